Context: an optimization exercise on an open-source flow, tuned for small area, a short achievable clock period and few clock cycles per item. The choices shown serve that exercise and are no tape-out recipe.
Function was checked by simulation only, so behaviour that the tests miss may differ from the original.
Runs are listed by start time; runs that overlapped did not see each other's results, and the first one shown may already differ from the original design.
Not every run is shown, and edits may drop behaviour that the tests do not exercise.

==> design.v <==
package fap_pkg;
  localparam int unsigned FractionBitsDef = 14;
  localparam int unsigned DataW = 32;
  localparam int unsigned CmdW = 4;
  typedef enum logic [CmdW-1:0] {
    CmdToFix = 4'd0,
    CmdTrunc = 4'd1,
    CmdRound = 4'd2,
    CmdAddFF = 4'd3,
    CmdSubFF = 4'd4,
    CmdAddFI = 4'd5,
    CmdSubFI = 4'd6,
    CmdMulFF = 4'd7,
    CmdMulFI = 4'd8,
    CmdDivFF = 4'd9,
    CmdDivFI = 4'd10
  } cmd_e;
  typedef struct packed {
    logic [DataW-1:0] res;
    logic             ovf;
    logic             dz;
    logic             is_div;
    logic             neg;
  } carry_t;
endpackage
module fixed_point_alu #(
  parameter int unsigned FRACTION_BITS = fap_pkg::FractionBitsDef
) (
  input  logic                       clk_i,
  input  logic                       rst_ni,
  input  logic                       in_valid_i,
  output logic                       in_ready_o,
  input  logic [fap_pkg::CmdW-1:0]   in_cmd_i,
  input  logic [fap_pkg::DataW-1:0]  in_operand_a_i,
  input  logic [fap_pkg::DataW-1:0]  in_operand_b_i,
  output logic                       out_valid_o,
  input  logic                       out_ready_i,
  output logic [fap_pkg::DataW-1:0]  out_result_o,
  output logic                       out_overflow_o,
  output logic                       out_divide_by_zero_o
);
  localparam int unsigned FB = FRACTION_BITS;
  localparam logic [1:0] PhFirst = 2'd0, PhStep = 2'd1, PhFin = 2'd2;
  logic        busy_q, rvalid_q;
  logic [1:0]  ph_q, ph_d;
  logic [3:0]  cmd_q;
  logic [31:0] a_q, a_d, b_q;
  logic [33:0] r_q, r_d;
  logic [5:0]  cnt_q, cnt_d;
  logic        pb_q, pb_d, neg_q, neg_d, stk_q, stk_d;
  logic        busy_d, rvalid_d;
  logic        en, accept;
  logic        is_mul, is_div, ff, bz;
  logic [33:0] x, y, s;
  logic        cin;
  assign is_mul = (cmd_q == fap_pkg::CmdMulFF) || (cmd_q == fap_pkg::CmdMulFI);
  assign is_div = (cmd_q == fap_pkg::CmdDivFF) || (cmd_q == fap_pkg::CmdDivFI);
  assign ff     = cmd_q[0];   
  assign bz     = (b_q == '0);
  assign en         = !rvalid_q || out_ready_i;
  assign in_ready_o = !busy_q || (ph_q == PhFin);
  assign accept     = in_ready_o;
  assign s = x + y + {33'b0, cin};
  logic       bneg, b1, b2;
  always_comb begin
    unique case ({a_q[1:0], pb_q && (ph_q != PhFirst)})
      3'b000, 3'b111: begin bneg = 1'b0; b1 = 1'b0; b2 = 1'b0; end
      3'b001, 3'b010: begin bneg = 1'b0; b1 = 1'b1; b2 = 1'b0; end
      3'b011:         begin bneg = 1'b0; b1 = 1'b0; b2 = 1'b1; end
      3'b100:         begin bneg = 1'b1; b1 = 1'b0; b2 = 1'b1; end
      default:        begin bneg = 1'b1; b1 = 1'b1; b2 = 1'b0; end   
    endcase
  end
  logic [31:0] dest, td, tr;
  logic        skip4, skip16, fin_div;
  logic [5:0]  n_steps;
  logic        hi_phase;   
  logic [32:0] xd;         
  logic        fbit, ge;
  assign n_steps  = ff ? 6'd46 : 6'd32;
  assign hi_phase = cnt_q[5];
  assign dest     = b_q ^ {32{b_q[31]}};   
  always_comb begin
    td[31] = dest[31];
    tr[31] = r_q[31];
    for (int j = 30; j >= 0; j--) begin
      td[j] = td[j+1] | dest[j];
      tr[j] = tr[j+1] | r_q[j];
    end
  end
  function automatic logic can_skip(input logic [31:0] t_r, input logic [31:0] t_d, input int k);
    logic ok;
    ok = t_d[k];
    for (int j = 0; j < 32; j++)
      if (t_r[j] && (j + k + 1 > 31 || !t_d[(j + k + 1) % 32])) ok = 1'b0;
    can_skip = ok;
  endfunction
  logic room4, room16;
  always_comb begin
    room4  = hi_phase ? ({1'b0, cnt_q} + 7'd4  <= {1'b0, n_steps}) : ({1'b0, cnt_q} + 7'd4  <= 7'd32);
    room16 = hi_phase ? ({1'b0, cnt_q} + 7'd16 <= {1'b0, n_steps}) : ({1'b0, cnt_q} + 7'd16 <= 7'd32);
    skip16 = room16 && can_skip(tr, td, 16);
    skip4  = room4  && can_skip(tr, td, 4);
  end
  assign fbit = !hi_phase && a_q[31];
  assign xd   = {r_q[31:0], fbit};
  assign ge   = !s[33];
  function automatic logic nonuni(input logic [33:0] v, input int lo);
    logic a1, a0;
    a1 = 1'b1; a0 = 1'b1;
    for (int j = 0; j < 34; j++)
      if (j >= lo) begin
        a1 = a1 & v[j];
        a0 = a0 & !v[j];
      end
    nonuni = !(a1 || a0);
  endfunction
  logic [33:0] simple_res, mul_res, div_res;
  logic [63:0] prod;
  assign prod = {r_q[31:0], a_q};
  always_comb begin
    simple_res = '0;
    unique case (cmd_q)
      fap_pkg::CmdToFix: simple_res = {1'b0, nonuni(s, 17), s[17:0], {FB{1'b0}}};
      fap_pkg::CmdTrunc, fap_pkg::CmdRound: simple_res = {2'b0, {12{s[33]}}, s[33:14]};
      fap_pkg::CmdAddFF, fap_pkg::CmdSubFF: simple_res = {1'b0, nonuni(s, 31), s[31:0]};
      fap_pkg::CmdAddFI, fap_pkg::CmdSubFI: simple_res = {1'b0, nonuni(s, 17), s[17:0], a_q[FB-1:0]};
      fap_pkg::CmdDivFF, fap_pkg::CmdDivFI: simple_res = {1'b1, 33'b0};   
      default: simple_res = '0;
    endcase
    if (ff) mul_res = {1'b0, nonuni({{2{prod[63]}}, prod[63:32]}, 13) , prod[45:14]};
    else    mul_res = {1'b0, nonuni({{2{prod[63]}}, prod[63:32]}, 0) || (prod[31] != prod[63]), prod[31:0]};
    div_res = {1'b0, stk_q || (a_q[31] && (!neg_q || (|a_q[30:0]))), s[31:0]};
  end
  always_comb begin
    x = '0; y = '0; cin = 1'b0;
    a_d = a_q; r_d = r_q; cnt_d = cnt_q; pb_d = pb_q; neg_d = neg_q; stk_d = stk_q;
    ph_d = ph_q; busy_d = busy_q;
    rvalid_d = rvalid_q && !out_ready_i;
    if (ph_q == PhFirst && !is_mul && !(is_div && !bz)) begin
      unique case (cmd_q)
        fap_pkg::CmdToFix: begin x = '0; y = {{2{b_q[31]}}, b_q}; end
        fap_pkg::CmdTrunc: begin x = {{2{a_q[31]}}, a_q}; y = a_q[31] ? 34'd16383 : 34'd0; end
        fap_pkg::CmdRound: begin x = {{2{a_q[31]}}, a_q}; y = a_q[31] ? 34'd8191 : 34'd8192; end
        fap_pkg::CmdAddFF: begin x = {{2{a_q[31]}}, a_q}; y = {{2{b_q[31]}}, b_q}; end
        fap_pkg::CmdSubFF: begin x = {{2{a_q[31]}}, a_q}; y = ~{{2{b_q[31]}}, b_q}; cin = 1'b1; end
        fap_pkg::CmdAddFI: begin x = {{16{a_q[31]}}, a_q[31:FB]}; y = {{2{b_q[31]}}, b_q}; end
        fap_pkg::CmdSubFI: begin x = {{16{a_q[31]}}, a_q[31:FB]}; y = ~{{2{b_q[31]}}, b_q}; cin = 1'b1; end
        default: ;
      endcase
    end else if (is_mul) begin
      x = (ph_q == PhFirst) ? '0 : r_q;
      y = b2 ? {b_q[31], b_q, 1'b0} : b1 ? {{2{b_q[31]}}, b_q} : '0;
      if (bneg) begin y = ~y; cin = 1'b1; end
    end else begin
      if (ph_q == PhStep) begin
        x = {1'b0, xd};
        y = b_q[31] ? {{2{b_q[31]}}, b_q} : ~{2'b0, b_q};
        cin = !b_q[31];
      end else begin
        x = '0;
        if ((ph_q == PhFirst) ? a_q[31] : neg_q) begin y = ~{2'b0, a_q}; cin = 1'b1; end
        else y = {2'b0, a_q};
      end
    end
    if (busy_q) begin
      unique case (ph_q)
        PhFirst: if (en) begin
          if (is_mul) begin
            r_d   = {s[33], s[33], s[33:2]};
            a_d   = {s[1:0], a_q[31:2]};
            pb_d  = a_q[1];
            cnt_d = 6'd1;
            ph_d  = PhStep;
          end else if (is_div && !bz) begin
            a_d   = s[31:0];
            r_d   = '0;
            cnt_d = '0;
            neg_d = a_q[31] ^ b_q[31];
            stk_d = 1'b0;
            ph_d  = PhStep;
          end else begin
            r_d      = simple_res;
            rvalid_d = 1'b1;
            busy_d   = 1'b0;
          end
        end
        PhStep: begin
          if (is_mul) begin
            r_d   = {s[33], s[33], s[33:2]};
            a_d   = {s[1:0], a_q[31:2]};
            pb_d  = a_q[1];
            cnt_d = cnt_q + 6'd1;
            if (cnt_q == 6'd15) ph_d = PhFin;
          end else if (skip16) begin
            r_d   = {2'b0, r_q[15:0], hi_phase ? 16'b0 : a_q[31:16]};
            a_d   = {a_q[15:0], 16'b0};
            stk_d = stk_q || (hi_phase && (|a_q[31:16]));
            cnt_d = cnt_q + 6'd16;
            if (cnt_q + 6'd16 == n_steps) ph_d = PhFin;
          end else if (skip4) begin
            r_d   = {2'b0, r_q[27:0], hi_phase ? 4'b0 : a_q[31:28]};
            a_d   = {a_q[27:0], 4'b0};
            stk_d = stk_q || (hi_phase && (|a_q[31:28]));
            cnt_d = cnt_q + 6'd4;
            if (cnt_q + 6'd4 == n_steps) ph_d = PhFin;
          end else begin
            r_d   = {2'b0, ge ? s[31:0] : xd[31:0]};
            a_d   = {a_q[30:0], ge};
            stk_d = stk_q || (hi_phase && a_q[31]);
            cnt_d = cnt_q + 6'd1;
            if (cnt_q + 6'd1 == n_steps) ph_d = PhFin;
          end
        end
        default: begin   
          r_d      = is_mul ? mul_res : div_res;
          rvalid_d = 1'b1;
          busy_d   = 1'b0;
        end
      endcase
    end
    if (accept) begin
      busy_d = in_valid_i;
      ph_d   = PhFirst;
    end
  end
  always_ff @(posedge clk_i or negedge rst_ni) begin
    if (!rst_ni) begin
      busy_q   <= 1'b0;
      rvalid_q <= 1'b0;
    end else begin
      busy_q   <= busy_d;
      rvalid_q <= rvalid_d;
    end
  end
  always_ff @(posedge clk_i) begin
    ph_q  <= ph_d;
    r_q   <= r_d;
    cnt_q <= cnt_d;
    pb_q  <= pb_d;
    neg_q <= neg_d;
    stk_q <= stk_d;
    if (accept) begin
      cmd_q <= in_cmd_i;
      a_q   <= in_operand_a_i;
      b_q   <= in_operand_b_i;
    end else begin
      a_q   <= a_d;
    end
  end
  assign out_valid_o          = rvalid_q;
  assign out_result_o         = r_q[31:0];
  assign out_overflow_o       = r_q[32];
  assign out_divide_by_zero_o = r_q[33];
endmodule
==> run.sh <==
#!/bin/bash
# synth_recipe.tcl (not shown) runs the flow's synth.tcl, then flattens the netlist and writes it again
# the make line also repeats each setting of config.mk as NAME=value (left out here)
make -C /OpenROAD-flow-scripts/flow DESIGN_CONFIG=/design/flow/config.mk WORK_HOME=/design/flow/orfs CLKGATE_MAP_FILE= SYNTH_SCRIPT=/design/flow/synth_recipe.tcl finish
==> config.mk <==
export PLATFORM = sky130hd
export DESIGN_NAME = fixed_point_alu
export DESIGN_NICKNAME = fixed_point_alu
export VERILOG_FILES = /design/flow/design.v
export SDC_FILE = /design/flow/constraint.sdc
export NUM_CORES = 4
export LEC_CHECK = 0
export CAP_MARGIN = 20
export CORE_MARGIN = 2
export CORE_UTILIZATION = 45
export PLACE_DENSITY = 0.6
export SLEW_MARGIN = 20
export TNS_END_PERCENT = 10
==> constraint.sdc <==
create_clock -name core_clock -period 12.0 [get_ports {clk_i}]
set_input_delay 2.4000 -clock core_clock [delete_from_list [all_inputs] [get_ports {clk_i}]]
set_output_delay 2.4000 -clock core_clock [all_outputs]
set_load 0.01 [all_outputs]
==> impl_metrics.ini, run 1 <==
[status]
run_status = timing/DRC/antenna clean

[sta]
tns_ps = 0
worst_slew_pin_slew_ps = 1290
timing.final.crit_share = 0.647
skew_ps = 11.1
period_minus_slack_ps = 7760
drv_slew = 0
rsz0062_at_grt = false
setup_viol_count_final = 0
max_freq_ghz = 0.129
hold_viol = 0
slew_headroom = 0.132

[synthesis]
synth-seq-cells = 115
synthTopCellsByArea = edfxtp_1 22%, a21oi_1 6.8%, o21ai_0 5.4%
synth_area_per_cell_sq_um = 7.44
synth_area_leader_cell = edfxtp_1
synth_cell_types = 89
yosys_warnings = 1
synth_edf_count = 111
synth_ff_type = edfxtp_1
async_flop_share = 0.0174
synth_fp_nets = 2164
yosys.area.top_type_share = 0.219
yosysSeqAreaShare = 0.225
syn_area_sq_um = 15200
synthCells = 2044

[worst_setup_path]
critPathSlowestCell = xor2_1
cp_common_cell = a21oi_1
crit_buf_inv = 3
worstSetupStartpointType = flip-flop
crit_type = flip-flop to flip-flop
slowest_delay_ps = 860
crit_chain = buf_4, inv_1, ha_1, nor3b_1, nand4_1, nor4_2, o21a_2, buf_4, a211oi_1, a21oi_1, ha_1, a21oi_1, o21ai_0, nor4b_1, a21oi_1, o2111ai_1, nand2_1, xor2_1, nand4_1, nor4_1, o41ai_1
crit_required_ps = 12190
critPathArrivalTime_ps = 7940
crit_path_end_kind = flip-flop
path_max_fanout = 62
path_delay_family = simple AND/OR/NAND/NOR gates

[clock_network]
hold_buffers = 0
clockBufferDepth = 2
clk_pin_slew_ps = 60
cts_setup_buffers = 0
numCtsBuffers = 17
insertion_delay_ps = 460
clockRootBuffer = clkbuf_16
clock_sinks = 115
cts_resized = 0
cts_tree = done
cts_max_level = 4

[place]
place_hpwl_mm = 52.9
place_inst = 2442
place_congestion = 0.987
portBuffers = 107

[floorplanning]
die_x_microns = 188
start_util = 0.455
num_rows = 67
die_y_microns = 188
io_pins = 108
die_area_sq_um = 35300
core-area_sq_um = 33400

[layout]
final_cells = 2477
final_cell_mix = 205 x a21oi_1, 203 x nor2_1, 160 x o21ai_0
final_common_cell = a21oi_1
regArea_sq_um = 3420
multiInputGateArea_sq_um = 10900
drive_above_1_share = 0.0829
fill_cells = 3254
final_nets = 2133
syn_to_final_growth_pct = 12.8

[drt]
ant_nets = 0
dr.pass1.iters = 7
vias = 18000
remaining_drc_errors = 0
route.final.wire_length_mm = 77.6
drtIter0Drc = 2653
viasPerCell = 7.26
wl_per_cell_microns = 31.3

[global_route]
grt_pass1_vias = 16300
grt_overflow = 0
grt_pass1_wl_mm = 113
grt_max_degree = 130
antenna_found_initial = 6
grt_usage = 0.431

[worst_hold_path]
hp-class = flip-flop to flip-flop

[flow_run]
cap_violations = 0
==> worst register-to-register path, stage by stage (launching register included) <==
cell       delay, ps
edfxtp_1         350
buf_4            380
inv_1            320
ha_1             190
nor3b_1          180
nand4_1          130
nor4_2           580
o21a_2           470
buf_4            580
a211oi_1         110
a21oi_1          270
ha_1             390
a21oi_1          270
o21ai_0          270
nor4b_1          760
a21oi_1          290
o2111ai_1        310
nand2_1          100
xor2_1           860
nand4_1          220
nor4_1           320
o41ai_1          130
==> path summary, 6_finish.rpt <==
check,from,to,slack (ps),depth (start not counted)
min in group asynchronous,rst_ni,rvalid_q,2100,1
hold / removal,stk_q,stk_q,610,2
hold reg to reg,stk_q,stk_q,610,2
setup / recovery,b_q[31],r_q[32],4240,21
max in group asynchronous,rst_ni,busy_q,9780,1
setup reg to reg,b_q[31],r_q[32],4240,21
==> layer usage <==
layer | track usage | wire, microns | vias up | part of all wire
met5 | 0 | 17 | - | 0.00022
met4 | 0.267 | 5780 | 4 | 0.074
met3 | 0.124 | 10700 | 364 | 0.14
met2 | 0.624 | 31900 | 1499 | 0.41
met1 | 0.565 | 29200 | 8456 | 0.38
li1 | - | - | 7667 | -
==> metrics by stage <==
step	area (sq um)	hold WS (ps)	worst slack (ps)	utilization
CTS	17100	601	4520	0.513
floorplan	15200	490	6470	-
global route	17200	640	3940	0.513
finish	17200	607	4240	0.513
global placement	16600	569	4430	0.497
detailed placement	16600	591	4550	0.497
==> cells by family after synthesis <==
family                     after synthesis  synth area share
DFF                                    115             0.225
xor gates and xnor gates               134            0.0771
buffers and inverters                  260            0.0674
and+or+nand+nor                        609             0.192
AOI/OAI and AO/OA                      802             0.347
muxes                                   76            0.0517
adders and majority gates               48            0.0405
==> cell type report <==
type / count / area share
inverter: 29 / 0.00634
antenna: 3 / 0.000437
sequential: 115 / 0.199
clock buffer: 23 / 0.0267
clock inverter: 9 / 0.00350
tap: 448 / 0.0327
multi-input combinational: 1669 / 0.635
timing repair buffer: 181 / 0.0955
==> cell usage after synthesis, types with 7 or more instances <==
library cell and count:
a211oi_1 69, a21o_1 12, a21oi_1 207, a221oi_1 57
a22oi_1 75, a31oi_1 8, and2_1 11, and3_1 18
and4_1 8, buf_1 21, buf_2 20, clkbuf_1 183
edfxtp_1 111, ha_1 46, inv_1 27, mux2_2 21
mux2i_1 55, nand2_1 160, nand2b_1 16, nand3_1 38
nand4_1 21, nor2_1 206, nor2b_1 25, nor3_1 35
nor4_1 22, o211ai_1 47, o21a_1 20, o21ai_0 163
o221ai_1 11, o22ai_1 31, o31ai_1 8, o32a_1 7
or2_2 8, or3_1 15, xnor2_1 62, xor2_1 72
==> sequential cells by signal, indices dropped and copies added (netlist names) <==
name and cells:
rvalid_q 1, busy_q 1, stk_q 1, r_q 34
ph_q 2, cmd_q 4, pb_q 1, neg_q 1
b_q 32, cnt_q 6, a_q 32
Testbench counts, summed over its fixed seeds: cycles 118,456, items 16,000.
Power of run 1 is not shown: default switching activity piles up to over one toggle a cycle in this logic, so the estimate is an artifact.
==> run 2, diff against run 1 <==
==> design.v (replaced) <==
package fap_pkg;
  localparam int unsigned FractionBitsDef = 14;
  localparam int unsigned DataW = 32;
  localparam int unsigned CmdW = 4;
  typedef enum logic [CmdW-1:0] {
    CmdToFix = 4'd0,
    CmdTrunc = 4'd1,
    CmdRound = 4'd2,
    CmdAddFF = 4'd3,
    CmdSubFF = 4'd4,
    CmdAddFI = 4'd5,
    CmdSubFI = 4'd6,
    CmdMulFF = 4'd7,
    CmdMulFI = 4'd8,
    CmdDivFF = 4'd9,
    CmdDivFI = 4'd10
  } cmd_e;
  typedef struct packed {
    logic [DataW-1:0] res;
    logic             ovf;
    logic             dz;
    logic             is_div;
    logic             neg;
  } carry_t;
endpackage
module fixed_point_alu #(
  parameter int unsigned FRACTION_BITS = fap_pkg::FractionBitsDef
) (
  input  logic                       clk_i,
  input  logic                       rst_ni,
  input  logic                       in_valid_i,
  output logic                       in_ready_o,
  input  logic [fap_pkg::CmdW-1:0]   in_cmd_i,
  input  logic [fap_pkg::DataW-1:0]  in_operand_a_i,
  input  logic [fap_pkg::DataW-1:0]  in_operand_b_i,
  output logic                       out_valid_o,
  input  logic                       out_ready_i,
  output logic [fap_pkg::DataW-1:0]  out_result_o,
  output logic                       out_overflow_o,
  output logic                       out_divide_by_zero_o
);
  localparam int unsigned FB = FRACTION_BITS;
  logic        busy_q, rvalid_q;
  logic        first_q, fin_q, last_q;    
  logic [31:0] a_q, b_q;
  logic [33:0] r_q;
  logic [5:0]  cnt_q;
  logic        pb_q, neg_q, stk_q;
  logic        mul_q, div_q, ff_q;        
  logic        xa_q, xah_q, yb_q, sub_q, cs_q, f2_q, f2z_q, dz_q, tofix_ovf_q;
  logic mul_i, div_i, ff_i, xa_i, xah_i, yb_i, sub_i, cs_i, f2_i, f2z_i, dz_i;
  always_comb begin
    mul_i = 1'b0; div_i = 1'b0; xa_i = 1'b0; xah_i = 1'b0; yb_i = 1'b0; sub_i = 1'b0;
    cs_i = 1'b0; f2_i = 1'b0; f2z_i = 1'b0; dz_i = 1'b0;
    ff_i = in_cmd_i[0];
    unique case (in_cmd_i)
      fap_pkg::CmdToFix: begin yb_i = 1'b1; f2z_i = 1'b1; end
      fap_pkg::CmdTrunc: begin xah_i = 1'b1;
        cs_i = in_operand_a_i[31] && (|in_operand_a_i[FB-1:0]); end
      fap_pkg::CmdRound: begin xah_i = 1'b1;
        cs_i = in_operand_a_i[FB-1] && (!in_operand_a_i[31] || (|in_operand_a_i[FB-2:0])); end
      fap_pkg::CmdAddFF: begin xa_i = 1'b1; yb_i = 1'b1; end
      fap_pkg::CmdSubFF: begin xa_i = 1'b1; yb_i = 1'b1; sub_i = 1'b1; end
      fap_pkg::CmdAddFI: begin xah_i = 1'b1; yb_i = 1'b1; f2_i = 1'b1; end
      fap_pkg::CmdSubFI: begin xah_i = 1'b1; yb_i = 1'b1; sub_i = 1'b1; f2_i = 1'b1; end
      fap_pkg::CmdMulFF, fap_pkg::CmdMulFI: mul_i = 1'b1;
      fap_pkg::CmdDivFF, fap_pkg::CmdDivFI: begin
        if (in_operand_b_i == '0) dz_i = 1'b1;
        else div_i = 1'b1;
      end
      default: ;
    endcase
  end
  logic en, accept, go;
  assign en = !rvalid_q || out_ready_i;
  assign in_ready_o = !busy_q || fin_q || last_q;
  assign accept     = in_valid_i && in_ready_o;
  assign go         = busy_q && first_q && en;    
  logic [33:0] x, y, s, bx;
  logic        cin;
  assign bx = {{2{b_q[31]}}, b_q};
  assign s  = x + y + {33'b0, cin};
  logic bneg, b1, b2;
  always_comb begin
    unique case ({a_q[1:0], pb_q && !first_q})
      3'b000, 3'b111: begin bneg = 1'b0; b1 = 1'b0; b2 = 1'b0; end
      3'b001, 3'b010: begin bneg = 1'b0; b1 = 1'b1; b2 = 1'b0; end
      3'b011:         begin bneg = 1'b0; b1 = 1'b0; b2 = 1'b1; end
      3'b100:         begin bneg = 1'b1; b1 = 1'b0; b2 = 1'b1; end
      default:        begin bneg = 1'b1; b1 = 1'b1; b2 = 1'b0; end   
    endcase
  end
  logic [31:0] td;
  logic        hi_phase, fbit, radd, dinv, skip4, skip16, ok4, ok16, room4, room16;
  logic [5:0]  n_steps;
  assign n_steps  = ff_q ? 6'd46 : 6'd32;
  assign hi_phase = cnt_q[5];
  assign fbit     = !hi_phase && a_q[31];
  assign radd     = r_q[33];
  assign dinv     = radd ^ !b_q[31];    
  always_comb begin
    logic [31:0] dest;
    dest = b_q ^ {32{b_q[31]}};
    td[31] = dest[31];
    for (int j = 30; j >= 0; j--) td[j] = td[j+1] | dest[j];
  end
  always_comb begin
    ok4 = td[4] && !radd;
    ok16 = td[16] && !radd;
    for (int j = 0; j < 32; j++) begin
      if (j + 5 > 31)  ok4  = ok4  & !r_q[j];
      else             ok4  = ok4  & !(r_q[j] & !td[j+5]);
      if (j + 17 > 31) ok16 = ok16 & !r_q[j];
      else             ok16 = ok16 & !(r_q[j] & !td[j+17]);
    end
    room4  = hi_phase ? (cnt_q + 6'd4  <= n_steps) : (cnt_q <= 6'd28);
    room16 = hi_phase ? (cnt_q + 6'd16 <= n_steps) : (cnt_q <= 6'd16);
    skip16 = room16 && ok16;
    skip4  = room4 && ok4;
  end
  function automatic logic nonuni(input logic [33:0] v, input int lo);
    logic a1, a0;
    a1 = 1'b1; a0 = 1'b1;
    for (int j = 0; j < 34; j++)
      if (j >= lo) begin
        a1 = a1 & v[j];
        a0 = a0 & !v[j];
      end
    nonuni = !(a1 || a0);
  endfunction
  logic [31:0] a_d;
  logic [33:0] r_d;
  logic [5:0]  cnt_d;
  logic        pb_d, neg_d, stk_d, busy_d, rvalid_d, first_d, fin_d, last_d;
  always_comb begin
    x = '0; y = '0; cin = 1'b0;
    if (mul_q) begin
      x = first_q ? '0 : r_q;
      y = (b2 ? {bx[32:0], 1'b0} : b1 ? bx : '0) ^ {34{bneg}};
      cin = bneg;
    end else if (div_q && !first_q && !fin_q) begin
      x = {r_q[32:0], fbit};
      y = bx ^ {34{dinv}};
      cin = dinv;
    end else begin
      logic sa;
      sa = div_q && (fin_q ? neg_q : a_q[31]);
      if (xah_q)      x = {{16{a_q[31]}}, a_q[31:FB]};
      else if (xa_q || div_q) x = {{2{a_q[31]}}, a_q} ^ {34{sa}};
      if (yb_q) y = bx ^ {34{sub_q}};
      cin = sub_q || cs_q || sa;
    end
    a_d = a_q; r_d = r_q; cnt_d = cnt_q; pb_d = pb_q; neg_d = neg_q; stk_d = stk_q;
    busy_d = busy_q; first_d = first_q; fin_d = fin_q; last_d = last_q;
    rvalid_d = rvalid_q && !out_ready_i;
    if (go) begin
      first_d = 1'b0;
      if (mul_q) begin
        r_d   = {s[33], s[33], s[33:2]};
        a_d   = {s[1:0], a_q[31:2]};
        pb_d  = a_q[1];
        cnt_d = 6'd1;
      end else if (div_q) begin
        a_d   = s[31:0];
        r_d   = '0;
        cnt_d = '0;
        neg_d = a_q[31] ^ b_q[31];
        stk_d = 1'b0;
      end else begin
        if (dz_q)       r_d = {1'b1, 33'b0};
        else if (f2z_q) r_d = {1'b0, tofix_ovf_q, s[17:0], {FB{1'b0}}};
        else if (f2_q)  r_d = {1'b0, nonuni(s, 17), s[17:0], a_q[FB-1:0]};
        else if (xa_q || xah_q) r_d = {1'b0, nonuni(s, 31), s[31:0]};
        else            r_d = '0;
        rvalid_d = 1'b1;
        busy_d   = 1'b0;
      end
    end else if (busy_q && !first_q && mul_q) begin
      a_d   = {s[1:0], a_q[31:2]};
      pb_d  = a_q[1];
      cnt_d = cnt_q + 6'd1;
      last_d = (cnt_q == 6'd14);
      if (last_q) begin
        if (ff_q) r_d = {1'b0, nonuni(s, 15), s[15:0], a_q[31:16]};
        else      r_d = {1'b0, nonuni(s, 1), s[1:0], a_q[31:2]};
        rvalid_d = 1'b1;
        busy_d   = 1'b0;
      end else begin
        r_d = {s[33], s[33], s[33:2]};
      end
    end else if (busy_q && fin_q) begin
      r_d      = {1'b0, stk_q || (a_q[31] && (!neg_q || (|a_q[30:0]))), s[31:0]};
      rvalid_d = 1'b1;
      busy_d   = 1'b0;
      fin_d    = 1'b0;
    end else if (busy_q && !first_q) begin
      if (skip16) begin
        r_d   = {2'b0, r_q[15:0], hi_phase ? 16'b0 : a_q[31:16]};
        a_d   = {a_q[15:0], 16'b0};
        stk_d = stk_q || (hi_phase && (|a_q[31:16]));
        cnt_d = cnt_q + 6'd16;
      end else if (skip4) begin
        r_d   = {2'b0, r_q[27:0], hi_phase ? 4'b0 : a_q[31:28]};
        a_d   = {a_q[27:0], 4'b0};
        stk_d = stk_q || (hi_phase && (|a_q[31:28]));
        cnt_d = cnt_q + 6'd4;
      end else begin
        r_d   = s;
        a_d   = {a_q[30:0], !s[33]};
        stk_d = stk_q || (hi_phase && a_q[31]);
        cnt_d = cnt_q + 6'd1;
      end
      fin_d = (cnt_d == n_steps);
    end
    if (accept) begin
      busy_d  = in_valid_i;
      first_d = 1'b1;
      fin_d   = 1'b0;
      last_d  = 1'b0;
    end
  end
  always_ff @(posedge clk_i or negedge rst_ni) begin
    if (!rst_ni) begin
      busy_q   <= 1'b0;
      rvalid_q <= 1'b0;
    end else begin
      busy_q   <= busy_d;
      rvalid_q <= rvalid_d;
    end
  end
  always_ff @(posedge clk_i) begin
    first_q <= first_d;
    fin_q   <= fin_d;
    last_q  <= last_d;
    r_q     <= r_d;
    cnt_q   <= cnt_d;
    pb_q    <= pb_d;
    neg_q   <= neg_d;
    stk_q   <= stk_d;
    if (in_ready_o) begin
      a_q   <= in_operand_a_i;
      b_q   <= in_operand_b_i;
      mul_q <= mul_i;
      div_q <= div_i;
      ff_q  <= ff_i;
      xa_q  <= xa_i;
      xah_q <= xah_i;
      yb_q  <= yb_i;
      sub_q <= sub_i;
      cs_q  <= cs_i;
      f2_q  <= f2_i;
      f2z_q <= f2z_i;
      dz_q  <= dz_i;
      tofix_ovf_q <= !((&in_operand_b_i[31:17]) || !(|in_operand_b_i[31:17]));
    end else begin
      a_q   <= a_d;
    end
  end
  assign out_valid_o          = rvalid_q;
  assign out_result_o         = r_q[31:0];
  assign out_overflow_o       = r_q[32];
  assign out_divide_by_zero_o = r_q[33];
endmodule
==> run 2 against run 1 <==
- clock skew up 4.1 ps
- critical path depth down 1
- worst hold slack better by 95 ps
- critical endpoint unchanged
==> impl_metrics.ini, run 2 <==
[clock_network]
hold_buffers = 0
cts_tree = done
cts_max_level = 4
clk_pin_slew_ps = 70
clock_sinks = 124
clockRootBuffer = clkbuf_16
clockBufferDepth = 2
cts_resized = 0
insertion_delay_ps = 460
cts_setup_buffers = 0
numCtsBuffers = 17

[layout]
final_cell_mix = 207 x nor2_1, 169 x nand2_1, 169 x a21oi_1
diodes = 0
final_nets = 2053
syn_to_final_growth_pct = 12.3
largest_register_ff_count = 34
drive_above_1_share = 0.0750
regMostFlops = r_q
final_common_cell = nor2_1
fill_cells = 3283
reg.largest.list = r_q (34), a_q (32), b_q (32)

[sta]
drv_slew = 0
period_minus_slack_ps = 6510
setup_viol_count_final = 0
slew_headroom = 0.183
hold_viol = 0
max_freq_ghz = 0.154
rsz0062_at_grt = false
skew_ps = 15.2
timing.final.crit_share = 0.543
worst_slew_pin_slew_ps = 1230
tns_ps = 0

[worst_setup_path]
r2r_slack_ps = 5490
path_max_fanout = 31
crit_path_end_kind = flip-flop
reg2regPathDepth = 20
crit_type = flip-flop to flip-flop
critPathArrivalTime_ps = 6710
timing.rr.end = r_q[32]
rr_startpoint = fin_q
worstSetupStartpointType = flip-flop
crit_required_ps = 12200

[synthesis]
synthCells = 1971
async_flop_share = 0.0161
synth_commonest_cells = 208 x nor2_1, 180 x clkbuf_1, 169 x a21oi_1, 169 x nand2_1, 133 x o21ai_0
synth_area_leader_cell = edfxtp_1
synth_area_per_cell_sq_um = 7.70
yosysSeqAreaShare = 0.243
yosys_warnings = 1
synth_fp_nets = 2091
synth_ff_type = edfxtp_1
synth.most_common_cell = nor2_1
synth-seq-cells = 124
synth_edf_count = 119
yosys.area.top_type_share = 0.235
syn_area_sq_um = 15200
synthTopCellsByArea = edfxtp_1 24%, xnor2_1 7.0%, a21oi_1 5.6%
synth_cell_types = 95

[worst_hold_path]
holdPathStages = 2
hp-class = flip-flop to flip-flop
worstHoldStart = rvalid_q
worstHoldEndpoint = rvalid_q

[global_route]
grt_pass1_vias = 15500
antenna_found_initial = 3
grt_usage = 0.392
grt_pass1_wl_mm = 104
grt_max_degree = 77
grt_overflow = 0

[drt]
vias = 16900
dr.pass1.iters = 10
route.final.wire_length_mm = 71.0
wl_per_cell_microns = 29.7
ant_nets = 0
remaining_drc_errors = 0
drtIter0Drc = 3002
viasPerCell = 7.06

[place]
place_hpwl_mm = 50.2
place_congestion = 1.07
portBuffers = 107

[floorplanning]
die_area_sq_um = 35200
core-area_sq_um = 33400
num_rows = 67
start_util = 0.455
io_pins = 108
die_x_microns = 188
die_y_microns = 188

[status]
run_status = timing/DRC/antenna clean

[flow_run]
cap_violations = 0
run 2: cell types whose count changed after synthesis, moves of 11 or more:
| cell | change |
|---|---|
| a211oi_1 | -15 |
| a21oi_1 | -38 |
| a221o_1 | +15 |
| a222oi_1 | +25 |
| a22o_1 | +11 |
| a22oi_1 | -46 |
| a31oi_1 | +16 |
| nand3_1 | -13 |
| o211ai_1 | -31 |
| o21ai_0 | -30 |
| o21ai_1 | +30 |
| o22ai_1 | -19 |
| xnor2_1 | +60 |
| xor2_1 | -24 |
run 2: layer usage:
layer  global-route usage  wire length (microns)
met3                0.101                   8520
met2                0.580                  29800
met4                0.224                   4610
met1                0.518                  28000
met5                    0                     83
run 2: kinds of logic (layout without fill, tap and decap cells):
logic type | count (synthesis) | after routing | synth area share
xor gates and xnor gates | 171 | 171 | 0.0992
muxes | 84 | 84 | 0.0578
DFF | 124 | 124 | 0.243
buffers and inverters | 246 | 221 | 0.0633
AOI/OAI and AO/OA | 700 | 700 | 0.312
adders and majority gates | 48 | 48 | 0.0406
and+or+nand+nor | 598 | 598 | 0.185
run 2: area by class of cell:
class	count	area, sq um	area share
well taps	448	561	0.0329
flip-flops and latches	124	3680	0.216
inverters	28	106	0.00624
clock buffers	20	437	0.0256
multi-input cells	1601	10600	0.621
clock inverters	12	195	0.0115
repair buffers	161	1480	0.0866
run 2: per-stage QoR:
stage          cell area [sq um]  hold slack [ps]  instances  setup WS, ps  utilization
2_1_floorplan              15200              424       1971          6290            -
3_3_place_gp               16400              641       2362          5850        0.492
3_5_place_dp               16400              661       2362          5720        0.492
4_1_cts                    17000              677       2394          5650        0.511
5_1_grt                    17000              705       2394          5200        0.511
6_report                   17000              702       2394          5490        0.511
run 2: worst max-delay path by stage:
stage / startpoint / to / slack (ps)
after detailed placement: fin_q / r_q[32] / 5720
after floorplan: out_ready_i / a_q[0] / 6290
final: fin_q / r_q[32] / 5490
after global routing: fin_q / r_q[32] / 5200
after CTS: fin_q / r_q[32] / 5650
after global placement: fin_q / r_q[32] / 5850
run 2: critical path: stages, from the launching register on:
cell	delay, ps
dfxtp_1	650
or3b_1	240
buf_4	300
and2_0	170
buf_4	350
a22oi_1	130
nor2_1	140
a31oi_1	80
fa_1	510
fa_1	450
nand2b_2	220
a21oi_2	210
o311a_1	180
or3b_1	450
a31oi_1	270
o21ai_1	200
xor2_1	770
and3_1	280
nand4_1	90
o311ai_0	390
a22oi_1	160
Testbench counts for the RTL of run 2, summed over its fixed seeds: cycles 115,704, items 16,000.
Power of run 2 is left out for the same reason.
==> run 3, diff against run 2 <==
==> design.v (replaced) <==
package fap_pkg;
  localparam int unsigned FractionBitsDef = 14;
  localparam int unsigned DataW = 32;
  localparam int unsigned CmdW = 4;
  typedef enum logic [CmdW-1:0] {
    CmdToFix = 4'd0,
    CmdTrunc = 4'd1,
    CmdRound = 4'd2,
    CmdAddFF = 4'd3,
    CmdSubFF = 4'd4,
    CmdAddFI = 4'd5,
    CmdSubFI = 4'd6,
    CmdMulFF = 4'd7,
    CmdMulFI = 4'd8,
    CmdDivFF = 4'd9,
    CmdDivFI = 4'd10
  } cmd_e;
  typedef struct packed {
    logic [DataW-1:0] res;
    logic             ovf;
    logic             dz;
    logic             is_div;
    logic             neg;
  } carry_t;
endpackage
module fixed_point_alu #(
  parameter int unsigned FRACTION_BITS = fap_pkg::FractionBitsDef
) (
  input  logic                       clk_i,
  input  logic                       rst_ni,
  input  logic                       in_valid_i,
  output logic                       in_ready_o,
  input  logic [fap_pkg::CmdW-1:0]   in_cmd_i,
  input  logic [fap_pkg::DataW-1:0]  in_operand_a_i,
  input  logic [fap_pkg::DataW-1:0]  in_operand_b_i,
  output logic                       out_valid_o,
  input  logic                       out_ready_i,
  output logic [fap_pkg::DataW-1:0]  out_result_o,
  output logic                       out_overflow_o,
  output logic                       out_divide_by_zero_o
);
  localparam int unsigned FB = FRACTION_BITS;
  logic        busy_q, rvalid_q;
  logic        first_q;                        
  logic        m_simple_q, m_mul_q, m_last_q, m_dabs_q, m_dstep_q, m_dfin_q;
  logic [31:0] a_q, b_q;
  logic [33:0] r_q;
  logic [5:0]  cnt_q;
  logic        neg_q, stk_q, ff_q;
  logic        xa_q, xah_q, xr_q, yb_q, y2b_q, ya_q, yinv_q, cin_q;
  logic        f1_q, f2_q, f2z_q, dz_q, tofix_ovf_q;
  logic en, accept, exec;
  assign en = !rvalid_q || out_ready_i;
  assign in_ready_o = !busy_q || m_dfin_q || m_last_q;
  assign accept     = in_valid_i && in_ready_o;
  assign exec       = busy_q && (!first_q || en);
  function automatic logic [2:0] booth(input logic [2:0] t);   
    unique case (t)
      3'b000, 3'b111: booth = 3'b000;
      3'b001, 3'b010: booth = 3'b010;
      3'b011:         booth = 3'b001;
      3'b100:         booth = 3'b101;
      default:        booth = 3'b110;   
    endcase
  endfunction
  logic [33:0] x, y, s;
  logic        fbit, hi_phase;
  assign hi_phase = cnt_q[5];         
  assign fbit     = !hi_phase && a_q[31];
  always_comb begin
    x = ({34{xa_q}}  & {{2{a_q[31]}}, a_q})
      | ({34{xah_q}} & {{16{a_q[31]}}, a_q[31:FB]})
      | ({34{xr_q}}  & r_q)
      | ({34{m_dstep_q}} & {r_q[32:0], fbit});
    y = (({34{yb_q}}  & {{2{b_q[31]}}, b_q})
      |  ({34{y2b_q}} & {b_q[31], b_q, 1'b0})
      |  ({34{ya_q}}  & {2'b0, a_q})) ^ {34{yinv_q}};
  end
  assign s = x + y + {33'b0, cin_q};
  logic [31:0] td;
  logic        skip4, skip16, ok4, ok16, room4, room16;
  logic [5:0]  n_steps;
  assign n_steps = ff_q ? 6'd46 : 6'd32;
  always_comb begin
    logic [31:0] dest;
    dest = b_q ^ {32{b_q[31]}};
    td[31] = dest[31];
    for (int j = 30; j >= 0; j--) td[j] = td[j+1] | dest[j];
  end
  always_comb begin
    ok4 = td[4] && !r_q[33];
    ok16 = td[16] && !r_q[33];
    for (int j = 0; j < 33; j++) begin
      if (j + 5 > 31)  ok4  = ok4  & !r_q[j];
      else             ok4  = ok4  & !(r_q[j] & !td[j+5]);
      if (j + 17 > 31) ok16 = ok16 & !r_q[j];
      else             ok16 = ok16 & !(r_q[j] & !td[j+17]);
    end
    room4  = hi_phase ? (cnt_q + 6'd4  <= n_steps) : (cnt_q <= 6'd28);
    room16 = hi_phase ? (cnt_q + 6'd16 <= n_steps) : (cnt_q <= 6'd16);
    skip16 = room16 && ok16;
    skip4  = room4 && ok4;
  end
  function automatic logic nonuni(input logic [33:0] v, input int lo);
    logic a1, a0;
    a1 = 1'b1; a0 = 1'b1;
    for (int j = 0; j < 34; j++)
      if (j >= lo) begin
        a1 = a1 & v[j];
        a0 = a0 & !v[j];
      end
    nonuni = !(a1 || a0);
  endfunction
  logic [31:0] a_d;
  logic [33:0] r_d;
  logic [5:0]  cnt_d;
  logic        neg_d, stk_d, busy_d, rvalid_d, first_d;
  logic        m_simple_d, m_mul_d, m_last_d, m_dabs_d, m_dstep_d, m_dfin_d;
  logic        xa_d, xah_d, xr_d, yb_d, y2b_d, ya_d, yinv_d, cin_d;
  logic [2:0]  bth;
  always_comb begin
    a_d = a_q; r_d = r_q; cnt_d = cnt_q; neg_d = neg_q; stk_d = stk_q;
    busy_d = busy_q; first_d = first_q;
    m_simple_d = m_simple_q; m_mul_d = m_mul_q; m_last_d = m_last_q;
    m_dabs_d = m_dabs_q; m_dstep_d = m_dstep_q; m_dfin_d = m_dfin_q;
    xa_d = xa_q; xah_d = xah_q; xr_d = xr_q; yb_d = yb_q; y2b_d = y2b_q; ya_d = ya_q;
    yinv_d = yinv_q; cin_d = cin_q;
    rvalid_d = rvalid_q && !out_ready_i;
    bth = booth(a_q[3:1]);
    if (exec) begin
      first_d = 1'b0;
      if (m_simple_q) begin
        if (dz_q)       r_d = {1'b1, 33'b0};
        else if (f2z_q) r_d = {1'b0, tofix_ovf_q, s[17:0], {FB{1'b0}}};
        else if (f2_q)  r_d = {1'b0, nonuni(s, 17), s[17:0], a_q[FB-1:0]};
        else if (f1_q)  r_d = {1'b0, nonuni(s, 31), s[31:0]};
        else            r_d = '0;
        rvalid_d = 1'b1;
        busy_d   = 1'b0;
        m_simple_d = 1'b0;
      end else if (m_mul_q) begin
        a_d   = {s[1:0], a_q[31:2]};
        cnt_d = cnt_q + 6'd1;
        if (m_last_q) begin
          if (ff_q) r_d = {1'b0, nonuni(s, 15), s[15:0], a_q[31:16]};
          else      r_d = {1'b0, nonuni(s, 1), s[1:0], a_q[31:2]};
          rvalid_d = 1'b1;
          busy_d   = 1'b0;
          m_mul_d  = 1'b0;
          m_last_d = 1'b0;
        end else begin
          r_d = {s[33], s[33], s[33:2]};
          m_last_d = (cnt_q == 6'd14);
          xr_d = 1'b1;
          {yinv_d, yb_d, y2b_d} = bth;
          cin_d = bth[2];
        end
      end else if (m_dabs_q) begin
        a_d   = s[31:0];
        r_d   = '0;
        cnt_d = '0;
        neg_d = a_q[31] ^ b_q[31];
        stk_d = 1'b0;
        m_dabs_d  = 1'b0;
        m_dstep_d = 1'b1;
        ya_d = 1'b0; yb_d = 1'b1;
        yinv_d = !b_q[31]; cin_d = !b_q[31];    
      end else if (m_dstep_q) begin
        if (skip16) begin
          r_d   = {2'b0, r_q[15:0], hi_phase ? 16'b0 : a_q[31:16]};
          a_d   = {a_q[15:0], 16'b0};
          stk_d = stk_q || (hi_phase && (|a_q[31:16]));
          cnt_d = cnt_q + 6'd16;
        end else if (skip4) begin
          r_d   = {2'b0, r_q[27:0], hi_phase ? 4'b0 : a_q[31:28]};
          a_d   = {a_q[27:0], 4'b0};
          stk_d = stk_q || (hi_phase && (|a_q[31:28]));
          cnt_d = cnt_q + 6'd4;
        end else begin
          r_d   = s;
          a_d   = {a_q[30:0], !s[33]};
          stk_d = stk_q || (hi_phase && a_q[31]);
          cnt_d = cnt_q + 6'd1;
        end
        if (cnt_d == n_steps) begin
          m_dstep_d = 1'b0;
          m_dfin_d  = 1'b1;
          ya_d = 1'b1; yb_d = 1'b0;
          yinv_d = neg_q; cin_d = neg_q;
        end else begin
          yinv_d = (s[33] && !skip16 && !skip4) ^ !b_q[31];
          cin_d  = yinv_d;
        end
      end else if (m_dfin_q) begin
        r_d      = {1'b0, stk_q || (a_q[31] && (!neg_q || (|a_q[30:0]))), s[31:0]};
        rvalid_d = 1'b1;
        busy_d   = 1'b0;
        m_dfin_d = 1'b0;
      end
    end
    if (accept) begin
      logic [2:0] b0;
      b0 = booth({in_operand_a_i[1:0], 1'b0});
      busy_d  = 1'b1;
      first_d = 1'b1;
      cnt_d   = '0;
      m_simple_d = 1'b0; m_mul_d = 1'b0; m_last_d = 1'b0;
      m_dabs_d = 1'b0; m_dstep_d = 1'b0; m_dfin_d = 1'b0;
      xa_d = 1'b0; xah_d = 1'b0; xr_d = 1'b0; yb_d = 1'b0; y2b_d = 1'b0; ya_d = 1'b0;
      yinv_d = 1'b0; cin_d = 1'b0;
      unique case (in_cmd_i)
        fap_pkg::CmdToFix: begin m_simple_d = 1'b1; yb_d = 1'b1; end
        fap_pkg::CmdTrunc: begin m_simple_d = 1'b1; xah_d = 1'b1;
          cin_d = in_operand_a_i[31] && (|in_operand_a_i[FB-1:0]); end
        fap_pkg::CmdRound: begin m_simple_d = 1'b1; xah_d = 1'b1;
          cin_d = in_operand_a_i[FB-1] && (!in_operand_a_i[31] || (|in_operand_a_i[FB-2:0])); end
        fap_pkg::CmdAddFF: begin m_simple_d = 1'b1; xa_d = 1'b1; yb_d = 1'b1; end
        fap_pkg::CmdSubFF: begin m_simple_d = 1'b1; xa_d = 1'b1; yb_d = 1'b1;
          yinv_d = 1'b1; cin_d = 1'b1; end
        fap_pkg::CmdAddFI: begin m_simple_d = 1'b1; xah_d = 1'b1; yb_d = 1'b1; end
        fap_pkg::CmdSubFI: begin m_simple_d = 1'b1; xah_d = 1'b1; yb_d = 1'b1;
          yinv_d = 1'b1; cin_d = 1'b1; end
        fap_pkg::CmdMulFF, fap_pkg::CmdMulFI: begin
          m_mul_d = 1'b1;
          {yinv_d, yb_d, y2b_d} = b0;
          cin_d = b0[2];
        end
        fap_pkg::CmdDivFF, fap_pkg::CmdDivFI: begin
          if (in_operand_b_i == '0) m_simple_d = 1'b1;
          else begin
            m_dabs_d = 1'b1;
            ya_d = 1'b1; yinv_d = in_operand_a_i[31]; cin_d = in_operand_a_i[31];
          end
        end
        default: m_simple_d = 1'b1;
      endcase
    end else if (!busy_d) begin
      xa_d = 1'b0; xah_d = 1'b0; xr_d = 1'b0; yb_d = 1'b0; y2b_d = 1'b0; ya_d = 1'b0;
    end
  end
  always_ff @(posedge clk_i or negedge rst_ni) begin
    if (!rst_ni) begin
      busy_q     <= 1'b0;
      rvalid_q   <= 1'b0;
      m_simple_q <= 1'b0;
      m_mul_q    <= 1'b0;
      m_last_q   <= 1'b0;
      m_dabs_q   <= 1'b0;
      m_dstep_q  <= 1'b0;
      m_dfin_q   <= 1'b0;
    end else begin
      busy_q     <= busy_d;
      rvalid_q   <= rvalid_d;
      m_simple_q <= m_simple_d;
      m_mul_q    <= m_mul_d;
      m_last_q   <= m_last_d;
      m_dabs_q   <= m_dabs_d;
      m_dstep_q  <= m_dstep_d;
      m_dfin_q   <= m_dfin_d;
    end
  end
  always_ff @(posedge clk_i) begin
    first_q <= first_d;
    r_q     <= r_d;
    cnt_q   <= cnt_d;
    neg_q   <= neg_d;
    stk_q   <= stk_d;
    xa_q    <= xa_d;
    xah_q   <= xah_d;
    xr_q    <= xr_d;
    yb_q    <= yb_d;
    y2b_q   <= y2b_d;
    ya_q    <= ya_d;
    yinv_q  <= yinv_d;
    cin_q   <= cin_d;
    if (accept) begin
      a_q   <= in_operand_a_i;
      b_q   <= in_operand_b_i;
      ff_q  <= in_cmd_i[0];
      f1_q  <= (in_cmd_i == fap_pkg::CmdTrunc) || (in_cmd_i == fap_pkg::CmdRound) ||
               (in_cmd_i == fap_pkg::CmdAddFF) || (in_cmd_i == fap_pkg::CmdSubFF);
      f2_q  <= (in_cmd_i == fap_pkg::CmdAddFI) || (in_cmd_i == fap_pkg::CmdSubFI);
      f2z_q <= (in_cmd_i == fap_pkg::CmdToFix);
      dz_q  <= ((in_cmd_i == fap_pkg::CmdDivFF) || (in_cmd_i == fap_pkg::CmdDivFI)) &&
               (in_operand_b_i == '0);
      tofix_ovf_q <= !((&in_operand_b_i[31:17]) || !(|in_operand_b_i[31:17]));
    end else begin
      a_q   <= a_d;
    end
  end
  assign out_valid_o          = rvalid_q;
  assign out_result_o         = r_q[31:0];
  assign out_overflow_o       = r_q[32];
  assign out_divide_by_zero_o = r_q[33];
endmodule
==> run 3 against run 2 <==
- synthesized area shrank 14%
- setup slack gained 450 ps
- synthesized cell count shrank 17%
- core utilization grew 1.3 points
- non-clock buffer count shrank 1
- critical endpoint is now r_q[22]
- largest cell class unchanged
==> impl_metrics.ini, run 3 <==
[floorplanning]
start_util = 0.457
num_rows = 62
io_pins = 108
core-area_sq_um = 28600
die_x_microns = 174
die_area_sq_um = 30400
die_y_microns = 174

[layout]
final_cells = 2048
final_common_cell = nand2_1
multiInputGateArea_sq_um = 8600
regMostFlops = r_q
final_cell_mix = 154 x nand2_1, 130 x nor2_1, 113 x edfxtp_1
largest_register_ff_count = 34
diodes = 0
final_area_sq_um = 15000
final_nets = 1771
regArea_sq_um = 3750
fill_cells = 2704
drive_above_1_share = 0.0751
reg.largest.list = r_q (34), a_q (32), b_q (32)
syn_to_final_growth_pct = 14.7

[synthesis]
synthTopCellsByArea = edfxtp_1 26%, a22oi_1 5.2%, nand2_1 4.4%
synth_commonest_cells = 154 x nand2_1, 139 x clkbuf_1, 131 x nor2_1, 113 x edfxtp_1, 109 x o21ai_0
synth_ff_type = edfxtp_1
yosys.area.top_type_share = 0.259
synth_area_leader_cell = edfxtp_1
synth_fp_nets = 1754
synth.most_common_cell = nand2_1
synth_edf_count = 113
syn_area_sq_um = 13100
synth_cell_types = 92
yosysSeqAreaShare = 0.287
yosys_warnings = 1
async_flop_share = 0.0620
synthCells = 1634
synth_area_per_cell_sq_um = 8.00
synth-seq-cells = 129

[drt]
dr.pass1.iters = 9
vias = 14600
route.final.wire_length_mm = 61.5
viasPerCell = 7.13
remaining_drc_errors = 0
wl_per_cell_microns = 30.0
ant_nets = 0
drtIter0Drc = 2436

[clock_network]
cts_tree = done
cts_setup_buffers = 0
hold_buffers = 0
insertion_delay_ps = 440
clock_sinks = 129
clockRootBuffer = clkbuf_16
cts_max_level = 4
cts_resized = 0
numCtsBuffers = 17
clk_pin_slew_ps = 70
clockBufferDepth = 2

[place]
portBuffers = 107
placed_area_sq_um = 14400
place_hpwl_mm = 43.5
place_congestion = 1.05
place_inst = 2015

[worst_setup_path]
slowest_delay_ps = 930
worstSetupStartpointType = flip-flop
crit_required_ps = 12160
reg2regPathDepth = 14
path_delay_family = compound AO/OA/AOI/OAI gates
crit_chain = buf_4, clkinv_1, ha_1, nor2b_1, o21a_1, o22ai_1, a21oi_1, a2111oi_2, o21a_1, nor2_1, nor2_1, nor2_1, a222oi_1, o22ai_1
critPathSlowestCell = nor2_1
r2r_slack_ps = 5940
cp_common_cell = nor2_1
crit_type = flip-flop to flip-flop
crit_path_end_kind = flip-flop
critPathArrivalTime_ps = 6220
cp.depth = 14
crit_buf_inv = 2
path_max_fanout = 34

[sta]
rsz0062_at_grt = false
period_minus_slack_ps = 6060
drv_slew = 0
max_freq_ghz = 0.165
hold_viol = 0
timing.final.crit_share = 0.505
setup_viol_count_final = 0
skew_ps = 12.6
slew_headroom = 0.229
tns_ps = 0
worst_slew_pin_slew_ps = 1150

[global_route]
grt_pass1_wl_mm = 90.2
grt_overflow = 0
antenna_found_initial = 2
grt_pass1_vias = 13400
grt_max_degree = 79
grt_usage = 0.397

[worst_hold_path]
holdPathStages = 2
hp-class = flip-flop to flip-flop

[status]
run_status = timing/DRC/antenna clean

[flow_run]
cap_violations = 0
[run 3: worst paths after layout]
| check | startpoint | end |
|---|---|---|
| max | ff_q | r_q[22] |
| min in group asynchronous | rst_ni | busy_q |
| max in group asynchronous | rst_ni | m_dstep_q |
| max reg2reg | ff_q | r_q[22] |
| min reg2reg | first_q | first_q |
| min | first_q | first_q |
[run 3: through the flow]
step                      utilization  setup slack, ps  hold WS (ps)
final                           0.524             5940           450
after floorplan                     -             7090           423
after CTS                       0.524             6150           449
after global placement          0.504             6330           438
after detailed placement        0.504             6180           438
after global routing            0.524             5570           475
[run 3: kinds of logic after synthesis]
family                     synth area share
DFF                                   0.287
muxes                                0.0477
adders and majority gates            0.0471
AOI/OAI and AO/OA                     0.324
buffers and inverters                0.0577
and+or+nand+nor                       0.184
xor gates and xnor gates             0.0526
[run 3: cell type report]
type,count,area share
Clock buffer,17,0.0283
Clock inverter,15,0.00892
Inverter,36,0.00901
Multi-Input combinational cell,1307,0.573
Sequential cell,129,0.250
Tap cell,384,0.0320
Timing Repair Buffer,160,0.0984
[run 3: routing by layer]
metal  wire length (microns)  GRT usage
met5                      13          0
met4                    3750      0.208
met2                   25700      0.577
met3                    7640      0.108
met1                   24400      0.536
[run 3: tightest hold or removal path, stage by stage, from the launching register on]
cell	delay (ps)
dfxtp_1	310
nand2_1	50
nand2_1	40
Testbench counts for the RTL of run 3, summed over its fixed seeds: cycles 115,704, items 16,000.
Power of run 3 is left out for the same reason.
==> run 4, diff against run 3 <==
--- a/design.v
+++ b/design.v
@@ -45,8 +45,8 @@
   logic        m_simple_q, m_mul_q, m_last_q, m_dabs_q, m_dstep_q, m_dfin_q;
   logic [31:0] a_q, b_q;
   logic [33:0] r_q;
-  logic [5:0]  cnt_q;
-  logic        neg_q, stk_q, ff_q;
+  logic [5:0]  cnt_q;                          
+  logic        neg_q, stk_q, ff_q, hi_q, pb_q;   
   logic        xa_q, xah_q, xr_q, yb_q, y2b_q, ya_q, yinv_q, cin_q;
   logic        f1_q, f2_q, f2z_q, dz_q, tofix_ovf_q;
   logic en, accept, exec;
@@ -65,7 +65,7 @@
   endfunction
   logic [33:0] x, y, s;
   logic        fbit, hi_phase;
-  assign hi_phase = cnt_q[5];         
+  assign hi_phase = hi_q;             
   assign fbit     = !hi_phase && a_q[31];
   always_comb begin
     x = ({34{xa_q}}  & {{2{a_q[31]}}, a_q})
@@ -79,8 +79,6 @@
   assign s = x + y + {33'b0, cin_q};
   logic [31:0] td;
   logic        skip4, skip16, ok4, ok16, room4, room16;
-  logic [5:0]  n_steps;
-  assign n_steps = ff_q ? 6'd46 : 6'd32;
   always_comb begin
     logic [31:0] dest;
     dest = b_q ^ {32{b_q[31]}};
@@ -96,8 +94,8 @@
       if (j + 17 > 31) ok16 = ok16 & !r_q[j];
       else             ok16 = ok16 & !(r_q[j] & !td[j+17]);
     end
-    room4  = hi_phase ? (cnt_q + 6'd4  <= n_steps) : (cnt_q <= 6'd28);
-    room16 = hi_phase ? (cnt_q + 6'd16 <= n_steps) : (cnt_q <= 6'd16);
+    room4  = |cnt_q[5:2];
+    room16 = |cnt_q[5:4];
     skip16 = room16 && ok16;
     skip4  = room4 && ok4;
   end
@@ -114,12 +112,14 @@
   logic [31:0] a_d;
   logic [33:0] r_d;
   logic [5:0]  cnt_d;
-  logic        neg_d, stk_d, busy_d, rvalid_d, first_d;
+  logic        neg_d, stk_d, busy_d, rvalid_d, first_d, hi_d, pb_d;
+  logic        mskip;
+  assign mskip = xr_q && (cnt_q <= 6'd9) && ((&{a_q[11:0], pb_q}) || !(|{a_q[11:0], pb_q}));
   logic        m_simple_d, m_mul_d, m_last_d, m_dabs_d, m_dstep_d, m_dfin_d;
   logic        xa_d, xah_d, xr_d, yb_d, y2b_d, ya_d, yinv_d, cin_d;
   logic [2:0]  bth;
   always_comb begin
-    a_d = a_q; r_d = r_q; cnt_d = cnt_q; neg_d = neg_q; stk_d = stk_q;
+    a_d = a_q; r_d = r_q; cnt_d = cnt_q; neg_d = neg_q; stk_d = stk_q; hi_d = hi_q; pb_d = pb_q;
     busy_d = busy_q; first_d = first_q;
     m_simple_d = m_simple_q; m_mul_d = m_mul_q; m_last_d = m_last_q;
     m_dabs_d = m_dabs_q; m_dstep_d = m_dstep_q; m_dfin_d = m_dfin_q;
@@ -138,8 +138,17 @@
         rvalid_d = 1'b1;
         busy_d   = 1'b0;
         m_simple_d = 1'b0;
+      end else if (m_mul_q && mskip) begin
+        r_d   = {{12{r_q[33]}}, r_q[33:12]};
+        a_d   = {r_q[11:0], a_q[31:12]};
+        pb_d  = a_q[11];
+        cnt_d = cnt_q + 6'd6;
+        m_last_d = (cnt_q == 6'd9);
+        {yinv_d, yb_d, y2b_d} = booth(a_q[13:11]);
+        cin_d = yinv_d;
       end else if (m_mul_q) begin
         a_d   = {s[1:0], a_q[31:2]};
+        pb_d  = a_q[1];
         cnt_d = cnt_q + 6'd1;
         if (m_last_q) begin
           if (ff_q) r_d = {1'b0, nonuni(s, 15), s[15:0], a_q[31:16]};
@@ -158,7 +167,8 @@
       end else if (m_dabs_q) begin
         a_d   = s[31:0];
         r_d   = '0;
-        cnt_d = '0;
+        cnt_d = 6'd32;
+        hi_d  = 1'b0;
         neg_d = a_q[31] ^ b_q[31];
         stk_d = 1'b0;
         m_dabs_d  = 1'b0;
@@ -170,19 +180,23 @@
           r_d   = {2'b0, r_q[15:0], hi_phase ? 16'b0 : a_q[31:16]};
           a_d   = {a_q[15:0], 16'b0};
           stk_d = stk_q || (hi_phase && (|a_q[31:16]));
-          cnt_d = cnt_q + 6'd16;
+          cnt_d = cnt_q - 6'd16;
         end else if (skip4) begin
           r_d   = {2'b0, r_q[27:0], hi_phase ? 4'b0 : a_q[31:28]};
           a_d   = {a_q[27:0], 4'b0};
           stk_d = stk_q || (hi_phase && (|a_q[31:28]));
-          cnt_d = cnt_q + 6'd4;
+          cnt_d = cnt_q - 6'd4;
         end else begin
           r_d   = s;
           a_d   = {a_q[30:0], !s[33]};
           stk_d = stk_q || (hi_phase && a_q[31]);
-          cnt_d = cnt_q + 6'd1;
+          cnt_d = cnt_q - 6'd1;
         end
-        if (cnt_d == n_steps) begin
+        if (cnt_d == '0 && ff_q && !hi_q) begin
+          cnt_d = 6'd14;
+          hi_d  = 1'b1;
+        end
+        if (cnt_d == '0) begin
           m_dstep_d = 1'b0;
           m_dfin_d  = 1'b1;
           ya_d = 1'b1; yb_d = 1'b0;
@@ -204,6 +218,7 @@
       busy_d  = 1'b1;
       first_d = 1'b1;
       cnt_d   = '0;
+      pb_d    = 1'b0;
       m_simple_d = 1'b0; m_mul_d = 1'b0; m_last_d = 1'b0;
       m_dabs_d = 1'b0; m_dstep_d = 1'b0; m_dfin_d = 1'b0;
       xa_d = 1'b0; xah_d = 1'b0; xr_d = 1'b0; yb_d = 1'b0; y2b_d = 1'b0; ya_d = 1'b0;
@@ -265,6 +280,8 @@
     cnt_q   <= cnt_d;
     neg_q   <= neg_d;
     stk_q   <= stk_d;
+    hi_q    <= hi_d;
+    pb_q    <= pb_d;
     xa_q    <= xa_d;
     xah_q   <= xah_d;
     xr_q    <= xr_d;
==> run 4 against run 3 <==
- critical path depth up 2
- highest routed layer unchanged
- setup slack better by 730 ps
- via count up 13%
- final area up 7.0%
- synthesized area up 8.3%
- sequential share of layout area down 1.3 points
- first-iteration DRC count up 26%
- still clean on timing, DRC and antenna
- core utilization down 0.32 points
- maximum frequency up 14%
- final cell count up 8.2%
==> impl_metrics.ini, run 4 <==
[sta]
worst_slew_pin_slew_ps = 1120
tns_ps = 0
hold_viol = 0
period_minus_slack_ps = 5330
max_freq_ghz = 0.187
slew_headroom = 0.254
drv_slew = 0
rsz0062_at_grt = false
skew_ps = 15.2
setup_viol_count_final = 0
timing.final.crit_share = 0.445

[synthesis]
yosys.area.top_type_share = 0.242
synth_mux_area_frac = 0.0402
synthSimpleGateAreaFrac = 0.219
synth_commonest_cells = 169 x nand2_1, 159 x a21oi_1, 151 x nor2_1, 142 x clkbuf_1, 114 x edfxtp_1
syn_area_sq_um = 14200
yosys_warnings = 1
synth_area_per_cell_sq_um = 7.84
synth_xor_area_frac = 0.0421
synth_adder_area_share = 0.0408
synth_comb_area_leader = compound AO/OA/AOI/OAI gates
synth_fp_nets = 1923
synthTopCellsByArea = edfxtp_1 24%, a21oi_1 5.6%, nand2_1 4.5%
async_flop_share = 0.0611
yosysSeqAreaShare = 0.269
synth_edf_count = 114
synth_cell_types = 87
synthCells = 1806
synth_ff_type = edfxtp_1
synth.most_common_cell = nand2_1
synth-seq-cells = 131
synth_compound_area_frac = 0.328
synth_area_leader_cell = edfxtp_1

[global_route]
busiest_layer = met2
antenna_found_initial = 1
grtUsageMet2 = 0.588
grt_pass1_wl_mm = 99.0
grt_use_met1 = 0.540
grt_usage = 0.404
grt_overflow = 0
grt_util_met3 = 0.110
grt_max_degree = 75
grt_pass1_vias = 14800

[clock_network]
hold_buffers = 0
cts_setup_buffers = 0
clockRootBuffer = clkbuf_16
clk_pin_slew_ps = 70
cts_tree = done
numCtsBuffers = 17
clockBufferDepth = 2
insertion_delay_ps = 460
cts_resized = 0
cts_max_level = 4
clock_sinks = 131

[place]
portBuffers = 107
place_hpwl_mm = 47.1
place_congestion = 1.04

[floorplanning]
die_area_sq_um = 32900
die_x_microns = 181
die_y_microns = 181
core-area_sq_um = 30800
start_util = 0.459
num_rows = 64
io_pins = 108

[worst_setup_path]
crit_chain = a22oi_1, xnor2_1, fa_1, inv_1, fa_1, nor2b_1, o31a_1, o211ai_1, a211oi_1, o31ai_1, a21oi_1, xor2_1, o2111a_1, nand4_1, a41oi_1, o311ai_1
crit_required_ps = 12200
path_delay_family = compound AO/OA/AOI/OAI gates
r2r_slack_ps = 6670
critPathSlowestCell = edfxtp_1
slowest_delay_ps = 1030
critPathArrivalTime_ps = 5540
cp_common_cell = fa_1
crit_type = flip-flop to flip-flop
crit_path_end_kind = flip-flop
crit_buf_inv = 1
worstSetupStartpointType = flip-flop
path_max_fanout = 32

[layout]
final_cell_mix = 168 x nand2_1, 158 x a21oi_1, 151 x nor2_1
final_common_cell = nand2_1
regMostFlops = r_q
syn_to_final_growth_pct = 13.4
post-route-util = 0.521
reg.largest.list = r_q (34), a_q (32), b_q (32)
final_nets = 1924
drive_above_1_share = 0.0786
diodes = 0
largest_register_ff_count = 34

[drt]
drtIter0Drc = 3080
vias = 16500
route.final.wire_length_mm = 68.5
viasPerCell = 7.42
wl_per_cell_microns = 30.9
dr.pass1.iters = 10
ant_nets = 0
remaining_drc_errors = 0

[status]
run_status = timing/DRC/antenna clean

[flow_run]
cap_violations = 0

[worst_hold_path]
hp-class = flip-flop to flip-flop
## run 4: changes by cell type after synthesis, moves of 13 or more
cell / change
o22ai_1: -51
a21oi_1: +54
mux2i_1: -16
nor2_1: +20
a211oi_1: -13
nor3_1: +24
a221oi_1: +16
o32ai_1: +14
nor2b_1: +26
nand2_1: +15
## run 4: cell type report
class	instances	area (sq um)
repair buffers	164	1510
clock buffers	17	425
inverters	37	139
multi-input cells	1456	9520
flip-flops and latches	131	3810
clock inverters	15	170
fillers	2974	14800
well taps	396	495
## run 4: final timing paths
kind,to,depth (start not counted),from
hold / removal,first_q,2,first_q
min in group asynchronous,m_dfin_q,1,rst_ni
max in group asynchronous,m_mul_q,1,rst_ni
setup / recovery,r_q[32],16,ya_q
setup reg to reg,r_q[32],16,ya_q
hold reg to reg,first_q,2,first_q
## run 4: metal layers
metal	up-vias	share of wire	wire, microns
met4	2	0.068	4670
met5	-	0.00026	18
met3	308	0.14	9330
li1	6996	-	-
met2	1346	0.41	28200
met1	7799	0.38	26300
## run 4: kinds of logic (layout without fill, tap and decap cells)
group	Yosys count	count (layout)
compound gates	658	658
xor+xnor	68	68
fa+ha+maj	45	45
buf+inv	219	233
flops	131	131
mux	54	54
simple gates	631	631
## run 4: worst min-delay path, delay by kind of cell, from the launching register on
kind	cells	cell delay (ps)
simple gates	2	110
flops	1	310
## run 4: per-stage QoR
stage          hold WS (ps)  instance area [sq um]  cells  setup slack [ps]
2_1_floorplan           423                  14200   1806              7160
3_3_place_gp            433                  15400   2183              6770
3_5_place_dp            447                  15400   2183              6740
4_1_cts                 457                  16000   2215              6780
5_1_grt                 493                  16100   2216              6410
6_report                462                  16100   2216              6670
Testbench counts for the RTL of run 4, summed over its fixed seeds: cycles 104,734, items 16,000.
Power of run 4 is left out for the same reason.
==> run 5, diff against run 4 <==
==> flow/run.sh (new file) <==
#!/bin/bash
set -euo pipefail
bash standard.sh SETUP_SLACK_MARGIN=7.5 finish > make_finish.log 2>&1
==> standard.sh (new file) <==
#!/bin/bash
# synth_recipe.tcl (not shown) runs the flow's synth.tcl, then flattens the netlist and writes it again
# the make line also repeats each setting of config.mk as NAME=value (left out here)
make -C /OpenROAD-flow-scripts/flow DESIGN_CONFIG=/design/flow/config.mk WORK_HOME=/design/flow/orfs CLKGATE_MAP_FILE= SYNTH_SCRIPT=/design/flow/synth_recipe.tcl "${@:-finish}"
removed: run.sh
==> run 5 against run 4 <==
- non-clock buffer count rose by 54
- synthesized cell count is the same
- still clean on timing, DRC and antenna
- clock-buffer cell count grew 3
==> impl_metrics.ini, run 5 <==
[status]
run_status = timing/DRC/antenna clean

[worst_setup_path]
slowest_delay_ps = 550
crit_required_ps = 12200
critPathArrivalTime_ps = 4840
crit_path_end_kind = flip-flop
worstSetupStartpointType = flip-flop
crit_type = flip-flop to flip-flop
crit_buf_inv = 1
critPathSlowestCell = or4_4
path_delay_family = compound AO/OA/AOI/OAI gates
path_max_fanout = 4
crit_chain = a222oi_1, o21ai_1, fa_2, buf_6, a211oi_4, o211ai_4, a2111oi_4, o31ai_2, a21oi_2, xnor2_4, or4_4, nor4b_4, nand4_1, a41oi_2, o311ai_1

[floorplanning]
io_pins = 108
die_x_microns = 181
core-area_sq_um = 30800
num_rows = 64
die_area_sq_um = 32900
start_util = 0.459
die_y_microns = 181

[synthesis]
synth_ff_type = edfxtp_1
yosysSeqAreaShare = 0.269
async_flop_share = 0.0611
yosys.area.top_type_share = 0.242
yosys_warnings = 1
synth.most_common_cell = nand2_1
synth_area_per_cell_sq_um = 7.84
synth_cell_types = 87
synth_fp_nets = 1923
syn_area_sq_um = 14200
synth_area_leader_cell = edfxtp_1
synthCells = 1806
synth_commonest_cells = 169 x nand2_1, 159 x a21oi_1, 151 x nor2_1, 142 x clkbuf_1, 114 x edfxtp_1
synthTopCellsByArea = edfxtp_1 24%, a21oi_1 5.6%, nand2_1 4.5%
synth-seq-cells = 131
synth_edf_count = 114

[layout]
regMostFlops = r_q
final_cell_mix = 168 x nand2_1, 151 x a21oi_1, 148 x nor2_1
largest_register_ff_count = 34
final_common_cell = nand2_1
reg.largest.list = r_q (34), a_q (32), b_q (32)
syn_to_final_growth_pct = 19.6
fill_cells = 2895
final_nets = 1978
drive_above_1_share = 0.137

[sta]
timing.final.crit_share = 0.387
tns_ps = 0
setup_viol_count_final = 0
worst_slew_pin_slew_ps = 1190
hold_viol = 0
max_freq_ghz = 0.215
drv_slew = 0
slew_headroom = 0.202
period_minus_slack_ps = 4640
rsz0062_at_grt = true
skew_ps = 14.2

[global_route]
grt_pass1_wl_mm = 103
grt_use_met1 = 0.539
grt_usage = 0.421
grt_max_degree = 61
grt_util_met3 = 0.142
grt_overflow = 0
grt_pass1_vias = 15200
antenna_found_initial = 5
grtUsageMet2 = 0.600
busiest_layer = met2

[clock_network]
clockRootBuffer = clkbuf_16
cts_tree = done
clockBufferDepth = 2
clock_sinks = 131
cts_max_level = 4
numCtsBuffers = 17
insertion_delay_ps = 460
clk_pin_slew_ps = 70

[place]
place_congestion = 1.00
place_hpwl_mm = 47.0
portBuffers = 107

[drt]
ant_nets = 0
vias = 16700
drtIter0Drc = 3233
viasPerCell = 7.35
wl_per_cell_microns = 31.4
route.final.wire_length_mm = 71.5
dr.pass1.iters = 10
remaining_drc_errors = 0

[flow_run]
cap_violations = 0

[worst_hold_path]
hp-class = flip-flop to flip-flop
## run 5: cell counts after synthesis
Identical to the previous run, type by type.
## run 5: cell type report
| cell class | instances | area, sq um | share of cell area |
|---|---|---|---|
| clock inverters | 12 | 90.1 | 0.00532 |
| inverters | 37 | 139 | 0.00820 |
| flip-flops and latches | 131 | 3810 | 0.225 |
| well taps | 396 | 495 | 0.0292 |
| multi-input cells | 1456 | 9990 | 0.589 |
| clock buffers | 20 | 437 | 0.0258 |
| repair buffers | 218 | 1980 | 0.117 |
| diodes | 3 | 7.51 | 0.000443 |
## run 5: tightest hold or removal path, delay by kind of cell, from the launching register on
kind / cells / cell delay [ps]
flops: 1 / 310
simple gates: 2 / 90
## run 5: what timing repair did
item / CTS / global route
setup endpoints to repair: 40 / 23
setup buffers: 27 / 23
pin swaps: 14 / 52
gates resized for setup: 41 / 64
hold buffers: 0 / 0
## run 5: per-layer routing
metal  part of all wire  vias up
met5            0.00018        -
met2               0.41     1398
met1               0.37     7847
met4              0.080        2
met3               0.14      354
li1                   -     7100
## run 5: per-stage QoR
step           cells  setup WS, ps  area [sq um]  hold WS [ps]   util
5_1_grt         2272          7290         16900           466  0.550
2_1_floorplan   1806          7350         14200           423      -
3_3_place_gp    2188          6800         15500           433  0.502
6_report        2273          7360         16900           447  0.550
4_1_cts         2247          7480         16400           448  0.533
3_5_place_dp    2188          6750         15500           438  0.502
## run 5: logic make-up (layout without fill, tap and decap cells)
group	count (synthesis)	after routing	share of synthesized area
adder cells (fa/ha/maj)	45	45	0.0408
AO/OA/AOI/OAI	658	658	0.328
AND/OR/NAND/NOR	631	631	0.219
flip-flops	131	131	0.269
other	0	3	0
buffers and inverters	219	287	0.0616
multiplexers	54	54	0.0402
XOR/XNOR	68	68	0.0421
## run 5: path summary, 6_finish.rpt
| check | cells past startpoint | startpoint | slack [ps] | end |
|---|---|---|---|---|
| max | 15 | a_q[0] | 7360 | r_q[32] |
| min | 2 | first_q | 450 | first_q |
| max reg2reg | 15 | a_q[0] | 7360 | r_q[32] |
| min reg2reg | 2 | first_q | 450 | first_q |
| max in group asynchronous | 1 | rst_ni | 9460 | m_mul_q |
| min in group asynchronous | 1 | rst_ni | 2240 | m_simple_q |
Power of run 5 is left out for the same reason.
==> run 6, diff against run 5 <==
--- a/config.mk
+++ b/config.mk
@@ -6,6 +6,8 @@
 export NUM_CORES = 4
 export LEC_CHECK = 0
 export CAP_MARGIN = 20
+export CELL_PAD_IN_SITES_DETAIL_PLACEMENT = 1
+export CELL_PAD_IN_SITES_GLOBAL_PLACEMENT = 2
 export CORE_MARGIN = 2
 export CORE_UTILIZATION = 45
 export PLACE_DENSITY = 0.6
==> run 6 against run 5 <==
- wire length rose by 6.7%
- flip-flop and latch count is the same
- global-route usage rose by 3.4 points
- non-clock buffer count shrank 1
- sequential share of layout area increased by 0.24 points
- core utilization decreased by 0.59 points
- critical endpoint unchanged
- still clean on timing, DRC and antenna
- maximum frequency down 3.8%
- clock-buffer cell count decreased by 1
- clock skew up 15 ps
- highest routed layer unchanged
==> impl_metrics.ini, run 6 <==
[synthesis]
synthCells = 1806
synth_area_per_cell_sq_um = 7.84
yosysSeqAreaShare = 0.269
synth_edf_count = 114
async_flop_share = 0.0611
synth_fp_nets = 1923
synth_commonest_cells = 169 x nand2_1, 159 x a21oi_1, 151 x nor2_1, 142 x clkbuf_1, 114 x edfxtp_1
yosys.area.top_type_share = 0.242
yosys_warnings = 1
synth-seq-cells = 131
synth_ff_type = edfxtp_1
synth_area_leader_cell = edfxtp_1
synthTopCellsByArea = edfxtp_1 24%, a21oi_1 5.6%, nand2_1 4.5%
synth_cell_types = 87
syn_area_sq_um = 14200
synth.most_common_cell = nand2_1

[sta]
drv_slew = 0
timing.final.crit_share = 0.402
period_minus_slack_ps = 4830
skew_ps = 28.8
worst_slew_pin_slew_ps = 1260
hold_viol = 0
rsz0062_at_grt = true
slew_headroom = 0.155
max_freq_ghz = 0.207
tns_ps = 0
setup_viol_count_final = 0

[worst_setup_path]
critPathArrivalTime_ps = 5040
crit_type = flip-flop to flip-flop
crit_chain = a222oi_1, o21ai_1, fa_2, inv_2, fa_2, nor2b_1, o31a_1, o211ai_1, nand2_1, buf_4, nand2_1, xor2_2, nand4b_1, a211oi_1, nand4_1, a41oi_2, o311ai_1
path_delay_family = compound AO/OA/AOI/OAI gates
reg2regPathDepth = 17
critPathSlowestCell = edfxtp_1
worstSetupStartpointType = flip-flop
crit_buf_inv = 2
crit_required_ps = 12210
crit_path_end_kind = flip-flop
slowest_delay_ps = 560
path_max_fanout = 5
cp.depth = 17

[layout]
syn_to_final_growth_pct = 18.4
final_cell_mix = 167 x nand2_1, 156 x a21oi_1, 150 x nor2_1
largest_register_ff_count = 34
regMostFlops = r_q
reg.largest.list = r_q (34), a_q (32), b_q (32)
diodes = 0
final_common_cell = nand2_1
drive_above_1_share = 0.123
final_nets = 1977

[floorplanning]
die_x_microns = 181
io_pins = 108
start_util = 0.459
die_y_microns = 181
core-area_sq_um = 30800
die_area_sq_um = 32900
num_rows = 64

[drt]
vias = 17100
route.final.wire_length_mm = 76.2
viasPerCell = 7.54
remaining_drc_errors = 0
wl_per_cell_microns = 33.6
dr.pass1.iters = 9
drtIter0Drc = 2609
ant_nets = 0

[clock_network]
clockBufferDepth = 2
cts_max_level = 4
insertion_delay_ps = 470
clock_sinks = 131
cts_tree = done
clk_pin_slew_ps = 90
numCtsBuffers = 17
clockRootBuffer = clkbuf_16

[status]
run_status = timing/DRC/antenna clean

[global_route]
grt_pass1_wl_mm = 111
grt_max_degree = 84
grt_usage = 0.455
grt_overflow = 0
antenna_found_initial = 3
grt_pass1_vias = 16600

[place]
place_congestion = 1.00
portBuffers = 107
place_hpwl_mm = 50.8

[worst_hold_path]
hp-class = flip-flop to flip-flop
holdPathStages = 2

[flow_run]
cap_violations = 0
run 6: cell counts after synthesis:
Identical to the previous run, type by type.
run 6: cells by family (layout without fill, tap and decap cells):
group,Yosys count,after routing,share of synthesized area
and+or+nand+nor,631,631,0.219
AOI/OAI and AO/OA,658,658,0.328
xor gates and xnor gates,68,68,0.0421
DFF,131,131,0.269
buffers and inverters,219,285,0.0616
muxes,54,54,0.0402
adders and majority gates,45,45,0.0408
run 6: worst min-delay path, stage by stage, from the launching register on:
cell	delay, ps
dfxtp_1	310
nand2_1	50
nand2_1	40
run 6: repair_timing:
action	CTS	global route
gates resized for setup	21	47
setup endpoints to repair	32	37
pin swaps	10	35
setup buffers	29	14
hold buffers	0	0
run 6: final timing paths:
kind | from | slack [ps] | end
hold / removal | first_q | 440 | first_q
setup / recovery | a_q[0] | 7170 | r_q[32]
setup reg to reg | a_q[0] | 7170 | r_q[32]
max in group asynchronous | rst_ni | 9420 | m_mul_q
min in group asynchronous | rst_ni | 2250 | m_simple_q
hold reg to reg | first_q | 440 | first_q
run 6: cell type report:
type	instances	area [sq um]
clock buffer	19	433
multi-input combinational	1456	9830
tap	396	495
sequential	131	3800
clock inverter	12	115
inverter	37	139
fill	3718	14100
timing repair buffer	217	1950
run 6: routing by layer:
metal  vias to the layer above  wire length, microns  global-route usage
met5                         -                    30                   0
met4                         4                  6290               0.298
met3                       407                  9530               0.146
met2                      1323                 31900               0.669
met1                      8299                 28500               0.572
li1                       7079                     -                   -
run 6: stage by stage:
stage	hold WS, ps	instance area, sq um	cells	utilization	worst slack (ps)
6_report	445	16800	2268	0.544	7170
2_1_floorplan	423	14200	1806	-	7350
4_1_cts	448	16400	2254	0.532	7300
3_3_place_gp	435	15500	2194	0.504	6810
3_5_place_dp	439	15500	2194	0.504	6720
5_1_grt	496	16800	2268	0.544	7020
Power of run 6 is left out for the same reason.
==> run 7, diff against run 6 <==
==> flow/run.sh (replaced) <==
#!/bin/bash
set -euo pipefail
bash standard.sh SETUP_SLACK_MARGIN=7.5 "BUFFER_PORTS_ARGS=-buffer_cell sky130_fd_sc_hd__buf_2" finish > make_finish.log 2>&1
--- a/config.mk
+++ b/config.mk
@@ -6,8 +6,6 @@
 export NUM_CORES = 4
 export LEC_CHECK = 0
 export CAP_MARGIN = 20
-export CELL_PAD_IN_SITES_DETAIL_PLACEMENT = 1
-export CELL_PAD_IN_SITES_GLOBAL_PLACEMENT = 2
 export CORE_MARGIN = 2
 export CORE_UTILIZATION = 45
 export PLACE_DENSITY = 0.6
==> run 7 against run 6 <==
- still clean on timing, DRC and antenna
- first-iteration DRC count up 18%
- maximum frequency increased by 5.8%
- synthesized area did not move
- register-to-register slack gained 260 ps
- synthesized cell count did not move
- worst hold slack worse by 2.5 ps
- die area unchanged
- clock-buffer cell count did not move
- non-clock buffer count fell by 6
- final cell count decreased by 0.26%
- global-route usage shrank 3.4 points
- highest routed layer unchanged
==> impl_metrics.ini, run 7 <==
[synthesis]
synth_commonest_cells = 169 x nand2_1, 159 x a21oi_1, 151 x nor2_1, 142 x clkbuf_1, 114 x edfxtp_1
async_flop_share = 0.0611
synth_ff_type = edfxtp_1
synth_fp_nets = 1923
synth_adder_area_share = 0.0408
yosys.area.top_type_share = 0.242
synth_xor_area_frac = 0.0421
synth_area_per_cell_sq_um = 7.84
synth_compound_area_frac = 0.328
synth_edf_count = 114
synthSimpleGateAreaFrac = 0.219
synth_area_leader_cell = edfxtp_1
syn_area_sq_um = 14200
synth-seq-cells = 131
synth_comb_area_leader = compound AO/OA/AOI/OAI gates
synthCells = 1806
synth_cell_types = 87
synthTopCellsByArea = edfxtp_1 24%, a21oi_1 5.6%, nand2_1 4.5%
yosys_warnings = 1
yosysSeqAreaShare = 0.269
synth.most_common_cell = nand2_1
synth_mux_area_frac = 0.0402

[clock_network]
insertion_delay_ps = 460
clock_sinks = 131
clk_pin_slew_ps = 70
clockBufferDepth = 2
clockRootBuffer = clkbuf_16
hold_buffers = 0
cts_max_level = 4
cts_tree = done
numCtsBuffers = 17

[floorplanning]
io_pins = 108
die_y_microns = 181
core-area_sq_um = 30800
die_x_microns = 181
num_rows = 64
die_area_sq_um = 32900
start_util = 0.459

[drt]
viasPerCell = 7.38
drtIter0Drc = 3076
ant_nets = 0
route.final.wire_length_mm = 71.3
wl_per_cell_microns = 31.5
vias = 16700
remaining_drc_errors = 0
dr.pass1.iters = 8

[worst_setup_path]
critPathArrivalTime_ps = 4750
crit_path_end_kind = flip-flop
path_delay_family = compound AO/OA/AOI/OAI gates
crit_required_ps = 12190
slowest_delay_ps = 590
cp_common_cell = nand4_1
crit_type = flip-flop to flip-flop
crit_buf_inv = 2
worstSetupStartpointType = flip-flop
critPathSlowestCell = nor2_2
path_max_fanout = 8
crit_chain = buf_12, a222oi_1, o21ai_1, fa_2, a211oi_4, o211ai_2, a32o_2, buf_4, nor2_2, and2_1, nand4_1, nor3_1, o2111a_1, nand4_1, a41oi_2, o311ai_1

[layout]
syn_to_final_growth_pct = 15.1
diodes = 0
regMostFlops = r_q
final_cell_mix = 168 x nand2_1, 155 x a21oi_1, 149 x nor2_1
drive_above_1_share = 0.178
final_common_cell = nand2_1
largest_register_ff_count = 34
fill_cells = 2934
final_nets = 1971
post-route-util = 0.529
reg.largest.list = r_q (34), a_q (32), b_q (32)

[sta]
setup_viol_count_final = 0
drv_slew = 0
whs_ps = 442
worst_slew_pin_slew_ps = 1170
tns_ps = 0
hold_viol = 0
period_minus_slack_ps = 4560
timing.final.crit_share = 0.380
max_freq_ghz = 0.219
slew_headroom = 0.213
skew_ps = 26.8
rsz0062_at_grt = true

[place]
place_congestion = 1.03
place_hpwl_mm = 46.3
portBuffers = 107

[global_route]
grt_pass1_wl_mm = 103
antenna_found_initial = 1
grt_pass1_vias = 15100
grt_usage = 0.420
grt_max_degree = 76
grt_overflow = 0

[flow_run]
cap_violations = 0

[status]
run_status = timing/DRC/antenna clean

[worst_hold_path]
hp-class = flip-flop to flip-flop
run 7: cell counts after synthesis:
Identical to the previous run, type by type.
run 7: worst register-to-register path, stage by stage (launching register included):
cell	delay (ps)
edfxtp_1	450
buf_12	160
a222oi_1	340
o21ai_1	150
fa_2	410
a211oi_4	300
o211ai_2	200
a32o_2	340
buf_4	160
nor2_2	590
and2_1	230
nand4_1	90
nor3_1	230
o2111a_1	200
nand4_1	130
a41oi_2	220
o311ai_1	110
run 7: area by class of cell:
class / count / area [sq um] / area share
Clock buffer: 19 / 433 / 0.0266
Clock inverter: 12 / 188 / 0.0115
Inverter: 37 / 139 / 0.00852
Multi-Input combinational cell: 1456 / 9840 / 0.604
Sequential cell: 131 / 3810 / 0.234
Tap cell: 396 / 495 / 0.0304
Timing Repair Buffer: 211 / 1390 / 0.0855
run 7: cell families after synthesis:
family                     count (synthesis)
AOI/OAI and AO/OA                        658
and+or+nand+nor                          631
buffers and inverters                    219
DFF                                      131
xor gates and xnor gates                  68
muxes                                     54
adders and majority gates                 45
run 7: path summary, 6_finish.rpt:
check	from	end	slack [ps]	cells after the start
setup / recovery	xa_q	r_q[32]	7440	16
hold / removal	first_q	first_q	440	2
setup reg to reg	xa_q	r_q[32]	7440	16
hold reg to reg	first_q	first_q	440	2
max in group asynchronous	rst_ni	m_dabs_q	10010	1
min in group asynchronous	rst_ni	m_last_q	1800	1
run 7: per-stage QoR:
stage                     instance area (sq um)  setup WS (ps)  std cells
final                                     16300           7440       2262
after global placement                    14900           6870       2180
after floorplan                           14200           7350       1806
after global routing                      16300           7300       2262
after detailed placement                  14900           6820       2180
after CTS                                 16100           7480       2257
run 7: layer usage:
layer / GRT usage / part of all wire
met1: 0.554 / 0.38
met2: 0.594 / 0.40
met3: 0.121 / 0.14
met4: 0.286 / 0.085
met5: 0 / 0.00018
run 7: timing repair:
item                       in CTS  in global routing
gates resized for setup        41                 25
setup buffers                  45                  5
setup endpoints to repair      24                 20
cloned                          1                  0
pin swaps                      21                 17
Power of run 7 is left out for the same reason.
==> run 8, diff against run 7 <==
--- a/config.mk
+++ b/config.mk
@@ -8,6 +8,7 @@
 export CAP_MARGIN = 20
 export CORE_MARGIN = 2
 export CORE_UTILIZATION = 45
+export CTS_BUF_LIST = sky130_fd_sc_hd__clkbuf_8
 export PLACE_DENSITY = 0.6
 export SLEW_MARGIN = 20
 export TNS_END_PERCENT = 10
==> run 8 against run 7 <==
- core utilization shrank 0.22 points
- critical path depth fell by 3
- non-clock buffer count increased by 8
- wire length increased by 0.48%
- critical path type unchanged
- largest cell class unchanged
- highest routed layer unchanged
==> impl_metrics.ini, run 8 <==
[flow_run]
cap_violations = 0

[synthesis]
synth_fp_nets = 1923
yosysSeqAreaShare = 0.269
synthTopCellsByArea = edfxtp_1 24%, a21oi_1 5.6%, nand2_1 4.5%
synth_area_leader_cell = edfxtp_1
synthSimpleGateAreaFrac = 0.219
yosys.area.top_type_share = 0.242
synth_commonest_cells = 169 x nand2_1, 159 x a21oi_1, 151 x nor2_1, 142 x clkbuf_1, 114 x edfxtp_1
synth_ff_type = edfxtp_1
synth_compound_area_frac = 0.328
synth_cell_types = 87
synth_edf_count = 114
synth_mux_area_frac = 0.0402
synth.most_common_cell = nand2_1
synth-seq-cells = 131
synth_adder_area_share = 0.0408
async_flop_share = 0.0611
synthCells = 1806
syn_area_sq_um = 14200
synth_comb_area_leader = compound AO/OA/AOI/OAI gates
synth_xor_area_frac = 0.0421
synth_area_per_cell_sq_um = 7.84
yosys_warnings = 1

[layout]
final_common_cell = nand2_1
diodes = 0
multiInputGateArea_sq_um = 9900
reg.largest.list = r_q (34), a_q (32), b_q (32)
final_cell_mix = 168 x nand2_1, 152 x a21oi_1, 150 x nor2_1
syn_to_final_growth_pct = 14.6
fill_cells = 2939
regArea_sq_um = 3810
largest_register_ff_count = 34
final_nets = 1979
regMostFlops = r_q
final_area_sq_um = 16200
drive_above_1_share = 0.187

[sta]
period_minus_slack_ps = 4620
max_freq_ghz = 0.216
hold_viol = 0
slew_headroom = 0.242
whs_ps = 446
drv_slew = 0
rsz0062_at_grt = true
tns_ps = 0
setup_viol_count_final = 0
timing.final.crit_share = 0.385
skew_ps = 30.5
worst_slew_pin_slew_ps = 1130

[status]
run_status = timing/DRC/antenna clean

[floorplanning]
core-area_sq_um = 30800
die_x_microns = 181
io_pins = 108
die_area_sq_um = 32900
die_y_microns = 181
start_util = 0.459
num_rows = 64

[drt]
ant_nets = 0
wl_per_cell_microns = 31.5
viasPerCell = 7.34
vias = 16700
remaining_drc_errors = 0
route.final.wire_length_mm = 71.6
drtIter0Drc = 3237
dr.pass1.iters = 9

[clock_network]
cts_max_level = 4
insertion_delay_ps = 510
clk_pin_slew_ps = 90
hold_buffers = 0
clockBufferDepth = 2
clockRootBuffer = clkbuf_8
clock_sinks = 131
cts_tree = done
numCtsBuffers = 17

[place]
place_hpwl_mm = 46.3
portBuffers = 107
place_congestion = 1.03
placed_area_sq_um = 14900

[worst_setup_path]
crit_required_ps = 12240
worstSetupStartpointType = flip-flop
path_max_fanout = 6
crit_path_end_kind = flip-flop
critPathArrivalTime_ps = 4860
crit_type = flip-flop to flip-flop

[global_route]
grt_pass1_vias = 15100
grt_usage = 0.424
grtUsageMet2 = 0.601
grt_overflow = 0
grt_util_met3 = 0.122
grt_pass1_wl_mm = 103
grt_max_degree = 76
busiest_layer = met2
antenna_found_initial = 2
grt_use_met1 = 0.566

[worst_hold_path]
hp-class = flip-flop to flip-flop
[run 8: cell count changes in the layout (fill, tap and decap cells not counted), moves of 3 or more]
| cell | before | now |
|---|---|---|
| a21oi_2 | 4 | 7 |
| clkbuf_16 | 17 | 0 |
| clkbuf_8 | 1 | 18 |
| buf_4 | 97 | 104 |
| a21oi_1 | 155 | 152 |
[run 8: stage by stage]
stage / std cells / util / setup WS, ps
CTS: 2260 / 0.518 / 7500
global route: 2270 / 0.526 / 7300
detailed placement: 2180 / 0.483 / 6820
global placement: 2180 / 0.483 / 6870
floorplan: 1806 / - / 7350
finish: 2270 / 0.526 / 7380
[run 8: repair_timing]
item | 4_1_cts | 5_1_grt
setup buffers | 48 | 10
pin swaps | 24 | 20
endpoints found under the setup margin | 23 | 58
endpoints found under the hold margin | 0 | 0
resized for setup | 45 | 33
cloned | 1 | 0
[run 8: final cells by class]
cell class | count | share of cell area
multi-input combinational | 1456 | 0.610
inverter | 37 | 0.00856
sequential | 131 | 0.235
clock inverter | 14 | 0.0120
tap | 396 | 0.0305
timing repair buffer | 219 | 0.0898
clock buffer | 17 | 0.0144
[run 8: critical path: stages (launching register included)]
cell	delay, ps
edfxtp_1	610
a222oi_1	480
xnor2_1	120
ha_1	330
or4_1	640
o211ai_1	320
a211oi_2	160
o31ai_2	360
nand2b_1	230
xnor2_4	330
and4_1	280
nand4_1	160
a41oi_2	240
o311ai_1	110
[run 8: worst paths after layout]
path | end | depth (start not counted) | slack (ps) | start
setup / recovery | r_q[32] | 13 | 7380 | a_q[6]
hold / removal | first_q | 2 | 450 | first_q
setup reg to reg | r_q[32] | 13 | 7380 | a_q[6]
hold reg to reg | first_q | 2 | 450 | first_q
max in group asynchronous | m_dabs_q | 1 | 10040 | rst_ni
min in group asynchronous | m_last_q | 1 | 1760 | rst_ni
[run 8: logic make-up after synthesis]
family / after synthesis
xor+xnor: 68
fa+ha+maj: 45
mux: 54
flops: 131
compound gates: 658
simple gates: 631
buf+inv: 219
[run 8: metal layers]
metal,wire [microns],part of all wire,vias to the layer above
met4,5790,0.081,2
met3,9720,0.14,365
li1,-,-,7090
met2,29000,0.41,1404
met1,27000,0.38,7810
met5,9,0.00013,-
Power of run 8 is left out for the same reason.

-- what the ideal ports hide --
The flow's constraints put no driver on any port. The routed layouts listed below were extracted and timed again, unchanged, in two steps. Step 1 (the two cells are an assumption about what drives the block):
set clk [get_ports {clk_i}]
set_driving_cell -lib_cell sky130_fd_sc_hd__clkbuf_16 $clk
set_driving_cell -lib_cell sky130_fd_sc_hd__buf_2 [delete_from_list [all_inputs] $clk]
Step 2 moves the port delays by t, midway between the first and last clock arrival at a register: inputs arrive t later, outputs are due t later. That takes back most of the time a late clock gives input paths. a / b / c = ideal ports / drivers / drivers and shift; a / b = the first two.
run	t (ns)	setup WS [ns]	slew at the worst register clock pin (ns)	cell pins on the clock port's net
run 1	0.513	4.241 / 4.241 / 4.241	0.07 / 0.07	1
run 2	0.508	5.485 / 5.485 / 5.485	0.07 / 0.07	1
run 3	0.481	5.937 / 5.937 / 5.937	0.07 / 0.07	1
run 4	0.506	6.666 / 6.666 / 6.666	0.08 / 0.08	1
run 5	0.506	7.358 / 7.358 / 6.977	0.07 / 0.07	1
run 6	0.510	7.172 / 7.172 / 6.918	0.09 / 0.09	1
run 7	0.506	7.435 / 7.435 / 7.211	0.07 / 0.07	1
run 8	0.546	7.377 / 7.377 / 6.933	0.10 / 0.10	1
After both steps every run listed still meets setup and hold. For run 8, which loses most, drivers alone change the setup slack by 0.000 ns; drivers and shift together by -0.444 ns.
